Background: an optimization exercise with open tools, aiming at small area, a short achievable clock period and few clock cycles per item. Do not read the settings as production practice. At most, simulation tests tie the RTL to the original design; equivalence was not proved. Order is by start time. A run may have started before the one above it ended, and the first run may already hold edits. Not every run is shown, and edits may drop behaviour that the tests do not exercise. The RTL of runs 3 and 4 was laid out without a check of its function. Power is estimated from default activity; no workload was simulated.

## flow/config.mk

```make
export PLATFORM = sky130hd
export DESIGN_NAME = ysyx_25030085_mc_core
export DESIGN_NICKNAME = ysyx_25030085_mc_core
export VERILOG_FILES = /design/flow/design.v
export SDC_FILE = /design/flow/constraint.sdc
export NUM_CORES = 4
export LEC_CHECK = 0
export CAP_MARGIN = 20
export CORE_MARGIN = 2
export CORE_UTILIZATION = 30
export SLEW_MARGIN = 20
```

## flow/constraint.sdc

```tcl
create_clock -name core_clock -period 12.0 [get_ports {clk}]
set_input_delay 2.4000 -clock core_clock [delete_from_list [all_inputs] [get_ports {clk}]]
set_output_delay 2.4000 -clock core_clock [all_outputs]
set_load 0.01 [all_outputs]
```

## flow/design.v

```verilog
module ysyx_25030085_mc_core #(
   parameter logic [31:0] RESET_PC = 32'h8000_0000,
   parameter int          NR_REGS  = 16
) (
   input  logic        clk,
   input  logic        rst,
   output logic        ifu_req_valid,
   input  logic        ifu_req_ready,
   output logic [31:0] ifu_req_addr,
   input  logic        ifu_rsp_valid,
   input  logic [31:0] ifu_rsp_inst,
   output logic [31:0] pc_out,
   output logic        commit_valid,
   output logic [31:0] commit_pc,
   output logic [4:0]  commit_rd,
   output logic [31:0] commit_wdata,
   output logic        halt,
   output logic        illegal
);
   localparam int AW = $clog2(NR_REGS);
   localparam logic [5:0] NR = 6'(NR_REGS);
   typedef enum logic [2:0] {
      S_IDLE, S_FETCH, S_WAIT, S_EXEC, S_HALT
   } state_t;
   state_t      r_state, w_next;
   logic [31:0] r_pc, r_ir;
   logic [31:0] r_gpr [NR_REGS];
   logic        r_illegal;
   logic [6:0]  w_op, w_f7;
   logic [4:0]  w_rd, w_rs1, w_rs2;
   logic [2:0]  w_f3;
   logic [31:0] w_imm_i, w_imm_u, w_imm_j;
   logic        w_addi, w_add, w_sub, w_lui, w_auipc;
   logic        w_jal, w_jalr, w_ebreak;
   logic        w_use_rs1, w_use_rs2, w_badreg, w_legal, w_wen;
   logic [31:0] w_a, w_b, w_res, w_npc;
   assign w_op  = r_ir[6:0];
   assign w_rd  = r_ir[11:7];
   assign w_f3  = r_ir[14:12];
   assign w_rs1 = r_ir[19:15];
   assign w_rs2 = r_ir[24:20];
   assign w_f7  = r_ir[31:25];
   assign w_imm_i = {{20{r_ir[31]}}, r_ir[31:20]};
   assign w_imm_u = {r_ir[31:12], 12'b0};
   assign w_imm_j = {{12{r_ir[31]}}, r_ir[19:12],
                     r_ir[20], r_ir[30:21], 1'b0};
   assign w_addi   = (w_op == 7'h13) && (w_f3 == 3'd0);
   assign w_add    = (w_op == 7'h33) && (w_f3 == 3'd0)
                     && (w_f7 == 7'h00);
   assign w_sub    = (w_op == 7'h33) && (w_f3 == 3'd0)
                     && (w_f7 == 7'h20);
   assign w_lui    = (w_op == 7'h37);
   assign w_auipc  = (w_op == 7'h17);
   assign w_jal    = (w_op == 7'h6f);
   assign w_jalr   = (w_op == 7'h67) && (w_f3 == 3'd0);
   assign w_ebreak = (r_ir == 32'h0010_0073);
   assign w_use_rs1 = w_addi | w_add | w_sub | w_jalr;
   assign w_use_rs2 = w_add | w_sub;
   assign w_badreg  = (!w_ebreak && ({1'b0, w_rd} >= NR))
                    | (w_use_rs1 && ({1'b0, w_rs1} >= NR))
                    | (w_use_rs2 && ({1'b0, w_rs2} >= NR));
   assign w_legal   = (w_addi | w_add | w_sub | w_lui | w_auipc
                     | w_jal | w_jalr | w_ebreak) && !w_badreg;
   assign w_wen     = w_legal && !w_ebreak && (w_rd != 5'd0);
   assign w_a = r_gpr[w_rs1[AW-1:0]];
   assign w_b = r_gpr[w_rs2[AW-1:0]];
   always_comb begin
      w_res = '0;
      w_npc = r_pc + 32'd4;
      unique case (1'b1)
         w_addi:  w_res = w_a + w_imm_i;
         w_add:   w_res = w_a + w_b;
         w_sub:   w_res = w_a - w_b;
         w_lui:   w_res = w_imm_u;
         w_auipc: w_res = r_pc + w_imm_u;
         w_jal: begin
            w_res = r_pc + 32'd4;
            w_npc = r_pc + w_imm_j;
         end
         w_jalr: begin
            w_res = r_pc + 32'd4;
            w_npc = (w_a + w_imm_i) & ~32'd1;
         end
         default: w_res = '0;
      endcase
   end
   always_ff @(posedge clk or negedge rst) begin
      if (!rst) r_state <= S_IDLE;
      else      r_state <= w_next;
   end
   always_comb begin
      w_next = r_state;
      unique case (r_state)
         S_IDLE:  w_next = S_FETCH;
         S_FETCH: if (ifu_req_ready) w_next = S_WAIT;
         S_WAIT:  if (ifu_rsp_valid) w_next = S_EXEC;
         S_EXEC:  w_next = (!w_legal || w_ebreak) ? S_HALT
                                                   : S_FETCH;
         S_HALT:  w_next = S_HALT;
         default: w_next = S_IDLE;
      endcase
   end
   always_comb begin
      ifu_req_valid = (r_state == S_FETCH);
      commit_valid  = (r_state == S_EXEC) && w_legal;
      commit_pc     = commit_valid ? r_pc : '0;
      commit_rd     = (commit_valid && w_wen) ? w_rd : '0;
      commit_wdata  = (commit_valid && w_wen) ? w_res : '0;
      halt          = (r_state == S_HALT);
      illegal       = r_illegal;
   end
   assign ifu_req_addr = r_pc;
   assign pc_out       = r_pc;
   always_ff @(posedge clk or negedge rst) begin
      if (!rst) begin
         r_pc      <= RESET_PC;
         r_ir      <= '0;
         r_illegal <= 1'b0;
         for (int i = 0; i < NR_REGS; i++) r_gpr[i] <= '0;
      end else begin
         if (r_state == S_WAIT && ifu_rsp_valid)
            r_ir <= ifu_rsp_inst;
         if (r_state == S_EXEC) begin
            if (!w_legal) begin
               r_illegal <= 1'b1;
            end else begin
               if (!w_ebreak) r_pc <= w_npc;
               if (w_wen) r_gpr[w_rd[AW-1:0]] <= w_res;
            end
         end
      end
   end
endmodule
```

## flow/run.sh

```bash
#!/bin/bash
# synth_recipe.tcl (not shown) runs the flow's synth.tcl, then flattens the netlist and writes it again
# the make line also repeats each setting of config.mk as NAME=value (left out here)
make -C /OpenROAD-flow-scripts/flow DESIGN_CONFIG=/design/flow/config.mk WORK_HOME=/design/flow/orfs CLKGATE_MAP_FILE= SYNTH_SCRIPT=/design/flow/synth_recipe.tcl finish
```

==> results of run 1 <==
## per-layer routing
metal  up-vias  track usage [%]  share of wire (%)
li1      15811                -                  -
met1     17930             35.2                 39
met2      2843             38.6                 41
met3       661             9.83                 14
met4         2             13.5                6.1
met5         -                0              0.017
## final cells by class
class                      instances  area [um^2]  share of cell area (%)
antenna                            3         7.51                  0.0175
clock buffer                      96         1990                    4.65
clock inverter                    27          413                   0.965
inverter                          42          158                   0.368
multi-input combinational       3305        20900                    48.8
sequential                       579        14500                    33.9
tap                             1637         2050                    4.79
timing repair buffer             306         2790                    6.52
## state kept, by name (all words and copies together), names as in the netlist
name       flops
r_gpr        512
r_pc          31
r_ir          32
r_illegal      1
r_state        3
## power by group through the flow
stage / clock [mW] / combinational [mW] / sequential [mW]
floorplan: 0 / 2.97 / 2.16
global placement: 0 / 4.37 / 2.37
detailed placement: 0 / 4.38 / 2.38
CTS: 2.28 / 4.40 / 2.34
global route: 2.36 / 4.81 / 2.37
finish: 2.26 / 4.64 / 2.37
## cell usage after synthesis, drive strengths merged (9+ instances only)
cell	count	area (um^2)
or2	10	62.6
nand2b	52	325
a21o	58	435
a32o	9	90.1
nand2	457	1720
and3	32	200
a32oi	16	140
xnor2	82	718
nor3	58	302
o221ai	16	140
nor2	399	1500
a22o	58	508
o21bai	11	82.6
mux2i	48	480
mux4	16	360
nand3b	28	210
a21oi	397	1990
mux2	58	657
nor4	14	87.6
and2	62	388
ha	105	1310
o32ai	9	78.8
o211ai	11	82.6
o22ai	44	275
o21a	18	135
or3	18	113
o21ai	433	2170
a211oi	23	173
dfrtp	578	14500
nor2b	38	238
o22a	37	324
clkbuf	269	1010
nand4	59	369
a31oi	28	175
xor2	57	499
a22oi	205	1540
nand3	97	485
buf	138	940
inv	42	158
a221oi	86	753
a222oi	9	90.1
## logic make-up (layout without fill, tap and decap cells)
group,count (synthesis),in the layout
xor gates and xnor gates,139,139
adders and majority gates,109,109
other,1,7
buffers and inverters,449,471
DFF,579,579
and+or+nand+nor,1370,1370
AOI/OAI and AO/OA,1561,1561
muxes,122,122
## layout by cell type, fill, tap and decap left out, types with 97 or more instances in the layout
master and count:
buf_4 132, nand3_1 97, nor2_1 387, a22oi_1 205
o21ai_0 422, dfrtp_1 574, clkdlybuf4s50_1 167, nand2_1 456
ha_1 105, a21oi_1 394
## path summary, 6_finish.rpt
path,to,slack (ps),cells after the start
worst max-delay path,commit_wdata[19],610,22
worst min-delay path,r_gpr[0][7],410,0
worst max register to register,r_gpr[10][19],3670,22
worst min register to register,r_gpr[0][7],410,0
max in group asynchronous,r_gpr[14][11],8010,3
min in group asynchronous,r_ir[17],1780,1
## through the flow
step | setup slack (ps) | std cells | instance area [um^2] | utilization, %
finish | 609 | 5995 | 42800 | 34.7
global route | 127 | 5992 | 42800 | 34.7
CTS | 914 | 5991 | 42700 | 34.7
detailed placement | 1630 | 5868 | 40300 | 32.7
global placement | 1750 | 5868 | 40300 | 32.7
floorplan | 3680 | 4333 | 37200 | -
==> results.ini, run 1 <==
[grt]
grt_use_total_pct=26.9
grt_max_degree=152
grt_pass1_vias=35164
grt_pass1_wl_mm=251
antenna_found_initial=3
grt.overflow.total=0

[sta]
hold_viol_final=0
finalCriticalPeriod_ps=11390
whs_ps=409
setup-violations-final=0
relSlewSlack_pct=13.8
max_slew.worst_pin.slew_ps=1290
clock_skew_ps=50.8
slew_viol_final=0
fin_crit_sh_pct=94.9
rsz0062_at_grt=false
fin_tns_setup_ps=0
fmax_mhz=87.8

[synth]
seq_area_frac_synth_pct=39.0
synth_area_um2=37200
yosys.area_share.simple_pct=17.2
synth_comb_area_leader=compound AO/OA/AOI/OAI gates
synth-edff-count=0
synth_cells=4330
synth_cell_type_count=98
ys_ff_latch=579
synth_flop_cell=dfrtp_1
synth-xor-area-share_pct=3.28
synth_compound_area_share_pct=27.1
yosys_warnings=2
synth_fa_ha_area_share_pct=3.75
post_synth.cell_area_avg_um2=8.58
synth_mux_area_share_pct=4.03
synthArstFlopShare_pct=100

[floorplanning]
die_width_um=356
core_um2=123000
initial_core_util_pct=30.1
row_count=129
dieArea_um2=127000
io_pins=173
fp.dieH_um=356

[route]
dr.pass1.iters=19
drtAntennaViolNets=0
wl_mm=176
via_per_inst=6.21
drc=0
drt_iter0_markers=5771
routedWlPerCell_um=29.3
num_vias=37247

[setup_path]
reg2reg_from=r_ir[21]
slowest_stage=clkinv_1
worstPathMaxFanout=44
cp-start-kind=flip-flop
worstSetupPathType=reg -> out
timing.critical_path.buf_inv=2
crit_start=r_ir[21]
path_common_cell=nand2_1
arrival_ps=8990
cp_cell_sequence=clkinv_1 > a221oi_1 > a41oi_1 > o22ai_1 > nand2_1 > or4b_1 > nor2b_1 > nand2_1 > nand2_1 > xnor2_1 > ha_1 > o21a_1 > o21a_1 > a22oi_1 > a21boi_0 > a21oi_1 > a21o_1 > a21oi_1 > xnor2_1 > a221oi_2 > nor2_1 > clkdlybuf4s50_1
cp_top_family=compound AO/OA/AOI/OAI gates
worst_setup_path_end_kind=primary output
critical-path-max-stage-delay_ps=990
cp.required_ps=9600

[pwr]
seqPwrFrac_pct=25.5
p_int_mw=4.82
combPwrFrac_pct=50.1
p_clk_share_pct=24.4
p_sw_share_pct=48.0
p_leak_nw=17.8
ir_drop_mv=0.132
powerDensity_nw_per_um2=217
power_mw=9.27
power_switching_mw=4.45

[clocking]
cts_setup_buffers=0
ctsHoldBuffers=0
clkSlewWorstSetupHoldPaths_ps=60
cts_resized=0
cts_buffers=68
htree_num_levels=3
cts-root-buf=clkbuf_16
clock_path_buffers=3
cts_tree=built
clock-sinks=579
insertion_delay_ps=670

[layout]
nFillCells=12809
nets=4447
syn_to_final_growth_pct=15.1
drive_above_1_share_pct=9.46

[run]
drv_cap=0

[place]
hpwl_mm=120
gp_congestion=0.999
numPortBuffers=168

[run_status]
status=complete, no violations

[min_path]
hold_path.class=reg -> reg
holdCritStartpoint=r_gpr[0][7]

Testbench counts, summed over its fixed seeds: cycles 97,225, instrs 32,387.
==> inputs of run 2 (changes only) <==
==> flow/design.v (replaced) <==
module ysyx_25030085_mc_core #(
   parameter logic [31:0] RESET_PC = 32'h8000_0000,
   parameter int          NR_REGS  = 16
) (
   input  logic        clk,
   input  logic        rst,
   output logic        ifu_req_valid,
   input  logic        ifu_req_ready,
   output logic [31:0] ifu_req_addr,
   input  logic        ifu_rsp_valid,
   input  logic [31:0] ifu_rsp_inst,
   output logic [31:0] pc_out,
   output logic        commit_valid,
   output logic [31:0] commit_pc,
   output logic [4:0]  commit_rd,
   output logic [31:0] commit_wdata,
   output logic        halt,
   output logic        illegal
);
   localparam int AW = $clog2(NR_REGS);
   logic [31:0] r_pc;
   logic        r_busy;      
   logic        r_halt;
   logic        r_illegal;
   logic [31:0] r_gpr [1:NR_REGS-1];
   logic [NR_REGS-1:1] r_vld;
   logic [NR_REGS-1:0] w_wsel;    
   logic [31:0] w_rf [NR_REGS];   
   logic [NR_REGS-1:0] w_vld;
   logic [31:0] w_ir;
   logic [6:0]  w_op, w_f7;
   logic [4:0]  w_rd, w_rs1, w_rs2;
   logic [2:0]  w_f3;
   logic [31:0] w_imm_i, w_imm_u, w_imm_j;
   logic        w_addi, w_addsub, w_lui, w_auipc, w_jal, w_jalr, w_ebreak;
   logic        w_badreg, w_legal, w_wen;
   logic [31:0] w_a, w_b, w_x, w_y, w_pc4, w_res, w_npc;
   logic        w_use_rs2, w_sub;
   assign w_ir  = ifu_rsp_inst;
   assign w_op  = w_ir[6:0];
   assign w_rd  = w_ir[11:7];
   assign w_f3  = w_ir[14:12];
   assign w_rs1 = w_ir[19:15];
   assign w_rs2 = w_ir[24:20];
   assign w_f7  = w_ir[31:25];
   assign w_imm_i = {{20{w_ir[31]}}, w_ir[31:20]};
   assign w_imm_u = {w_ir[31:12], 12'b0};
   assign w_imm_j = {{12{w_ir[31]}}, w_ir[19:12],
                     w_ir[20], w_ir[30:21], 1'b0};
   assign w_addi   = (w_op == 7'h13) && (w_f3 == 3'd0);
   assign w_addsub = (w_op == 7'h33) && (w_f3 == 3'd0)
                     && (w_f7[6] == 1'b0) && (w_f7[4:0] == 5'd0);
   assign w_lui    = (w_op == 7'h37);
   assign w_auipc  = (w_op == 7'h17);
   assign w_jal    = (w_op == 7'h6f);
   assign w_jalr   = (w_op == 7'h67) && (w_f3 == 3'd0);
   assign w_ebreak = (w_ir == 32'h0010_0073);
   assign w_badreg = w_rd[4]
                   | ((w_addi | w_addsub | w_jalr) & w_rs1[4])
                   | (w_addsub & w_rs2[4]);
   assign w_legal  = (w_addi | w_addsub | w_lui | w_auipc
                     | w_jal | w_jalr | w_ebreak) & ~w_badreg;
   assign w_wen    = w_legal & (w_rd != 5'd0);
   assign w_a = w_vld[w_rs1[AW-1:0]] ? w_rf[w_rs1[AW-1:0]] : 32'd0;
   assign w_b = w_vld[w_rs2[AW-1:0]] ? w_rf[w_rs2[AW-1:0]] : 32'd0;
   assign w_use_rs2 = w_ir[5] & w_ir[4];            
   assign w_sub     = w_use_rs2 & w_ir[30];
   assign w_x   = w_a + (w_use_rs2 ? (w_b ^ {32{w_sub}}) : w_imm_i)
                      + {31'd0, w_sub};
   assign w_y   = r_pc + (w_ir[3] ? w_imm_j : w_imm_u);
   assign w_pc4 = r_pc + 32'd4;
   always_comb begin
      if (!w_ir[2])     w_res = w_x;         
      else if (w_ir[6]) w_res = w_pc4;       
      else if (w_ir[5]) w_res = w_imm_u;     
      else              w_res = w_y;         
      if (!(w_ir[2] & w_ir[6])) w_npc = w_pc4;
      else if (w_ir[3])         w_npc = w_y;                  
      else                      w_npc = {w_x[31:1], 1'b0};    
   end
   always_comb begin
      if (ifu_rsp_valid) begin
         ifu_req_valid = !r_halt && w_legal && !w_ebreak;
         ifu_req_addr  = w_npc;
      end else begin
         ifu_req_valid = !r_halt && !r_busy;
         ifu_req_addr  = r_pc;
      end
      commit_valid = ifu_rsp_valid && w_legal;
      commit_pc    = r_pc;
      commit_rd    = w_rd;
      commit_wdata = (w_rd != 5'd0) ? w_res : 32'd0;
      halt         = r_halt;
      illegal      = r_illegal;
      pc_out       = r_pc;
   end
   always_ff @(posedge clk or negedge rst) begin
      if (!rst) begin
         r_pc      <= RESET_PC;
         r_busy    <= 1'b0;
         r_halt    <= 1'b0;
         r_illegal <= 1'b0;
      end else begin
         if (ifu_req_valid && ifu_req_ready) r_busy <= 1'b1;
         else if (ifu_rsp_valid)             r_busy <= 1'b0;
         if (ifu_rsp_valid) begin
            if (!w_legal) begin
               r_halt    <= 1'b1;
               r_illegal <= 1'b1;
            end else if (w_ebreak) begin
               r_halt <= 1'b1;
            end else begin
               r_pc <= w_npc;
            end
         end
      end
   end
   assign w_wsel[0] = 1'b0;
   assign w_vld[0]  = 1'b0;
   assign w_rf[0]   = '0;
   for (genvar i = 1; i < NR_REGS; i++) begin : g_gpr
      assign w_wsel[i] = ifu_rsp_valid && w_wen && (w_rd[AW-1:0] == AW'(i));
      always_ff @(posedge clk or negedge rst) begin
         if (!rst)           r_vld[i] <= 1'b0;
         else if (w_wsel[i]) r_vld[i] <= 1'b1;
      end
      always_ff @(posedge clk) begin
         if (w_wsel[i]) r_gpr[i] <= w_res;
      end
      assign w_vld[i] = r_vld[i];
      assign w_rf[i]  = r_gpr[i];
   end
endmodule
==> run 2 against run 1 <==
Effect of this change:
- cell area shrank 18%
- register-to-register slack improved by 2800 ps
- final cell count shrank 32%
- via count decreased by 30%
- synthesized cell count is 39% lower
- largest power group is now registers
- clock skew is 1.1 ps lower
- flip-flop and latch count is 49 lower
- die area shrank 21%
- setup slack improved by 10 ps
==> results.ini, run 2 <==
[grt]
grtUsageMet3_pct=5.64
grt_busiest_layer=met2
use_met2_pct=38.2
grt_max_degree=60
grt.overflow.total=0
grt_use_total_pct=23.9
grt_pass1_vias=24812
antenna_found_initial=4
grt_util_met1_pct=29.6
grt_pass1_wl_mm=175

[setup_path]
worstSetupPathType=in -> out
critical-path-max-stage-delay_ps=570
worst_setup_path_end_kind=primary output
arrival_ps=8980
slowest_stage=clkdlybuf4s50_1
worstPathMaxFanout=31
cp-start-kind=primary input
r2r_slack_ps=6460
reg2reg_depth=17
r2r-end=r_gpr[3][30]
cp.required_ps=9600
cp_cell_sequence=clkdlybuf4s50_1 > buf_4 > inv_1 > nand2_1 > nor3_2 > buf_12 > a222oi_1 > nand3_1 > o21ai_0 > xnor2_1 > a21oi_1 > ha_1 > nand4_1 > nor4_2 > o311a_1 > nor3_1 > a2111oi_2 > o211ai_1 > a211o_1 > nand3_1 > buf_4 > and2_1 > clkdlybuf4s50_1
reg2reg_from=r_vld[8]

[synth]
synth_area_leaders=edfxtp_1 49%, a22oi_1 7.6%, dfrtp_1 4.2%, nand3_1 2.6%, ha_1 2.6%
ys_ff_latch=530
synth_commonest_cells=480 x edfxtp_1, 296 x a22oi_1, 163 x nand2_1
synth-edff-count=480
synth_cell_type_count=90
synthArstFlopShare_pct=9.43
synth_top_area_share_pct=49.2
synth_cells=2627
yosys_warnings=3
synth_flop_cell=edfxtp_1
synth_area_um2=29300
synth_most_common_cell=edfxtp_1
yosysTopAreaCell=edfxtp_1
post_synth.cell_area_avg_um2=11.2
seq_area_frac_synth_pct=53.5

[place]
dp_slack_ps=790
numPortBuffers=172
gp_congestion=1.01
hpwl_mm=78.8

[clocking]
htree_num_levels=2
ctsHoldBuffers=0
clock_path_buffers=3
clock-sinks=530
cts_resized=0
insertion_delay_ps=660
clkSlewWorstSetupHoldPaths_ps=60
cts_buffers=54
cts-root-buf=clkbuf_16
cts_tree=built
cts_setup_buffers=0

[sta]
worst_slack_ps=619
relSlewSlack_pct=25.4
fin_tns_setup_ps=0
max_slew.worst_pin.slew_ps=1120
hold_viol_final=0
slew_viol_final=0
fmax_mhz=87.9
clock_skew_ps=49.7
setup-violations-final=0
finalCriticalPeriod_ps=11380
fin_crit_sh_pct=94.8
rsz0062_at_grt=false

[min_path]
hold_path.class=reg -> reg
holdCritStartpoint=r_vld[2]
hold_end=r_vld[2]
hold_path_depth=1

[layout]
diodes=0
final_common_cell=edfxtp_1
layout_common_cells=480 x edfxtp_1, 296 x a22oi_1, 168 x clkdlybuf4s50_1
largestRegisters=r_gpr: 480 flops, r_pc: 32 flops, r_vld: 15 flops
drive_above_1_share_pct=11.6
largest_reg_flops=480
top_register=r_gpr
finish.utilization_pct=36.2
syn_to_final_growth_pct=19.5
nets=2861
nFillCells=9415

[pwr]
ir_drop_mv=0.121
powerDensity_nw_per_um2=134
power_switching_mw=1.28
combPwrFrac_pct=16.4
p_int_mw=3.40
p_leak_nw=12.0
p_sw_share_pct=27.3
p_clk_share_pct=39.0
seqPwrFrac_pct=44.7

[floorplanning]
row_count=114
io_pins=173
fp.dieH_um=316
dieArea_um2=100000
die_width_um=316
initial_core_util_pct=30.3
core_um2=96700

[route]
drtAntennaViolNets=0
num_vias=25939
dr.pass1.iters=9
drt_iter0_markers=4638
via_per_inst=6.35
routedWlPerCell_um=30.4
wl_mm=124
drc=0

[run_status]
status=complete, no violations

[run]
drv_cap=0

[run 2: changes by cell type after synthesis, moves of 40 or more]
cell,change
mux2_2,-40
nor2_1,-272
o21ai_0,-281
edfxtp_1,+480
a21oi_1,-285
a22oi_1,+91
a222oi_1,+54
nand2_1,-294
clkbuf_1,-133
nand3_1,+56
dfrtp_1,-529
ha_1,-44
[run 2: logic make-up after synthesis]
kind of cell | after synthesis | share of synthesized area (%)
AO/OA/AOI/OAI | 946 | 23.3
buffers and inverters | 270 | 4.17
multiplexers | 32 | 1.46
AND/OR/NAND/NOR | 675 | 11.5
adder cells (fa/ha/maj) | 64 | 2.81
flip-flops | 530 | 53.5
XOR/XNOR | 110 | 3.29
[run 2: layer usage]
layer,part of all wire (%),up-vias
li1,-,10728
met1,36,12508
met2,45,2165
met3,12,536
met4,6.7,2
met5,0.010,-
[run 2: cell type report]
class	count	area, um^2	area share (%)
multi-input combinational	1827	12700	36.4
tap	1276	1600	4.56
clock buffer	61	1390	3.97
timing repair buffer	304	2910	8.30
sequential	530	15700	44.8
inverter	44	165	0.472
clock inverter	41	538	1.54
[run 2: stage by stage]
stage | hold slack [ps] | total power [mW] | cell area [um^2] | std cells
floorplan | 445 | 2.55 | 29300 | 2627
global placement | 469 | 2.87 | 33100 | 3980
detailed placement | 472 | 2.87 | 33100 | 3980
CTS | 487 | 4.68 | 35000 | 4082
global route | 507 | 4.81 | 35000 | 4083
finish | 486 | 4.68 | 35000 | 4083
[run 2: power by group through the flow]
stage | combinational (mW) | clock (mW) | sequential (mW)
final | 0.767 | 1.82 | 2.09
after global routing | 0.813 | 1.91 | 2.09
after CTS | 0.747 | 1.84 | 2.09
after detailed placement | 0.742 | 0 | 2.13
after global placement | 0.744 | 0 | 2.13
after floorplan | 0.428 | 0 | 2.12
[run 2: critical path, delay by kind of cell]
family,cells,cell delay [ps]
AND/OR/NAND/NOR,8,1650
AO/OA/AOI/OAI,7,2240
adder cells (fa/ha/maj),1,500
buffers and inverters,6,1930
XOR/XNOR,1,240
[run 2: how the worst max path moves through the flow]
stage / from / end
after floorplan: ifu_rsp_inst[22] / commit_wdata[16]
after global placement: ifu_rsp_inst[23] / commit_wdata[31]
after detailed placement: ifu_rsp_inst[23] / commit_wdata[31]
after CTS: ifu_rsp_inst[23] / commit_wdata[31]
after global routing: ifu_rsp_inst[23] / commit_wdata[31]
final: ifu_rsp_inst[23] / commit_wdata[31]
Testbench counts for the RTL of run 2, summed over its fixed seeds: cycles 32,451, instrs 32,387.
==> inputs of run 3 (changes only) <==
--- a/flow/design.v
+++ b/flow/design.v
@@ -35,6 +35,7 @@
    logic        w_addi, w_addsub, w_lui, w_auipc, w_jal, w_jalr, w_ebreak;
    logic        w_badreg, w_legal, w_wen;
-   logic [31:0] w_a, w_b, w_x, w_y, w_pc4, w_res, w_npc;
-   logic        w_use_rs2, w_sub;
+   logic [31:0] w_a, w_b, w_x, w_pc4, w_res, w_npc;
+   logic        w_use_rs2, w_sub, w_use_pc;
+   logic [31:0] w_bop;
    assign w_ir  = ifu_rsp_inst;
    assign w_op  = w_ir[6:0];
@@ -62,11 +63,22 @@
                      | w_jal | w_jalr | w_ebreak) & ~w_badreg;
    assign w_wen    = w_legal & (w_rd != 5'd0);
-   assign w_a = w_vld[w_rs1[AW-1:0]] ? w_rf[w_rs1[AW-1:0]] : 32'd0;
-   assign w_b = w_vld[w_rs2[AW-1:0]] ? w_rf[w_rs2[AW-1:0]] : 32'd0;
-   assign w_use_rs2 = w_ir[5] & w_ir[4];            
+   assign w_use_pc  = w_ir[2] & (w_ir[3] | ~w_ir[5]);  
+   assign w_use_rs2 = w_ir[5] & w_ir[4] & ~w_ir[2];  
    assign w_sub     = w_use_rs2 & w_ir[30];
-   assign w_x   = w_a + (w_use_rs2 ? (w_b ^ {32{w_sub}}) : w_imm_i)
-                      + {31'd0, w_sub};
-   assign w_y   = r_pc + (w_ir[3] ? w_imm_j : w_imm_u);
+   always_comb begin
+      w_a = w_use_pc ? r_pc : '0;
+      w_b = '0;
+      for (int i = 1; i < NR_REGS; i++) begin
+         w_a = w_a | (w_rf[i] & {32{!w_use_pc && w_vld[i]
+                                    && w_rs1[AW-1:0] == AW'(i)}});
+         w_b = w_b | (w_rf[i] & {32{w_vld[i] && w_rs2[AW-1:0] == AW'(i)}});
+      end
+   end
+   always_comb begin
+      if (w_use_rs2)               w_bop = w_b ^ {32{w_sub}};
+      else if (w_use_pc)           w_bop = w_ir[3] ? w_imm_j : w_imm_u;
+      else                         w_bop = w_imm_i;
+   end
+   assign w_x = w_a + w_bop + {31'd0, w_sub};
    assign w_pc4 = r_pc + 32'd4;
    always_comb begin
@@ -74,7 +86,7 @@
       else if (w_ir[6]) w_res = w_pc4;       
       else if (w_ir[5]) w_res = w_imm_u;     
-      else              w_res = w_y;         
+      else              w_res = w_x;         
       if (!(w_ir[2] & w_ir[6])) w_npc = w_pc4;
-      else if (w_ir[3])         w_npc = w_y;                  
+      else if (w_ir[3])         w_npc = w_x;                  
       else                      w_npc = {w_x[31:1], 1'b0};    
    end
--- a/flow/config.mk
+++ b/flow/config.mk
@@ -8,4 +8,5 @@
 export CAP_MARGIN = 20
 export CORE_MARGIN = 2
-export CORE_UTILIZATION = 30
+export CORE_UTILIZATION = 55
+export SETUP_SLACK_MARGIN = 5
 export SLEW_MARGIN = 20
==> run 3 against run 2 <==
Effect of this change:
- cell area rose by 2.7%
- combinational power decreased by 16%
- flip-flop and latch count is the same
- setup slack improved by 1900 ps
- final cell count is 19% lower
- clock skew shrank 29 ps
- die area down 50%
- area after synthesis decreased by 8.5%
- non-clock buffer count grew 224
- via count fell by 0.13%
- register-to-register slack better by 40 ps
==> results.ini, run 3 <==
[synth]
synth_area_um2=26800
synth_area_leaders=edfxtp_1 54%, a22oi_1 6.6%, dfrtp_1 4.6%, a221oi_1 2.9%, a222oi_1 2.7%
synth_mux_area_share_pct=1.05
yosys.area_share.simple_pct=11.5
synth_cells=2264
synth_compound_area_share_pct=21.2
synth_cell_type_count=79
synth_fa_ha_area_share_pct=1.60
synth_comb_area_leader=compound AO/OA/AOI/OAI gates
ys_ff_latch=530
yosys_warnings=3
yosysTopAreaCell=edfxtp_1
seq_area_frac_synth_pct=58.4
synth-xor-area-share_pct=2.65
synth_flop_cell=edfxtp_1
synth_top_area_share_pct=53.8
post_synth.cell_area_avg_um2=11.8
synth-edff-count=480
synth_most_common_cell=edfxtp_1
synthArstFlopShare_pct=9.43
synth_commonest_cells=480 x edfxtp_1, 237 x a22oi_1, 144 x clkbuf_1

[run_status]
status=complete, no violations

[layout]
nets=2718
syn_to_final_growth_pct=34.0
layout_common_cells=480 x edfxtp_1, 253 x buf_4, 226 x a22oi_1
fin_cells=3309
final_area_um2=35900
drive_above_1_share_pct=34.3
top_register=r_gpr
largestRegisters=r_gpr: 480 flops, r_pc: 32 flops, r_vld: 15 flops
finish.utilization_pct=74.9
final_common_cell=edfxtp_1
largest_reg_flops=480

[grt]
grt.overflow.total=0
grtUsageMet3_pct=21.8
antenna_found_initial=4
grt_use_total_pct=48.1
grt_max_degree=56
use_met2_pct=67.8
grt_pass1_wl_mm=172
grt_pass1_vias=24161
grt_util_met1_pct=60.2
grt_busiest_layer=met2

[floorplanning]
initial_core_util_pct=55.9
io_pins=173
core_um2=47900
die_width_um=225
dieArea_um2=50500
fp.dieH_um=225
row_count=80

[sta]
fin_tns_setup_ps=0
setup-violations-final=0
rsz0062_at_grt=true
slew_viol_final=0
max_slew.worst_pin.slew_ps=1380
clock_skew_ps=20.5
hold_viol_final=0
finalCriticalPeriod_ps=9440
fin_crit_sh_pct=78.7
relSlewSlack_pct=7.14
fmax_mhz=106

[setup_path]
worstPathMaxFanout=14
arrival_ps=7040
cp.required_ps=9600
cp-start-kind=primary input
worst_setup_path_end_kind=primary output
reg2reg_depth=23
worstSetupPathType=in -> out

[place]
placedCellCount=2952
place_area_um2=30000
gp_congestion=1.03
numPortBuffers=172
hpwl_mm=71.4

[min_path]
hold_path_depth=1
hold_path.class=reg -> reg

[clocking]
clock_path_buffers=3
htree_num_levels=2
ctsHoldBuffers=0
cts-root-buf=clkbuf_16
cts_tree=built
insertion_delay_ps=650
clkSlewWorstSetupHoldPaths_ps=60
clock-sinks=530
cts_buffers=53

[route]
drt_iter0_markers=5679
via_per_inst=7.83
num_vias=25906
drtAntennaViolNets=0
dr.pass1.iters=12
routedWlPerCell_um=37.8
drc=0
wl_mm=125

[run]
drv_cap=0

[pwr]
powerDensity_nw_per_um2=125
p_leak_nw=12.6
ir_drop_mv=0.131

run 3: cell types whose count changed in the layout (fill, tap and decap cells not counted), moves of 70 or more:
| cell | change |
|---|---|
| buf_6 | +83 |
| buf_4 | +138 |
| a22oi_1 | -70 |
| clkdlybuf4s50_1 | -91 |
| o21ai_0 | -74 |
| nand3_1 | -86 |
run 3: stage by stage:
step           hold slack [ps]  worst slack [ps]  total power [mW]
6_report                   496              2560              4.49
5_1_grt                    502              2520              4.57
3_5_place_dp               468              1060              2.61
2_1_floorplan              445              3470              2.39
4_1_cts                    485              2790              4.41
3_3_place_gp               461              1140              2.60
run 3: timing repair:
item                       in CTS  in global routing
setup buffers                 172                 75
setup endpoints to repair     474                125
pin swaps                     137                131
cloned                          8                  2
gates resized for setup       603                194
run 3: worst paths after layout:
check	from	end	slack (ps)
max	ifu_rsp_inst[20]	ifu_req_addr[19]	2560
min reg2reg	r_illegal	r_illegal	500
max reg2reg	r_vld[14]	r_gpr[13][19]	6500
max in group asynchronous	rst	r_pc[26]	9600
min in group asynchronous	rst	r_busy	1910
min	r_illegal	r_illegal	500
run 3: logic make-up after synthesis:
group	count (synthesis)
AO/OA/AOI/OAI	777
multiplexers	27
AND/OR/NAND/NOR	599
flip-flops	530
adder cells (fa/ha/maj)	33
buffers and inverters	217
XOR/XNOR	81
run 3: layer usage:
metal | routed length, um | up-vias | part of all wire, %
met1 | 40600 | 12234 | 32
li1 | - | 9899 | -
met5 | 59 | - | 0.047
met3 | 23700 | 779 | 19
met2 | 50000 | 2990 | 40
met4 | 10900 | 4 | 8.7
run 3: cell type report:
| cell class | instances | area [um^2] |
|---|---|---|
| flip-flops and latches | 530 | 15700 |
| multi-input cells | 1522 | 12800 |
| fillers | 3102 | 12000 |
| repair buffers | 528 | 4840 |
| clock buffers | 62 | 1360 |
| well taps | 615 | 769 |
| clock inverters | 37 | 445 |
| inverters | 14 | 56.3 |
| diodes | 1 | 2.50 |
run 3: critical path: stages:
cell and delay [ps]:
buf_12 130, and2_4 200, and3_4 200, buf_6 130, a222oi_1 340, and3_1 210, nand4_1 410, xnor2_2 320
o21ai_2 110, ha_4 310, nand2_4 60, nor4b_4 320, buf_4 180, a21oi_4 60, o21bai_4 140, a221oi_2 90
buf_4 150, buf_6 110, buf_6 100, buf_6 100, buf_6 110, o21ai_4 180, nand4b_1 130, o311a_1 230
a21oi_2 150, buf_2 140
run 3: report_power, final:
group | switching, mW | internal, mW
Combinational | 0.379 | 0.267
Clock | 0.747 | 1.01
Sequential | 0.0330 | 2.06
Total | 1.16 | 3.33
==> inputs of run 4 (changes only) <==
--- a/flow/config.mk
+++ b/flow/config.mk
@@ -9,4 +9,4 @@
 export CORE_MARGIN = 2
 export CORE_UTILIZATION = 55
-export SETUP_SLACK_MARGIN = 5
+export SETUP_SLACK_MARGIN = 2.5
 export SLEW_MARGIN = 20
==> run 4 against run 3 <==
Effect of this change:
- synthesized cell count did not move
- combinational power is 16% lower
- clock skew rose by 13 ps
- setup slack got worse by 48 ps
- sequential power hardly changed
- critical path depth rose by 23
- largest power group unchanged
==> results.ini, run 4 <==
[min_path]
hold_end=r_illegal
hold_path.class=reg -> reg
holdCritStartpoint=r_illegal
hold_path_depth=1

[setup_path]
worst_setup_path_end_kind=flip-flop
cp.required_ps=12520
cp_top_family=buffers and inverters
critical-path-max-stage-delay_ps=330
r2r_slack_ps=4130
reg2reg_depth=47
cp-start-kind=primary input
worstPathMaxFanout=12
path_common_cell=buf_4
r2r-end=r_pc[27]
timing.critical_path.buf_inv=31
reg2reg_from=r_vld[14]
arrival_ps=10010
worstSetupPathType=in -> reg
slowest_stage=xnor2_2

[sta]
relSlewSlack_pct=23.4
fmax_mhz=105
setup-violations-final=0
fin_tns_setup_ps=0
rsz0062_at_grt=true
slew_viol_final=0
max_slew.worst_pin.slew_ps=1140
fin_crit_sh_pct=79.1
hold_viol_final=0
finalCriticalPeriod_ps=9490
clock_skew_ps=33.2

[synth]
synth_flop_cell=edfxtp_1
yosysTopAreaCell=edfxtp_1
synth_area_leaders=edfxtp_1 54%, a22oi_1 6.6%, dfrtp_1 4.6%, a221oi_1 2.9%, a222oi_1 2.7%
synth_cells=2264
yosys_warnings=3
ys_ff_latch=530
synth_commonest_cells=480 x edfxtp_1, 237 x a22oi_1, 144 x clkbuf_1
synthArstFlopShare_pct=9.43
synth_top_area_share_pct=53.8
post_synth.cell_area_avg_um2=11.8
synth_most_common_cell=edfxtp_1
synth-edff-count=480
seq_area_frac_synth_pct=58.4
synth_cell_type_count=79
synth_area_um2=26800

[route]
routedWlPerCell_um=37.6
num_vias=24897
drt_iter0_markers=5620
wl_mm=120
dr.pass1.iters=13
drtAntennaViolNets=0
drc=0
via_per_inst=7.78

[pwr]
power_switching_mw=1.10
p_leak_nw=11.6
combPwrFrac_pct=12.5
seqPwrFrac_pct=48.0
p_sw_share_pct=25.3
powerDensity_nw_per_um2=129
p_clk_share_pct=39.5
p_int_mw=3.25
ir_drop_mv=0.131

[clocking]
insertion_delay_ps=640
cts-root-buf=clkbuf_16
clock-sinks=530
cts_tree=built
cts_buffers=54
clock_path_buffers=3
clkSlewWorstSetupHoldPaths_ps=60
ctsHoldBuffers=0
htree_num_levels=2

[place]
gp_congestion=1.01
hpwl_mm=74.3
numPortBuffers=172
place_area_um2=29600

[floorplanning]
io_pins=173
die_width_um=225
fp.dieH_um=225
core_um2=47900
row_count=80
dieArea_um2=50500
initial_core_util_pct=55.9

[layout]
top_register=r_gpr
layout_common_cells=480 x edfxtp_1, 235 x a22oi_1, 194 x buf_4
final_area_um2=33600
syn_to_final_growth_pct=25.5
final_common_cell=edfxtp_1
nFillCells=3423
largestRegisters=r_gpr: 480 flops, r_pc: 32 flops, r_vld: 15 flops
nets=2605
drive_above_1_share_pct=22.8
largest_reg_flops=480

[run_status]
status=complete, no violations

[grt]
grt_pass1_vias=22724
grt_pass1_wl_mm=164
antenna_found_initial=3
grt.overflow.total=0
grt_use_total_pct=45.7
grt_max_degree=56

[run]
drv_cap=0

==> run 4: cell counts after synthesis <==
Identical to the previous run, type by type.
==> run 4: repair_timing <==
item | in CTS | in global routing
gates cloned | 0 | 3
resized for setup | 263 | 169
setup buffers | 66 | 43
pin swaps | 51 | 79
endpoints found under the setup margin | 61 | 56
==> run 4: cells by family (layout without fill, tap and decap cells) <==
kind of cell	Yosys count	after routing	synth area share (%)
compound gates	777	777	21.2
simple gates	599	600	11.5
flops	530	530	58.4
buf+inv	217	534	3.58
xor+xnor	81	81	2.65
fa+ha+maj	33	33	1.60
mux	27	27	1.05
other cells	0	3	0
==> run 4: worst register-to-register path, delay by kind of cell, from the launching register on <==
| kind | cells | cell delay, ps |
|---|---|---|
| AO/OA/AOI/OAI | 9 | 1680 |
| XOR/XNOR | 2 | 490 |
| adder cells (fa/ha/maj) | 1 | 250 |
| buffers and inverters | 29 | 3560 |
| flip-flops | 1 | 520 |
| multiplexers | 2 | 440 |
| AND/OR/NAND/NOR | 4 | 820 |
==> run 4: final cells by class <==
type	instances	area [um^2]	area share [%]
antenna	3	7.51	0.0223
clock buffer	65	1390	4.14
clock inverter	37	408	1.21
inverter	14	55.1	0.164
multi-input combinational	1518	11500	34.1
sequential	530	15700	46.6
tap	615	769	2.29
timing repair buffer	418	3880	11.5
==> run 4: worst max path at each step <==
stage	start	slack [ps]	depth (start not counted)	to
2_1_floorplan	ifu_rsp_inst[21]	2550	21	commit_wdata[26]
3_3_place_gp	ifu_rsp_inst[3]	1030	20	commit_wdata[27]
3_5_place_dp	ifu_rsp_inst[3]	1000	21	commit_wdata[20]
4_1_cts	ifu_rsp_inst[22]	2400	24	commit_wdata[15]
5_1_grt	ifu_rsp_inst[22]	2410	50	r_pc[27]
6_report	ifu_rsp_inst[21]	2510	49	r_pc[27]
==> run 4: power groups by stage <==
stage,sequential (mW),combinational (mW),clock [mW]
after floorplan,2.11,0.237,0
after global routing,2.09,0.565,1.79
final,2.09,0.543,1.72
after global placement,2.12,0.454,0
after detailed placement,2.12,0.457,0
after CTS,2.09,0.495,1.72
==> run 4: metal layers <==
metal / GRT usage, % / vias up / wire length (um)
li1: - / 9685 / -
met1: 61.1 / 11799 / 40800
met2: 65.0 / 2796 / 49100
met3: 18.1 / 617 / 21900
met4: 22.6 / 0 / 8350
met5: 0 / - / 0
==> run 4: per-stage QoR <==
stage	std cells	power [mW]	utilization [%]	worst slack, ps	hold slack, ps
after floorplan	2264	2.35	-	2550	445
after global placement	2982	2.58	61.7	1030	470
after detailed placement	2982	2.58	61.7	998	461
after CTS	3150	4.30	68.1	2400	477
after global routing	3197	4.44	70.2	2410	497
final	3200	4.35	70.2	2510	479
==> inputs of run 5 (changes only) <==
--- a/flow/design.v
+++ b/flow/design.v
@@ -20,4 +20,5 @@
    localparam int AW = $clog2(NR_REGS);
    logic [31:0] r_pc;
+   logic [31:1] r_pc_hi;    
    logic        r_busy;      
    logic        r_halt;
@@ -38,4 +39,5 @@
    logic        w_use_rs2, w_sub, w_use_pc;
    logic [31:0] w_bop;
+   logic [32:0] w_sum;
    assign w_ir  = ifu_rsp_inst;
    assign w_op  = w_ir[6:0];
@@ -80,5 +82,7 @@
       else                         w_bop = w_imm_i;
    end
-   assign w_x = w_a + w_bop + {31'd0, w_sub};
+   assign w_sum = {w_a, 1'b1} + {w_bop, w_sub};
+   assign w_x   = w_sum[32:1];
+   assign r_pc  = {r_pc_hi, 1'b0};
    assign w_pc4 = r_pc + 32'd4;
    always_comb begin
@@ -87,7 +91,6 @@
       else if (w_ir[5]) w_res = w_imm_u;     
       else              w_res = w_x;         
-      if (!(w_ir[2] & w_ir[6])) w_npc = w_pc4;
-      else if (w_ir[3])         w_npc = w_x;                  
-      else                      w_npc = {w_x[31:1], 1'b0};    
+      if (w_ir[2] & w_ir[6]) w_npc = {w_x[31:1], 1'b0};
+      else                   w_npc = w_pc4;
    end
    always_comb begin
@@ -109,5 +112,5 @@
    always_ff @(posedge clk or negedge rst) begin
       if (!rst) begin
-         r_pc      <= RESET_PC;
+         r_pc_hi   <= RESET_PC[31:1];
          r_busy    <= 1'b0;
          r_halt    <= 1'b0;
@@ -123,5 +126,5 @@
                r_halt <= 1'b1;
             end else begin
-               r_pc <= w_npc;
+               r_pc_hi <= w_npc[31:1];
             end
          end
--- a/flow/config.mk
+++ b/flow/config.mk
@@ -9,4 +9,5 @@
 export CORE_MARGIN = 2
 export CORE_UTILIZATION = 55
-export SETUP_SLACK_MARGIN = 2.5
+export SETUP_SLACK_MARGIN = 2
 export SLEW_MARGIN = 20
+export TNS_END_PERCENT = 5
==> run 5 against run 4 <==
Effect of this change:
- largest cell class unchanged
- sequential share of layout area increased by 2.1 points
- setup slack got worse by 850 ps
- fmax is 8.2% lower
- critical path depth fell by 28
- combinational power shrank 5.0%
- cell area shrank 4.5%
- die area hardly changed
- clock skew down 11 ps
- area after synthesis about the same
- via count is 4.1% lower
- routed wire length fell by 4.0%
- total power rose by 0.94%
==> results.ini, run 5 <==
[setup_path]
reg2reg_from=r_vld[14]
arrival_ps=7940
worstSetupPathType=in -> out
cp-start-kind=primary input
worst_setup_path_end_kind=primary output
cp.required_ps=9600
r2r-end=r_gpr[15][29]
reg2reg_depth=18
r2r_slack_ps=6670
worstPathMaxFanout=13

[clocking]
insertion_delay_ps=640
clkSlewWorstSetupHoldPaths_ps=60
clock_path_buffers=3
cts-root-buf=clkbuf_16
ctsHoldBuffers=0
htree_num_levels=2
clock-sinks=529
cts_tree=built
cts_buffers=54

[pwr]
power_mw=4.39
powerDensity_nw_per_um2=137
ir_drop_mv=0.160
p_leak_nw=11.0

[place]
gp_congestion=1.02
hpwl_mm=74.0
numPortBuffers=169

[grt]
grt_pass1_vias=22323
grt_pass1_wl_mm=159
antenna_found_initial=5
grt_use_total_pct=44.9
grt.overflow.total=0
grt_max_degree=53

[synth]
synth_area_um2=26800
ys_ff_latch=529
synth-edff-count=480
seq_area_frac_synth_pct=58.3
synth_cells=2235
synth_most_common_cell=edfxtp_1
synth_area_leaders=edfxtp_1 54%, a22oi_1 6.3%, dfrtp_1 4.5%, a222oi_1 2.8%, a221oi_1 2.3%
synth_commonest_cells=480 x edfxtp_1, 224 x a22oi_1, 138 x nand2_1
synthArstFlopShare_pct=9.26
synth_top_area_share_pct=53.8
yosysTopAreaCell=edfxtp_1
synth_cell_type_count=80
yosys_warnings=3
synth_flop_cell=edfxtp_1
post_synth.cell_area_avg_um2=12.0

[route]
drc=0
routedWlPerCell_um=37.7
wl_mm=115
num_vias=23878
drtAntennaViolNets=0
dr.pass1.iters=13
drt_iter0_markers=5282
via_per_inst=7.81

[layout]
nFillCells=3624
nets=2464
largestRegisters=r_gpr: 480 flops, r_pc_hi: 31 flops, r_vld: 15 flops
finish.utilization_pct=67.0
top_register=r_gpr
largest_reg_flops=480
layout_common_cells=480 x edfxtp_1, 224 x a22oi_1, 149 x clkdlybuf4s50_1
drive_above_1_share_pct=16.6
final_common_cell=edfxtp_1
syn_to_final_growth_pct=19.8

[min_path]
hold_path_depth=1
hold_end=r_illegal
hold_path.class=reg -> reg
holdCritStartpoint=r_illegal

[sta]
fin_tns_setup_ps=0
max_slew.worst_pin.slew_ps=1240
setup-violations-final=0
rsz0062_at_grt=true
slew_viol_final=0
fin_crit_sh_pct=86.1
fmax_mhz=96.7
finalCriticalPeriod_ps=10340
hold_viol_final=0
relSlewSlack_pct=17.1
clock_skew_ps=22.4

[floorplanning]
row_count=80
io_pins=173
core_um2=47900
fp.dieH_um=225
die_width_um=225
initial_core_util_pct=55.9
dieArea_um2=50500

[run]
drv_cap=0

[run_status]
status=complete, no violations

## run 5: changes by cell type after synthesis, moves of 9 or more
cell      before  now
o21ai_0       97   75
nor2_1       115   94
a221oi_1      88   71
or2_2         19    3
or2_1          1   16
a22oi_1      237  224
a21oi_1      117  105
a32oi_1        1   13
o21ai_2        0   10
xor2_1        24   34
a22o_1        57   66
mux2_2        10   19
## run 5: cells by family after synthesis
logic type / count (synthesis) / synth area share (%)
AOI/OAI and AO/OA: 748 / 20.9
xor gates and xnor gates: 89 / 2.91
adders and majority gates: 33 / 1.57
buffers and inverters: 232 / 3.94
DFF: 529 / 58.3
muxes: 30 / 1.23
other: 1 / 0.0140
and+or+nand+nor: 573 / 11.1
## run 5: report_power, final
| group | leakage, nW | switching (mW) | internal, mW |
|---|---|---|---|
| sequential | 4.98 | 0.0416 | 2.05 |
| combinational | 5.13 | 0.314 | 0.202 |
| clock | 0.908 | 0.748 | 1.04 |
| total | 11.0 | 1.10 | 3.29 |
## run 5: per-stage QoR
| stage | worst slack, ps | hold slack [ps] | area (um^2) | instances |
|---|---|---|---|---|
| after global placement | 772 | 441 | 29400 | 2936 |
| after CTS | 1740 | 462 | 31700 | 3047 |
| after global routing | 1550 | 492 | 32100 | 3056 |
| final | 1660 | 460 | 32100 | 3057 |
| after detailed placement | 786 | 448 | 29400 | 2936 |
| after floorplan | 2820 | 439 | 26800 | 2237 |
## run 5: timing repair
item	4_1_cts	5_1_grt
pin swaps	28	26
resized for setup	104	72
setup buffers	10	8
setup endpoints to repair	57	56
## run 5: how the worst max path moves through the flow
stage / slack [ps] / startpoint / to / depth (start not counted)
2_1_floorplan: 2820 / ifu_rsp_inst[18] / commit_wdata[31] / 22
3_3_place_gp: 770 / ifu_rsp_inst[21] / commit_wdata[17] / 22
3_5_place_dp: 790 / ifu_rsp_inst[5] / commit_wdata[17] / 21
4_1_cts: 1740 / ifu_rsp_inst[23] / ifu_req_addr[31] / 22
5_1_grt: 1550 / ifu_rsp_inst[3] / ifu_req_addr[16] / 23
6_report: 1660 / ifu_rsp_inst[17] / commit_wdata[29] / 21
## run 5: final cells by class
class                           instances  area (um^2)  area share (%)
Sequential cell                       529        15600            48.7
Multi-Input combinational cell       1476        10900            33.9
Timing Repair Buffer                  312         2850            8.86
Clock buffer                           60         1400            4.34
Tap cell                              615          769            2.40
Clock inverter                         41          492            1.53
Inverter                               22         82.6           0.257
Antenna cell                            2         5.00          0.0156
## run 5: critical path, cell delays in order
cell and delay [ps]:
dlygate4sd2_1 650, nor2b_1 290, and3_4 320, buf_4 230
buf_4 250, a222oi_1 350, nand3_1 110, a221oi_1 290
nand3_2 250, ha_4 240, a21oi_1 180, o21ai_0 110
a31oi_1 220, o211ai_1 110, a41o_1 270, a41o_1 250
a221o_1 340, xor2_2 200, a21o_1 180, and2_1 130
clkdlybuf4s50_1 540
## run 5: per-layer routing
metal  wire (um)  global-route usage (%)  part of all wire (%)  vias to the layer above
met3       20300                    19.2                    18                      639
met2       47600                    64.0                    41                     2611
li1            -                       -                     -                     9279
met4        7770                    24.6                   6.7                        6
met5          63                   0.293                 0.055                        -
met1       39600                    57.7                    34                    11343
Testbench counts for the RTL of run 5, summed over its fixed seeds: cycles 32,451, instrs 32,387.
==> inputs of run 6 (changes only) <==
==> flow/flow/run.sh (new file) <==
#!/bin/bash
# The standard layout (standard.sh, standard synthesis unchanged),
# with two changes to how the layout is made:
#  - clock tree: clkbuf_8 buffers in clusters of up to 10 sinks and no dummy
#    loads, so the tree needs fewer and smaller buffers;
#  - port buffers: every input and output port still gets its own buffer,
#    but it starts as buf_1 (timing repair resizes it where needed).
# Each tool's full output goes to the ORFS logs under orfs/logs; make's own
# output goes to flow_make.log here.
set -euo pipefail
bash standard.sh \
  CTS_ARGS="-sink_clustering_enable -repair_clock_nets -dont_use_dummy_load -buf_list sky130_fd_sc_hd__clkbuf_8 -sink_clustering_size 10 -sink_clustering_max_diameter 50" \
  BUFFER_PORTS_ARGS="-buffer_cell sky130_fd_sc_hd__buf_1" \
  finish > flow_make.log 2>&1
==> flow/standard.sh (new file) <==
#!/bin/bash
# synth_recipe.tcl (not shown) runs the flow's synth.tcl, then flattens the netlist and writes it again
# the make line also repeats each setting of config.mk as NAME=value (left out here)
make -C /OpenROAD-flow-scripts/flow DESIGN_CONFIG=/design/flow/config.mk WORK_HOME=/design/flow/orfs CLKGATE_MAP_FILE= SYNTH_SCRIPT=/design/flow/synth_recipe.tcl "${@:-finish}"
--- a/flow/config.mk
+++ b/flow/config.mk
@@ -9,5 +9,4 @@
 export CORE_MARGIN = 2
 export CORE_UTILIZATION = 55
-export SETUP_SLACK_MARGIN = 2
+export SETUP_SLACK_MARGIN = 3
 export SLEW_MARGIN = 20
-export TNS_END_PERCENT = 5
removed: flow/run.sh
==> run 6 against run 5 <==
Effect of this change:
- combinational power grew 7.8%
- first-iteration DRC count increased by 7.8%
- cell area up 1.1%
- core utilization up 0.72 points
- clock skew rose by 66 ps
- critical endpoint is now ifu_req_addr[31]
- synthesized cell count is the same
- area after synthesis stayed put
- still clean
- count of clock-buffer cells in the layout is 7 higher
- total power is 14% lower
- register-to-register slack worse by 60 ps
- worst hold slack improved by 21 ps
- highest routed layer unchanged
==> results.ini, run 6 <==
[run_status]
status=complete, no violations

[pwr]
combPwrFrac_pct=14.8
seqPwrFrac_pct=55.6
p_leak_nw=11.2
powerDensity_nw_per_um2=116
ir_drop_mv=0.0947
power_switching_mw=1.02
p_int_mw=2.75
p_clk_share_pct=29.7
p_sw_share_pct=27.1

[place]
hpwl_mm=73.7
place_area_um2=28200
gp_congestion=1.02
numPortBuffers=169
dp_slack_ps=921

[clocking]
clock_path_buffers=3
cts-root-buf=clkbuf_8
htree_num_levels=3
insertion_delay_ps=700
ctsHoldBuffers=0
cts_tree=built
clkSlewWorstSetupHoldPaths_ps=60
cts_buffers=67
clock-sinks=529

[route]
wl_mm=125
dr.pass1.iters=13
num_vias=25143
routedWlPerCell_um=39.7
via_per_inst=7.98
drc=0
drt_iter0_markers=5694
drtAntennaViolNets=0

[synth]
yosysTopAreaCell=edfxtp_1
yosys_warnings=3
synth_area_leaders=edfxtp_1 54%, a22oi_1 6.3%, dfrtp_1 4.5%, a222oi_1 2.8%, a221oi_1 2.3%
synth_top_area_share_pct=53.8
synth-edff-count=480
synthArstFlopShare_pct=9.26
ys_ff_latch=529
seq_area_frac_synth_pct=58.3
synth_cells=2235
synth_area_um2=26800
synth_commonest_cells=480 x edfxtp_1, 224 x a22oi_1, 138 x nand2_1
synth_most_common_cell=edfxtp_1
post_synth.cell_area_avg_um2=12.0
synth_flop_cell=edfxtp_1
synth_cell_type_count=80

[setup_path]
slowest_stage=nor2b_1
crit_start=ifu_rsp_inst[17]
cp_cell_sequence=clkbuf_4 > buf_12 > buf_4 > nor2b_1 > a32oi_1 > nor3_1 > a21oi_1 > nand4_1 > ha_2 > a21oi_1 > o21bai_1 > a21oi_1 > o31ai_1 > a21o_1 > a221oi_4 > xnor2_2 > a21oi_2 > mux2_4 > buf_6
worstPathMaxFanout=7
cp-start-kind=primary input
cp.required_ps=9600
reg2reg_depth=18
r2r_slack_ps=6610
worstSetupPathType=in -> out
r2r-end=r_gpr[2][28]
cp_top_family=compound AO/OA/AOI/OAI gates
path_common_cell=a21oi_1
arrival_ps=7020
timing.critical_path.buf_inv=4
reg2reg_from=r_vld[6]
worst_setup_path_end_kind=primary output
critical-path-max-stage-delay_ps=860

[sta]
max_slew.worst_pin.slew_ps=1160
slew_viol_final=0
finalCriticalPeriod_ps=9420
clock_skew_ps=88.4
fin_tns_setup_ps=0
fin_crit_sh_pct=78.5
setup-violations-final=0
hold_viol_final=0
relSlewSlack_pct=22.5
rsz0062_at_grt=true
fmax_mhz=106
worst_slack_ps=2580

[layout]
finish.utilization_pct=67.7
top_register=r_gpr
syn_to_final_growth_pct=21.1
final_common_cell=edfxtp_1
largestRegisters=r_gpr: 480 flops, r_pc_hi: 31 flops, r_vld: 15 flops
drive_above_1_share_pct=26.2
layout_common_cells=480 x edfxtp_1, 224 x a22oi_1, 209 x buf_4
nets=2599
final_area_um2=32500
nFillCells=3522
largest_reg_flops=480

[grt]
grt_max_degree=53
grtUsageMet3_pct=24.3
grt_util_met1_pct=59.6
grt_pass1_vias=23198
grt_busiest_layer=met2
grt_pass1_wl_mm=170
use_met2_pct=67.5
antenna_found_initial=6
grt_use_total_pct=48.4
grt.overflow.total=0

[min_path]
hold_path.class=reg -> reg
hold_end=r_illegal
hold_path_depth=1
holdCritStartpoint=r_illegal

[floorplanning]
dieArea_um2=50500
row_count=80
initial_core_util_pct=55.9
io_pins=173
core_um2=47900
fp.dieH_um=225
die_width_um=225

[run]
drv_cap=0

-- run 6: cell counts after synthesis --
No cell type changed its count.
-- run 6: layer usage --
layer	up-vias	wire length, um
li1	9513	-
met1	12011	41300
met2	2813	50300
met3	798	23000
met4	8	10500
met5	-	99
-- run 6: worst max path at each step --
stage	end	cells past startpoint	slack, ps
2_1_floorplan	commit_wdata[29]	20	3000
3_3_place_gp	commit_wdata[30]	21	1060
3_5_place_dp	commit_wdata[19]	21	920
4_1_cts	commit_wdata[30]	23	2890
5_1_grt	ifu_req_addr[29]	22	2630
6_report	ifu_req_addr[31]	19	2580
-- run 6: cells by family after synthesis --
kind of cell / Yosys count / share of synthesized area (%)
xor gates and xnor gates: 89 / 2.91
other: 1 / 0.0140
muxes: 30 / 1.23
DFF: 529 / 58.3
and+or+nand+nor: 573 / 11.1
adders and majority gates: 33 / 1.57
AOI/OAI and AO/OA: 748 / 20.9
buffers and inverters: 232 / 3.94
-- run 6: worst reg2reg max path, cell delays in order, from the launching register on --
cell and delay (ps):
dfrtp_1 730, and3_4 420, buf_4 190, buf_4 190, a22o_1 240, a221oi_1 210
and3_1 200, nand4_1 330, xnor2_1 350, a21oi_2 110, ha_4 300, inv_1 130
nor2_4 220, nand3_1 140, o21ai_4 250, a211oi_2 100, xor2_1 180, buf_4 160
a21oi_2 640
-- run 6: power groups by stage --
stage	combinational, mW	clock [mW]	sequential, mW
floorplan	0.249	0	2.11
global placement	0.403	0	2.13
detailed placement	0.407	0	2.13
CTS	0.472	1.11	2.09
global route	0.576	1.18	2.09
finish	0.556	1.12	2.09
-- run 6: area by class of cell --
type,count,area [um^2],area share (%)
antenna,8,20.0,0.0617
inverter,22,82.6,0.254
multi-input combinational,1479,11800,36.3
clock buffer,67,922,2.84
sequential,529,15600,48.2
timing repair buffer,431,3240,9.97
tap,615,769,2.37
-- run 6: stage by stage --
| step | power [mW] | instances | hold WS (ps) |
|---|---|---|---|
| after floorplan | 2.36 | 2237 | 439 |
| after global placement | 2.53 | 2908 | 462 |
| after detailed placement | 2.54 | 2908 | 473 |
| after CTS | 3.68 | 3073 | 485 |
| after global routing | 3.85 | 3143 | 494 |
| final | 3.77 | 3151 | 481 |
-- run 6: timing repair --
item                                    in CTS  in global routing
pin swaps                                   90                122
gates cloned                                 5                  2
setup buffers                               93                 67
endpoints found under the hold margin        0                  0
resized for setup                          277                177
endpoints found under the setup margin      62                 51
==> inputs of run 7 (changes only) <==
==> flow/flow/run.sh (replaced) <==
#!/bin/bash
# The standard layout (standard.sh, standard synthesis unchanged),
# with these changes to how the layout is made:
#  - clock tree: clkbuf_8 buffers in clusters of up to 10 sinks and no dummy
#    loads, so the tree needs fewer and smaller buffers;
#  - port buffers: every input and output port still gets its own buffer,
#    but it starts as buf_1 (timing repair resizes it where needed);
set -euo pipefail
ARGS=(
  CTS_ARGS="-sink_clustering_enable -repair_clock_nets -dont_use_dummy_load -buf_list sky130_fd_sc_hd__clkbuf_8 -sink_clustering_size 10 -sink_clustering_max_diameter 50"
  BUFFER_PORTS_ARGS="-buffer_cell sky130_fd_sc_hd__buf_1"
)
bash standard.sh "${ARGS[@]}" cts > flow_make_cts.log 2>&1
bash standard.sh "${ARGS[@]}" SETUP_SLACK_MARGIN=2.6 finish > flow_make_finish.log 2>&1
==> run 7 against run 6 <==
Effect of this change:
- still clean
- final cell count shrank 1.6%
- non-clock buffer count shrank 45
- synthesized cell count is the same
- flip-flop and latch count is the same
- fmax grew 0.39%
- worst hold slack gained 2.6 ps
- sequential power is essentially flat
- routed wire length shrank 0.81%
- via count shrank 1.6%
- combinational power shrank 9.0%
- largest cell class unchanged
- largest power group unchanged
==> results.ini, run 7 <==
[synth]
yosysTopAreaCell=edfxtp_1
synth_flop_cell=edfxtp_1
synth_commonest_cells=480 x edfxtp_1, 224 x a22oi_1, 138 x nand2_1
synth_area_um2=26800
seq_area_frac_synth_pct=58.3
yosys_warnings=3
synth-xor-area-share_pct=2.91
yosys.area_share.simple_pct=11.1
synth_top_area_share_pct=53.8
synth_cell_type_count=80
post_synth.cell_area_avg_um2=12.0
synth_cells=2235
synthArstFlopShare_pct=9.26
synth_most_common_cell=edfxtp_1
synth-edff-count=480
synth_area_leaders=edfxtp_1 54%, a22oi_1 6.3%, dfrtp_1 4.5%, a222oi_1 2.8%, a221oi_1 2.3%
synth_mux_area_share_pct=1.23
synth_comb_area_leader=compound AO/OA/AOI/OAI gates
synth_fa_ha_area_share_pct=1.57
synth_compound_area_share_pct=20.9
ys_ff_latch=529

[route]
via_per_inst=7.97
routedWlPerCell_um=40.0
num_vias=24735
drt_iter0_markers=5811
wl_mm=124
drtAntennaViolNets=0
dr.pass1.iters=9
drc=0

[layout]
drive_above_1_share_pct=21.1
largestRegisters=r_gpr: 480 flops, r_pc_hi: 31 flops, r_vld: 15 flops
largest_reg_flops=480
top_register=r_gpr
nets=2554
final_area_um2=31400
syn_to_final_growth_pct=17.0
layout_common_cells=480 x edfxtp_1, 224 x a22oi_1, 175 x buf_4
final_common_cell=edfxtp_1

[pwr]
seqPwrFrac_pct=56.3
p_leak_nw=10.7
ir_drop_mv=0.0946
powerDensity_nw_per_um2=118
power_switching_mw=1.00
p_int_mw=2.72
combPwrFrac_pct=13.6
p_clk_share_pct=30.1
p_sw_share_pct=27.0

[place]
numPortBuffers=169
hpwl_mm=73.7
gp_congestion=1.02
place_area_um2=28200

[grt]
grt_use_total_pct=48.4
grt_pass1_vias=23198
grt_max_degree=53
grt.overflow.total=0
antenna_found_initial=7
grt_pass1_wl_mm=170

[setup_path]
cp_cell_sequence=clkbuf_4 > buf_12 > buf_4 > nor2b_1 > a32oi_1 > nor3_1 > a21oi_1 > nand4_1 > ha_1 > a21oi_1 > o21bai_1 > a21oi_1 > o31ai_1 > a21o_1 > a221oi_4 > xnor2_2 > a21oi_2 > mux2_4 > buf_2
worstPathMaxFanout=7
cp_top_family=compound AO/OA/AOI/OAI gates
worst_setup_path_end_kind=primary output
cp.required_ps=9600
path_common_cell=a21oi_1
timing.critical_path.buf_inv=4
arrival_ps=6980
slowest_stage=nor2b_1
worstSetupPathType=in -> out
cp-start-kind=primary input
critical-path-max-stage-delay_ps=870

[sta]
slew_viol_final=0
rsz0062_at_grt=true
setup-violations-final=0
fin_tns_setup_ps=0
clock_skew_ps=85.5
max_slew.worst_pin.slew_ps=1150
hold_viol_final=0
whs_ps=484
fin_crit_sh_pct=78.2
fmax_mhz=107
relSlewSlack_pct=23.3
finalCriticalPeriod_ps=9380

[floorplanning]
initial_core_util_pct=55.9
row_count=80
io_pins=173
fp.dieH_um=225
die_width_um=225
core_um2=47900
dieArea_um2=50500

[clocking]
cts_tree=built
clock-sinks=529
clock_path_buffers=3
cts-root-buf=clkbuf_8
clkSlewWorstSetupHoldPaths_ps=60
insertion_delay_ps=710
htree_num_levels=3
ctsHoldBuffers=0
cts_buffers=67

[min_path]
hold_path.class=reg -> reg

[run]
drv_cap=0

[run_status]
status=complete, no violations

run 7: cell counts after synthesis:
No cell type changed its count.
run 7: path summary, 6_finish.rpt:
| path | from | endpoint | slack (ps) | depth (start not counted) |
|---|---|---|---|---|
| setup / recovery | ifu_rsp_inst[17] | ifu_req_addr[31] | 2620 | 19 |
| hold / removal | r_illegal | r_illegal | 480 | 1 |
| setup reg to reg | r_vld[6] | r_gpr[2][28] | 6630 | 19 |
| hold reg to reg | r_illegal | r_illegal | 480 | 1 |
| max in group asynchronous | rst | r_pc_hi[21] | 9600 | 2 |
| min in group asynchronous | rst | r_vld[9] | 1880 | 2 |
run 7: final cells by class:
cell class / instances / area, um^2
diodes: 4 / 10.0
clock buffers: 67 / 922
fillers: 3645 / 16600
inverters: 22 / 82.6
multi-input cells: 1479 / 11200
flip-flops and latches: 529 / 15600
well taps: 615 / 769
repair buffers: 386 / 2730
run 7: repair_timing:
item / CTS / global route
setup buffers: 93 / 23
setup endpoints to repair: 62 / 16
pin swaps: 90 / 37
cloned: 5 / 1
gates resized for setup: 277 / 17
run 7: cells by family (layout without fill, tap and decap cells):
| family | after synthesis | in the layout |
|---|---|---|
| xor+xnor | 89 | 89 |
| other cells | 1 | 7 |
| buf+inv | 232 | 475 |
| mux | 30 | 30 |
| fa+ha+maj | 33 | 33 |
| flops | 529 | 529 |
| simple gates | 573 | 576 |
| compound gates | 748 | 748 |
run 7: per-layer routing:
layer  track usage, %  wire, um  vias up
met5            0.978       131        -
met4             29.8      9790       10
met3             24.3     22800      718
met2             67.5     50000     2767
met1             59.6     41400    11823
li1                 -         -     9417
run 7: power groups by stage:
stage               registers [mW]  clock network [mW]  logic, mW
finish                        2.09                1.12      0.506
global placement              2.13                   0      0.403
detailed placement            2.13                   0      0.407
CTS                           2.09                1.11      0.472
floorplan                     2.11                   0      0.249
global route                  2.09                1.18      0.526
run 7: metrics by stage:
| step | setup WS, ps | util [%] | total power, mW | cells |
|---|---|---|---|---|
| finish | 2620 | 65.4 | 3.72 | 3102 |
| global route | 2550 | 65.4 | 3.80 | 3098 |
| CTS | 2890 | 64.7 | 3.68 | 3073 |
| detailed placement | 921 | 58.8 | 2.54 | 2908 |
| global placement | 1060 | 58.8 | 2.53 | 2908 |
| floorplan | 3000 | - | 2.36 | 2237 |
==> inputs of run 8 (changes only) <==
--- a/flow/design.v
+++ b/flow/design.v
@@ -40,4 +40,6 @@
    logic [31:0] w_bop;
    logic [32:0] w_sum;
+   logic [31:0] w_oth;
+   logic        w_sel_x, w_jump;
    assign w_ir  = ifu_rsp_inst;
    assign w_op  = w_ir[6:0];
@@ -86,24 +88,23 @@
    assign r_pc  = {r_pc_hi, 1'b0};
    assign w_pc4 = r_pc + 32'd4;
+   assign w_sel_x = ~w_ir[2] | ~(w_ir[6] | w_ir[5]);
+   assign w_jump  = w_ir[2] & w_ir[6];
+   assign w_oth   = w_ir[6] ? w_pc4 : w_imm_u;
    always_comb begin
-      if (!w_ir[2])     w_res = w_x;         
-      else if (w_ir[6]) w_res = w_pc4;       
-      else if (w_ir[5]) w_res = w_imm_u;     
-      else              w_res = w_x;         
+      w_res = w_sel_x ? w_x : w_oth;
       if (w_ir[2] & w_ir[6]) w_npc = {w_x[31:1], 1'b0};
       else                   w_npc = w_pc4;
    end
    always_comb begin
-      if (ifu_rsp_valid) begin
-         ifu_req_valid = !r_halt && w_legal && !w_ebreak;
-         ifu_req_addr  = w_npc;
-      end else begin
-         ifu_req_valid = !r_halt && !r_busy;
-         ifu_req_addr  = r_pc;
-      end
+      if (ifu_rsp_valid) ifu_req_valid = !r_halt && w_legal && !w_ebreak;
+      else               ifu_req_valid = !r_halt && !r_busy;
+      ifu_req_addr = ({32{ifu_rsp_valid && w_jump}} & {w_x[31:1], 1'b0})
+                   | ({32{!(ifu_rsp_valid && w_jump)}}
+                      & (ifu_rsp_valid ? w_pc4 : r_pc));
       commit_valid = ifu_rsp_valid && w_legal;
       commit_pc    = r_pc;
       commit_rd    = w_rd;
-      commit_wdata = (w_rd != 5'd0) ? w_res : 32'd0;
+      commit_wdata = ({32{w_sel_x && w_rd != 5'd0}} & w_x)
+                   | ({32{!w_sel_x && w_rd != 5'd0}} & w_oth);
       halt         = r_halt;
       illegal      = r_illegal;
==> run 8 against run 7 <==
Effect of this change:
- register-to-register slack improved by 370 ps
- combinational power increased by 4.3%
- flip-flop and latch count unchanged
- final cell count increased by 0.64%
- largest cell class unchanged
==> results.ini, run 8 <==
[min_path]
hold_path_depth=1
hold_end=r_illegal
hold_path.class=reg -> reg
holdCritStartpoint=r_illegal

[clocking]
ctsHoldBuffers=0
clock-sinks=529
cts_tree=built
clkSlewWorstSetupHoldPaths_ps=80
cts_buffers=70
insertion_delay_ps=680
clock_path_buffers=3
htree_num_levels=3
cts-root-buf=clkbuf_8

[layout]
syn_to_final_growth_pct=15.3
drive_above_1_share_pct=18.4
final_common_cell=edfxtp_1
largest_reg_flops=480
top_register=r_gpr
final_area_um2=31100
nets=2568
largestRegisters=r_gpr: 480 flops, r_pc_hi: 31 flops, r_vld: 15 flops
layout_common_cells=480 x edfxtp_1, 232 x a22oi_1, 163 x nand2_1

[setup_path]
crit_cells=19
cp_cell_sequence=buf_6 > and2b_2 > and3_4 > buf_12 > a22o_1 > a221oi_2 > nand4_1 > xnor2_2 > o21ai_2 > ha_4 > a21o_1 > and4_1 > a211oi_2 > o21ai_4 > a221oi_4 > o41ai_4 > o311a_1 > mux2_4 > buf_6
path_common_cell=buf_6
cp_top_family=compound AO/OA/AOI/OAI gates
reg2reg_depth=16
arrival_ps=6880
timing.critical_path.buf_inv=3
worst_setup_path_end_kind=primary output
worstPathMaxFanout=16
cp.required_ps=9600
cp-start-kind=primary input
reg2reg_from=r_vld[14]
r2r-end=r_gpr[14][24]
worstSetupPathType=in -> out
r2r_slack_ps=7000
slowest_stage=xnor2_2
critical-path-max-stage-delay_ps=460

[pwr]
powerDensity_nw_per_um2=122
power_mw=3.78
ir_drop_mv=0.105
p_leak_nw=10.5

[synth]
synth_area_um2=27000
synth_flop_cell=edfxtp_1
post_synth.cell_area_avg_um2=11.7
synth_most_common_cell=edfxtp_1
synth_commonest_cells=480 x edfxtp_1, 232 x a22oi_1, 166 x nand2_1
synthArstFlopShare_pct=9.26
synth_area_leaders=edfxtp_1 53%, a22oi_1 6.5%, dfrtp_1 4.5%, a221oi_1 2.9%, nand2_1 2.3%
synth_cells=2301
ys_ff_latch=529
yosysTopAreaCell=edfxtp_1
synth_top_area_share_pct=53.4
seq_area_frac_synth_pct=58.0
yosys_warnings=3
synth-edff-count=480
synth_cell_type_count=78

[grt]
grt_pass1_vias=23239
use_met2_pct=66.6
grtUsageMet3_pct=20.5
grt.overflow.total=0
grt_use_total_pct=47.6
grt_max_degree=50
antenna_found_initial=2
grt_busiest_layer=met2
grt_util_met1_pct=59.7
grt_pass1_wl_mm=169

[sta]
max_slew.worst_pin.slew_ps=1040
hold_viol_final=0
fin_tns_setup_ps=0
rsz0062_at_grt=false
worst_slack_ps=2720
fmax_mhz=108
fin_crit_sh_pct=77.3
relSlewSlack_pct=31.0
clock_skew_ps=81.2
slew_viol_final=0
setup-violations-final=0
finalCriticalPeriod_ps=9280

[route]
drtAntennaViolNets=0
wl_mm=122
drc=0
dr.pass1.iters=12
num_vias=24693
routedWlPerCell_um=39.0
drt_iter0_markers=5487
via_per_inst=7.91

[place]
hpwl_mm=71.7
dp_slack_ps=1230
gp_congestion=0.992
numPortBuffers=169
place_area_um2=28300

[floorplanning]
row_count=81
die_width_um=226
io_pins=173
dieArea_um2=50900
core_um2=48600
fp.dieH_um=226
initial_core_util_pct=55.5

[run]
drv_cap=0

[run_status]
status=complete, no violations

-- run 8: final cells by class --
cell class	count	area, um^2
Fill cell	3774	17500
Sequential cell	529	15600
Multi-Input combinational cell	1537	11300
Timing Repair Buffer	343	2400
Clock buffer	70	963
Tap cell	622	778
Inverter	18	67.6
Antenna cell	3	7.51
-- run 8: layer usage --
metal,share of wire (%),vias up
met4,8.2,4
li1,-,9530
met1,34,11707
met2,40,2746
met3,18,706
met5,0.15,-
-- run 8: worst max path at each step --
| stage | startpoint | end |
|---|---|---|
| floorplan | ifu_rsp_inst[15] | commit_wdata[28] |
| global placement | ifu_rsp_inst[5] | commit_wdata[20] |
| detailed placement | ifu_rsp_inst[2] | commit_wdata[29] |
| CTS | ifu_rsp_inst[3] | commit_wdata[25] |
| global route | ifu_rsp_inst[21] | ifu_req_addr[30] |
| finish | ifu_rsp_inst[23] | ifu_req_addr[28] |
-- run 8: metrics by stage --
| step | util, % | instances | hold slack, ps |
|---|---|---|---|
| 2_1_floorplan | - | 2303 | 445 |
| 3_3_place_gp | 58.1 | 2962 | 457 |
| 3_5_place_dp | 58.1 | 2962 | 463 |
| 4_1_cts | 63.9 | 3118 | 482 |
| 5_1_grt | 63.9 | 3119 | 525 |
| 6_report | 64.0 | 3122 | 481 |
-- run 8: where the power goes --
group | leakage (nW) | total (mW) | internal [mW] | switching (mW)
clock | 0.503 | 1.15 | 0.516 | 0.631
sequential | 4.98 | 2.11 | 2.06 | 0.0481
combinational | 5.05 | 0.528 | 0.172 | 0.356
total | 10.5 | 3.78 | 2.75 | 1.04
-- run 8: logic make-up after synthesis --
logic type / synth area share (%)
compound gates: 20.8
simple gates: 11.9
flops: 58.0
buf+inv: 3.97
xor+xnor: 2.66
fa+ha+maj: 1.56
mux: 1.13
other cells: 0.0139
-- run 8: timing repair --
item | CTS | global route
gates resized for setup | 272 | 2
setup buffers | 81 | 0
gates cloned | 5 | 0
pin swaps | 68 | 0
endpoints found under the setup margin | 62 | 1
-- run 8: worst register-to-register path, stage by stage (launching register included) --
cell	delay [ps]
dfrtp_1	590
and3_4	400
a22o_1	270
a221oi_2	270
nand4_1	220
xnor2_2	460
o21ai_2	150
ha_4	240
a21o_1	210
and4_1	240
a211oi_2	230
o21ai_4	120
a221oi_4	400
o41ai_4	160
nor2_2	160
o31a_1	160
nand2_1	360
Testbench counts for the RTL of run 8, summed over its fixed seeds: cycles 32,451, instrs 32,387.

==> re-timing with driven ports <==
The flow's constraints put no driver on any port. The routed layouts listed below were extracted and timed again, unchanged, in two steps.
Step 1 sets driving cells, clkbuf_16 on the clock port and buf_2 on the other inputs (assumed; they add their load-dependent delay and slew).
Step 2 also shifts input and output timing later by t, the mid clock arrival at the registers, as if the neighbouring blocks saw the same clock.
a / b / c = ideal ports / drivers / drivers and shift; a / b = the first two.
run	shift t [ns]	setup slack, ns	hold slack, ns
run 1	0.729	0.609 / 0.525 / 1.254	0.409 / 0.409 / 0.409
run 2	0.710	0.619 / 0.597 / 0.597	0.486 / 0.486 / 0.486
run 3	0.705	2.556 / 2.503 / 2.503	0.496 / 0.496 / 0.496
run 4	0.685	2.508 / 2.513 / 1.854	0.479 / 0.479 / 0.479
run 5	0.694	1.663 / 1.633 / 1.633	0.460 / 0.460 / 0.460
run 6	0.726	2.582 / 2.550 / 2.550	0.481 / 0.481 / 0.481
run 7	0.736	2.618 / 2.586 / 2.586	0.484 / 0.484 / 0.484
run 8	0.690	2.722 / 2.682 / 2.682	0.481 / 0.481 / 0.481
After both steps every run listed still meets setup and hold. The setup slack of run 4, which loses most, moves by +0.005 ns with the drivers and by -0.654 ns with both steps.
